Source: an optimization exercise on an open RTL-to-GDS flow (aim: small area). Production flows keep margins and buffers that such runs may drop.
RTL that was checked went through simulation tests only; none was proved equivalent to the original.
Order is by start time. A run may have started before the one above it ended, and the first run may already hold edits.
The series may have gaps, and a smaller design here may also do less where the tests do not look.
Function not checked in run 3: the RTL went through the layout flow alone.
Power is estimated from default activity; no workload was simulated.

$ cat design.v
module regfile_scoreboard #(
  parameter int DATA_W   = 32,
  parameter int ADDR_W   = 5,
  parameter int ZERO_REG = 1,
  parameter int BYPASS   = 1
) (
  input  logic              clk,
  input  logic              reset,
  input  logic [ADDR_W-1:0] rd_addr1,
  output logic [DATA_W-1:0] rd_data1,
  output logic              rd_busy1,
  input  logic [ADDR_W-1:0] rd_addr2,
  output logic [DATA_W-1:0] rd_data2,
  output logic              rd_busy2,
  input  logic              wr_en,
  input  logic [ADDR_W-1:0] wr_addr,
  input  logic [DATA_W-1:0] wr_data,
  input  logic              rsv_en,
  input  logic [ADDR_W-1:0] rsv_addr,
  input  logic              flush,
  output logic [ADDR_W:0]   busy_cnt
);
  localparam int DEPTH = 1 << ADDR_W;
  localparam bit ZR    = (ZERO_REG != 0);
  localparam bit BP    = (BYPASS != 0);
  logic [DATA_W-1:0] regs_q [DEPTH];
  logic [DEPTH-1:0]  busy_q, busy_d;
  logic [ADDR_W:0]   busy_cnt_q, busy_cnt_d;
  logic              wr_ok, rsv_ok;
  function automatic logic [ADDR_W:0] popcount(input logic [DEPTH-1:0] v);
    logic [ADDR_W:0] c;
    c = '0;
    for (int i = 0; i < DEPTH; i++) begin
      c = c + {{ADDR_W{1'b0}}, v[i]};
    end
    popcount = c;
  endfunction
  assign wr_ok  = wr_en  && !(ZR && (wr_addr  == '0));
  assign rsv_ok = rsv_en && !(ZR && (rsv_addr == '0));
  always_comb begin
    busy_d = busy_q;
    if (wr_ok) begin
      busy_d[wr_addr] = 1'b0;
    end
    if (flush) begin
      busy_d = '0;
    end else if (rsv_ok) begin
      busy_d[rsv_addr] = 1'b1;
    end
    busy_cnt_d = popcount(busy_d);
  end
  always_ff @(posedge clk or posedge reset) begin
    if (reset) begin
      busy_q     <= '0;
      busy_cnt_q <= '0;
      for (int i = 0; i < DEPTH; i++) begin
        regs_q[i] <= '0;
      end
    end else begin
      busy_q     <= busy_d;
      busy_cnt_q <= busy_cnt_d;
      if (wr_ok) begin
        regs_q[wr_addr] <= wr_data;
      end
    end
  end
  assign busy_cnt = busy_cnt_q;
  always_comb begin
    rd_data1 = regs_q[rd_addr1];
    rd_busy1 = busy_q[rd_addr1];
    if (reset || (ZR && (rd_addr1 == '0))) begin
      rd_data1 = '0;
      rd_busy1 = 1'b0;
    end else if (BP && wr_ok && (wr_addr == rd_addr1)) begin
      rd_data1 = wr_data;
      if (!(rsv_en && (rsv_addr == rd_addr1))) begin
        rd_busy1 = 1'b0;
      end
    end
  end
  always_comb begin
    rd_data2 = regs_q[rd_addr2];
    rd_busy2 = busy_q[rd_addr2];
    if (reset || (ZR && (rd_addr2 == '0))) begin
      rd_data2 = '0;
      rd_busy2 = 1'b0;
    end else if (BP && wr_ok && (wr_addr == rd_addr2)) begin
      rd_data2 = wr_data;
      if (!(rsv_en && (rsv_addr == rd_addr2))) begin
        rd_busy2 = 1'b0;
      end
    end
  end
endmodule
$ cat run.sh
#!/bin/bash
# synth_recipe.tcl (not shown) runs the flow's synth.tcl, then flattens the netlist and writes it again
# the make line also repeats each setting of config.mk as NAME=value (left out here)
make -C /OpenROAD-flow-scripts/flow DESIGN_CONFIG=/design/flow/config.mk WORK_HOME=/design/flow/orfs CLKGATE_MAP_FILE= SYNTH_SCRIPT=/design/flow/synth_recipe.tcl finish
$ cat config.mk
export PLATFORM = sky130hd
export DESIGN_NAME = regfile_scoreboard
export DESIGN_NICKNAME = regfile_scoreboard
export VERILOG_FILES = /design/flow/design.v
export SDC_FILE = /design/flow/constraint.sdc
export NUM_CORES = 4
export LEC_CHECK = 0
export CAP_MARGIN = 20
export CORE_MARGIN = 2
export CORE_UTILIZATION = 30
export SLEW_MARGIN = 20
$ cat constraint.sdc
create_clock -name core_clock -period 8.0 [get_ports {clk}]
set_input_delay 1.6000 -clock core_clock [delete_from_list [all_inputs] [get_ports {clk}]]
set_output_delay 1.6000 -clock core_clock [all_outputs]
set_load 0.01 [all_outputs]
==> flow_metrics.env, run 1 <==
export IMPL_synthesis_area_sq_um=54100
export IMPL_synth_flop_cell="dfrtp_1"
export IMPL_synth_commonest_cells="dfrtp_1 (1030), mux2_2 (1006), a22oi_1 (726)"
export IMPL_synth_top_cells_by_area="dfrtp_1 (48%), mux2_2 (21%), a22oi_1 (10%)"
export IMPL_grt_pass1_vias=47830
export IMPL_synth_top_cell_area_share_pct=47.64
export IMPL_grt_max_degree=156
export IMPL_met2_usage_pct=42.13
export IMPL_cts_resized=0
export IMPL_path_clk_slew_ns=0.06
export IMPL_drc_errors=0
export IMPL_min_path_type="reg -> reg"
export IMPL_synth_edf_count=0
export IMPL_cts_buffers_inserted=111
export IMPL_critPathCaptureType="output pin"
export IMPL_multi_input_area_sq_um=26660
export IMPL_power_density_nw_per_um2=238.5
export IMPL_clock_latency_ns=0.81
export IMPL_nets=4896
export IMPL_maxCapViolCount=0
export IMPL_drtIter0Drc=9980
export IMPL_cts_hold_buf=0
export IMPL_synth_most_common_cell="dfrtp_1"
export IMPL_min_period_ns=7.522
export IMPL_vias=50410
export IMPL_yosys_area_top_type="dfrtp_1"
export IMPL_finalClockSkew_ns=0.01318
export IMPL_synth_seq_cells=1030
export IMPL_first_pass_iters=10
export IMPL_register_area_sq_um=25770
export IMPL_rows=155
export IMPL_htreeDepth=3
export IMPL_async_reset_ff_share_pct=100.0
export IMPL_peakVddDrop_mv=0.1837
export IMPL_place_hpwl_microns=183200
export IMPL_cts_tree="built"
export IMPL_die_area_sq_um=183700
export IMPL_max_freq_mhz=132.9
export IMPL_ys_seq_area_share_pct=47.64
export IMPL_die_w_microns=428.7
export IMPL_route_final_wire_length_microns=294600
export IMPL_cts_setup_buffers=0
export IMPL_placed_area_sq_um=59710
export IMPL_avgSynthCellArea_sq_um=11.55
export IMPL_wl_per_cell_microns=40.50
export IMPL_cts_num_sinks=1030
export IMPL_start_util_pct=30.25
export IMPL_stdcell_area_sq_um=63760
export IMPL_busiest_layer="met2"
export IMPL_cp_arrival_ns=5.92
export IMPL_cp_start_kind="input pin"
export IMPL_drv_slew=0
export IMPL_hold_viol=0
export IMPL_cts_root_buf="clkbuf_16"
export IMPL_die_h_microns=428.7
export IMPL_critPathKind="in -> out"
export IMPL_outcome="timing/DRC/antenna clean"
export IMPL_path_max_fanout=18
export IMPL_via_per_inst=6.930
export IMPL_use_met3_pct=13.74
export IMPL_ys_warn_count=2
export IMPL_final_cells=7275
export IMPL_rsz0062_at_grt="no"
export IMPL_utilization_pct=35.66
export IMPL_grt_pass1_wl_microns=401200
export IMPL_grtUsageTotal_pct=30.98
export IMPL_static_leakage_power_nw=27.17
export IMPL_synthToLayoutAreaGrowth_pct=17.87
export IMPL_synth_cell_type_count=77
export IMPL_core_area_sq_um=178800
export IMPL_gp_congestion=1.001
export IMPL_fillerInstances=17660
export IMPL_clk_path_buf_depth=3
export IMPL_overflow=0
export IMPL_port_buffers=128
export IMPL_period_share_pct=94.02
export IMPL_slew_headroom_pct=17.15
export IMPL_layout_drive_gt1_share_pct=34.25
export IMPL_antenna_found_initial=42
export IMPL_timing_hold_ws_ns=0.5274
export IMPL_cp_required_ns=6.40
export IMPL_setup_viol=0
export IMPL_ioPinCount=129
export IMPL_dp_cells=7037
export IMPL_use_met1_pct=37.52
export IMPL_tightestPinTransition_ns=1.238
export IMPL_final_antenna_net_count=0
export IMPL_syn_inst=4682
[registers in the layout (all words and copies together) (netlist names)]
register,cells
regs_q,992
busy_q,32
busy_cnt_q,6
[metal layers]
layer | up-vias | part of all wire [%]
met5 | - | 0.12
met4 | 50 | 10
met3 | 1792 | 15
met2 | 5271 | 39
met1 | 25130 | 35
li1 | 18170 | -
[worst max-delay path, cell delays in order]
cell	delay, ns
buf_2	0.58
nand3_1	0.70
buf_4	0.45
nor2_4	0.50
buf_4	0.51
a22oi_1	0.14
nand4_1	0.15
nor2_1	0.06
a21oi_1	0.51
clkdlybuf4s50_1	0.66
[kinds of logic (layout without fill, tap and decap cells)]
group,after synthesis,in the layout,share of synthesized area [%]
AOI/OAI and AO/OA,1210,1210,16.27
muxes,1055,1055,22.26
DFF,1030,1030,47.64
and+or+nand+nor,805,805,7.815
buffers and inverters,509,717,4.212
adders and majority gates,41,41,1.281
xor gates and xnor gates,32,32,0.5181
other,0,30,0
[final timing paths]
check                              start              to  slack [ns]  cells after the start
min in group asynchronous          reset   regs_q[6][18]        1.45                      3
hold / removal             regs_q[1][17]   regs_q[1][17]        0.53                      1
setup reg to reg              busy_q[23]   busy_cnt_q[4]        2.89                     16
setup / recovery             rd_addr1[2]    rd_data1[16]        0.48                     10
max in group asynchronous          reset  regs_q[20][29]        4.66                      5
hold reg to reg            regs_q[1][17]   regs_q[1][17]        0.53                      1
[final cells by class]
type	count	area share, %
multi-input combinational	3143	41.82
inverter	62	0.3709
tap	2355	4.621
clock buffer	159	5.131
antenna	30	0.1177
sequential	1030	40.42
clock inverter	46	1.091
timing repair buffer	450	6.428
[report_power, final]
part           switching [mW]  internal [mW]  leakage (nW)  total, mW
Combinational            1.18           1.12          12.0       2.30
Clock                    2.39           3.33          1.93       5.72
Sequential              0.986           6.20          13.2       7.19
[metrics by stage]
step	total power [mW]	setup TNS, ns	setup WS (ns)
after floorplan	8.347	-8031.80	-7.798
after global placement	9.331	-0.3842	-0.2305
after detailed placement	9.417	-0.6750	-0.2928
after CTS	15.04	0	0.5033
after global routing	15.58	0	0.2295
final	15.21	0	0.4782
[placed cells by master, fill, tap and decap left out, types with 15 or more instances in the layout]
cell / netlist / final
dfrtp_1: 1030 / 1030
mux2_2: 1006 / 1006
a22oi_1: 726 / 726
buf_4: 20 / 287
nand2_1: 210 / 197
nand4_1: 128 / 128
clkbuf_16: 0 / 114
o21ai_0: 111 / 110
clkdlybuf4s50_1: 0 / 109
a21oi_1: 104 / 103
nor2_4: 6 / 75
nand3_1: 77 / 73
a22o_1: 72 / 72
nor2_1: 108 / 63
nor3_1: 67 / 62
inv_1: 62 / 61
a221oi_1: 49 / 49
and3_1: 43 / 43
nor4_1: 38 / 38
buf_12: 0 / 36
mux2i_1: 31 / 31
diode_2: 0 / 30
a31oi_1: 25 / 25
clkbuf_8: 0 / 25
fa_1: 24 / 24
xor2_1: 22 / 22
a21o_1: 21 / 21
a32oi_1: 20 / 20
clkbuf_1: 177 / 20
mux4_2: 18 / 18
ha_1: 17 / 17
clkinv_2: 0 / 16
a2111oi_0: 15 / 15
bufinv_16: 0 / 15
==> run 2, diff against run 1 <==
==> design.v (replaced) <==
module regfile_scoreboard #(
  parameter int DATA_W   = 32,
  parameter int ADDR_W   = 5,
  parameter int ZERO_REG = 1,
  parameter int BYPASS   = 1
) (
  input  logic              clk,
  input  logic              reset,
  input  logic [ADDR_W-1:0] rd_addr1,
  output logic [DATA_W-1:0] rd_data1,
  output logic              rd_busy1,
  input  logic [ADDR_W-1:0] rd_addr2,
  output logic [DATA_W-1:0] rd_data2,
  output logic              rd_busy2,
  input  logic              wr_en,
  input  logic [ADDR_W-1:0] wr_addr,
  input  logic [DATA_W-1:0] wr_data,
  input  logic              rsv_en,
  input  logic [ADDR_W-1:0] rsv_addr,
  input  logic              flush,
  output logic [ADDR_W:0]   busy_cnt
);
  localparam int DEPTH = 1 << ADDR_W;
  logic [DEPTH-1:1][DATA_W-1:0] regs_q;
  logic [DEPTH-1:1]             valid_q;
  logic [DEPTH-1:1]             busy_q;
  logic [ADDR_W:0]              cnt_q;
  logic [DEPTH-1:1] wdec, rdec, dec1, dec2, sel1, sel2;
  logic             wr_ok, rsv_ok, hit1, hit2, by1, by2;
  logic             clr, set;
  assign wr_ok  = wr_en  && (wr_addr  != '0);
  assign rsv_ok = rsv_en && (rsv_addr != '0);
  always_comb begin
    for (int i = 1; i < DEPTH; i++) begin
      wdec[i] = wr_ok  && (wr_addr  == ADDR_W'(i));
      rdec[i] = rsv_ok && (rsv_addr == ADDR_W'(i));
      dec1[i] = (rd_addr1 == ADDR_W'(i));
      dec2[i] = (rd_addr2 == ADDR_W'(i));
    end
  end
  always_ff @(posedge clk) begin
    for (int i = 1; i < DEPTH; i++) begin
      if (wdec[i]) regs_q[i] <= wr_data;
    end
  end
  always_ff @(posedge clk or posedge reset) begin
    if (reset) valid_q <= '0;
    else       valid_q <= valid_q | wdec;
  end
  always_ff @(posedge clk or posedge reset) begin
    if (reset)      busy_q <= '0;
    else if (flush) busy_q <= '0;
    else            busy_q <= (busy_q & ~wdec) | rdec;
  end
  assign clr = |(wdec & busy_q);
  assign set = rsv_ok && !(|(rdec & busy_q & ~wdec));
  always_ff @(posedge clk or posedge reset) begin
    if (reset)            cnt_q <= '0;
    else if (flush)       cnt_q <= '0;
    else if (set && !clr) cnt_q <= cnt_q + 1'b1;
    else if (clr && !set) cnt_q <= cnt_q - 1'b1;
  end
  assign busy_cnt = cnt_q;
  assign hit1 = wr_ok && (wr_addr == rd_addr1);
  assign hit2 = wr_ok && (wr_addr == rd_addr2);
  assign by1  = hit1 && !reset;
  assign by2  = hit2 && !reset;
  assign sel1 = dec1 & valid_q & {(DEPTH-1){!hit1}};
  assign sel2 = dec2 & valid_q & {(DEPTH-1){!hit2}};
  for (genvar b = 0; b < DATA_W; b++) begin : g_rd
    logic [DEPTH-1:0] col;
    for (genvar i = 1; i < DEPTH; i++) begin : g_col
      assign col[i] = regs_q[i][b];
    end
    assign col[0] = wr_data[b];
    regfile_scoreboard_sel #(.N(DEPTH)) u_p1 (.sel({sel1, by1}), .d(col), .y(rd_data1[b]));
    regfile_scoreboard_sel #(.N(DEPTH)) u_p2 (.sel({sel2, by2}), .d(col), .y(rd_data2[b]));
  end
  assign rd_busy1 = |(dec1 & busy_q) && (!hit1 || (rsv_en && (rsv_addr == rd_addr1)));
  assign rd_busy2 = |(dec2 & busy_q) && (!hit2 || (rsv_en && (rsv_addr == rd_addr2)));
endmodule
module regfile_scoreboard_sel #(
  parameter int N = 32
) (
  input  logic [N-1:0] sel,
  input  logic [N-1:0] d,
  output logic         y
);
  localparam int G = (N + 2) / 3;
  logic [3*G-1:0] s, v;
  logic [G-1:0]   n;
  assign s = {{(3*G-N){1'b0}}, sel};
  assign v = {{(3*G-N){1'b0}}, d};
  for (genvar g = 0; g < G; g++) begin : g_grp
    if (3*g+2 < N) begin : g_3
      regfile_scoreboard_aoi3 u (.s(s[3*g+:3]), .d(v[3*g+:3]), .y(n[g]));
    end else begin : g_2
      regfile_scoreboard_aoi2 u (.s(s[3*g+:2]), .d(v[3*g+:2]), .y(n[g]));
    end
  end
  assign y = ~&n;
endmodule
module regfile_scoreboard_aoi3 (
  input  logic [2:0] s,
  input  logic [2:0] d,
  output logic       y
);
  assign y = ~((s[0] & d[0]) | (s[1] & d[1]) | (s[2] & d[2]));
endmodule
module regfile_scoreboard_aoi2 (
  input  logic [1:0] s,
  input  logic [1:0] d,
  output logic       y
);
  assign y = ~((s[0] & d[0]) | (s[1] & d[1]));
endmodule
--- a/config.mk
+++ b/config.mk
@@ -11 +11,2 @@
 export SLEW_MARGIN = 20
+export SYNTH_HIERARCHICAL = 1
==> run 2 against run 1 <==
Net effect: now fails the layout checks on setup timing; critical path depth grew 2; via count is 33% lower; clock power fell by 18%; non-clock buffer count shrank 125; highest routed layer unchanged; largest power group unchanged.
==> flow_metrics.env, run 2 <==
export IMPL_synth_commonest_cells="edfxtp_1 (992), a222oi_1 (640), nand4_1 (138)"
export IMPL_slew_headroom_pct=22.30
export IMPL_overflow=0
export IMPL_maxCapViolCount=0
export IMPL_die_w_microns=386.4
export IMPL_crit_buf_inv=3
export IMPL_final_antenna_net_count=0
export IMPL_critPathCaptureType="output pin"
export IMPL_synthesis_area_sq_um=43880
export IMPL_clk_path_buf_depth=3
export IMPL_cp_num_cells=12
export IMPL_reg2regPathDepth=13
export IMPL_worst_path_max_delay_cell="or4_1"
export IMPL_utilization_pct=36.17
export IMPL_layout_setup_ws_ns=-0.06448
export IMPL_crit_path_start="wr_addr[2]"
export IMPL_synth_top_cell_area_share_pct=67.89
export IMPL_vias=33550
export IMPL_place_hpwl_microns=106000
export IMPL_die_h_microns=386.4
export IMPL_grt_pass1_vias=31580
export IMPL_cp_start_kind="input pin"
export IMPL_grtUsageTotal_pct=21.62
export IMPL_path_clk_slew_ns=0.06
export IMPL_max_freq_mhz=124.0
export IMPL_ioPinCount=129
export IMPL_finalPower_mw=11.90
export IMPL_min_period_ns=8.064
export IMPL_tightestPinTransition_ns=1.163
export IMPL_grt_pass1_wl_microns=236000
export IMPL_first_pass_iters=14
export IMPL_peakVddDrop_mv=0.1740
export IMPL_slowest_delay_ns=0.70
export IMPL_via_per_inst=6.692
export IMPL_largest_reg_flops=992
export IMPL_min_path_type="reg -> reg"
export IMPL_period_share_pct=100.8
export IMPL_die_area_sq_um=149300
export IMPL_final_common_cell="edfxtp_1"
export IMPL_htreeDepth=3
export IMPL_reg_largest_list="regs_q x992, busy_q x31, valid_q x31"
export IMPL_rsz0062_at_grt="no"
export IMPL_port_buffers=128
export IMPL_static_leakage_power_nw=16.65
export IMPL_finalClockSkew_ns=0.01426
export IMPL_grt_max_degree=69
export IMPL_synth_most_common_cell="edfxtp_1"
export IMPL_syn_inst=2628
export IMPL_avgSynthCellArea_sq_um=16.70
export IMPL_cp_arrival_ns=6.46
export IMPL_cp_common_cell="clkdlybuf4s50_1"
export IMPL_drtIter0Drc=8992
export IMPL_critical_path_top_delay_family="simple AND/OR/NAND/NOR gates"
export IMPL_cp_required_ns=6.40
export IMPL_reg2reg_from="busy_q[6]"
export IMPL_wl_per_cell_microns=34.00
export IMPL_cts_root_buf="clkbuf_16"
export IMPL_antenna_found_initial=9
export IMPL_cts_num_sinks=1060
export IMPL_layout_drive_gt1_share_pct=17.42
export IMPL_route_final_wire_length_microns=170400
export IMPL_setup_viol=1
export IMPL_synth_top_cells_by_area="edfxtp_1 (68%), a222oi_1 (15%), dfrtp_1 (3.9%)"
export IMPL_cts_tree="built"
export IMPL_timing_rr_end="cnt_q[5]"
export IMPL_critPathKind="in -> out"
export IMPL_synth_cell_type_count=70
export IMPL_check_faults="setup timing"
export IMPL_start_util_pct=30.18
export IMPL_outcome="complete, but fails checks"
export IMPL_synth_flop_cell="edfxtp_1"
export IMPL_layout_common_cells="edfxtp_1 (992), a222oi_1 (640), buf_4 (174)"
export IMPL_ys_seq_area_share_pct=71.77
export IMPL_synth_edf_count=992
export IMPL_core_area_sq_um=145400
export IMPL_nets=3064
export IMPL_clock_latency_ns=0.70
export IMPL_drc_errors=0
export IMPL_hold_viol=0
export IMPL_rrSetupSlack_ns=4.04
export IMPL_gp_congestion=0.9499
export IMPL_synthToLayoutAreaGrowth_pct=19.84
export IMPL_path_max_fanout=13
export IMPL_crit_end="rd_data2[8]"
export IMPL_rows=140
export IMPL_cts_buffers_inserted=104
export IMPL_cts_hold_buf=0
export IMPL_yosys_area_top_type="edfxtp_1"
export IMPL_min_path_cells=1
export IMPL_drv_slew=0
export IMPL_path_cells="clkdlybuf4s50_1, or2_2, o41ai_2, or4_1, nor2b_1, nand2_1, nor2_4, buf_12, a222oi_1, nand4_1, or3_1, clkdlybuf4s50_1"
export IMPL_fillerInstances=13700
export IMPL_async_reset_ff_share_pct=6.415
export IMPL_synth_seq_cells=1060
export IMPL_ys_warn_count=7
export IMPL_power_density_nw_per_um2=226.3
export IMPL_regMostFlops="regs_q"
[run 2: modules after synthesis (local to each module, per instance), excerpt]
module,flip-flops and latches,copies in the design,cell area (sq um),cells
regfile_scoreboard_aoi2,0,64,12.51,1
regfile_scoreboard_aoi3,0,640,10.01,1
regfile_scoreboard,1060,1,35150,1668
[run 2: logic make-up (layout without fill, tap and decap cells)]
group	count (synthesis)	count (layout)	share of synthesized area [%]
compound gates	834	834	18.39
xor+xnor	24	24	0.4962
fa+ha+maj	5	5	0.1597
buf+inv	78	536	0.7329
flops	1060	1060	71.77
mux	20	20	0.5104
other cells	0	7	0
simple gates	607	610	7.942
[run 2: worst reg2reg max path: stages (launching register included)]
cell	delay [ns]
dfrtp_1	0.50
o211ai_1	0.14
a2111oi_0	0.89
a221oi_1	0.29
nand4_2	0.29
or2_2	0.21
ha_1	0.24
a21o_1	0.15
a21oi_1	0.22
o21bai_1	0.09
a21oi_1	0.16
and3b_1	0.19
mux2i_1	0.14
mux2_1	0.33
[run 2: layout make-up]
cell class / count / area, sq um / area share, %
Antenna cell: 7 / 17.52 / 0.03331
Sequential cell: 1060 / 31490 / 59.89
Clock inverter: 62 / 474.2 / 0.9018
Clock buffer: 131 / 2734 / 5.199
Tap cell: 1917 / 2399 / 4.562
Timing Repair Buffer: 325 / 3023 / 5.749
Inverter: 18 / 67.56 / 0.1285
Multi-Input combinational cell: 1493 / 12380 / 23.54
[run 2: per-stage QoR]
| stage | hold slack, ns | TNS [ns] | cells | worst slack [ns] | instance area [sq um] |
|---|---|---|---|---|---|
| 2_1_floorplan | 0.4403 | 0 | 2628 | 0.6606 | 43880 |
| 3_3_place_gp | 0.4573 | -0.09937 | 4797 | -0.04890 | 49170 |
| 3_5_place_dp | 0.4594 | 0 | 4797 | 0.004117 | 49160 |
| 4_1_cts | 0.4746 | 0 | 4990 | 0.04118 | 52370 |
| 5_1_grt | 0.4972 | 0 | 5007 | 0.01818 | 52570 |
| 6_report | 0.4759 | -0.06448 | 5013 | -0.06448 | 52580 |
[run 2: layer usage]
layer / share of wire (%) / track usage [%]
met5: 0.020 / 0
met4: 4.9 / 9.283
met3: 15 / 5.059
met2: 44 / 33.15
met1: 36 / 29.27
[run 2: repair_timing]
action	in CTS	in global routing
setup buffers	0	12
pin swaps	0	4
endpoints found under the setup margin	2	61
resized for setup	1	5
gates cloned	0	3
[run 2: worst min-delay path by stage]
stage / from / end
after global placement: valid_q[23] / valid_q[23]
after detailed placement: valid_q[24] / valid_q[24]
after CTS: valid_q[27] / valid_q[27]
after floorplan: valid_q[10] / valid_q[10]
final: valid_q[24] / valid_q[24]
after global routing: valid_q[28] / valid_q[28]
[run 2: where the power goes]
| group | leakage [nW] | total (mW) | internal, mW | switching (mW) |
|---|---|---|---|---|
| Clock | 1.58 | 4.70 | 2.53 | 2.17 |
| Sequential | 9.80 | 6.24 | 6.17 | 0.0667 |
| Combinational | 5.27 | 0.968 | 0.342 | 0.626 |
| Total | 16.7 | 11.9 | 9.04 | 2.86 |
==> run 3, diff against run 2 <==
==> design.v (replaced) <==
module regfile_scoreboard #(
  parameter int DATA_W   = 32,
  parameter int ADDR_W   = 5,
  parameter int ZERO_REG = 1,
  parameter int BYPASS   = 1
) (
  input  logic              clk,
  input  logic              reset,
  input  logic [ADDR_W-1:0] rd_addr1,
  output logic [DATA_W-1:0] rd_data1,
  output logic              rd_busy1,
  input  logic [ADDR_W-1:0] rd_addr2,
  output logic [DATA_W-1:0] rd_data2,
  output logic              rd_busy2,
  input  logic              wr_en,
  input  logic [ADDR_W-1:0] wr_addr,
  input  logic [DATA_W-1:0] wr_data,
  input  logic              rsv_en,
  input  logic [ADDR_W-1:0] rsv_addr,
  input  logic              flush,
  output logic [ADDR_W:0]   busy_cnt
);
  logic [31:1][DATA_W-1:0] regs_q;
  logic [31:1]             valid_q;
  logic [31:1]             busy_q;
  logic [5:0]              cnt_q;
  logic [31:1] wdec, rdec, busy_mid;
  logic [31:1] g1, g2, s1, s2;
  logic        wr_ok, rsv_ok, hit1, hit2, by1, by2;
  logic        clr, rsv_hit, set, x;
  assign wr_ok  = wr_en  && (wr_addr  != '0);
  assign rsv_ok = rsv_en && (rsv_addr != '0);
  regfile_scoreboard_dec u_wdec (.a(wr_addr),  .en(wr_en),  .y(wdec));
  regfile_scoreboard_dec u_rdec (.a(rsv_addr), .en(rsv_en), .y(rdec));
  always_ff @(posedge clk) begin
    for (int i = 1; i < 32; i++) begin
      if (wdec[i]) regs_q[i] <= wr_data;
    end
  end
  always_ff @(posedge clk or posedge reset) begin
    if (reset) valid_q <= '0;
    else       valid_q <= valid_q | wdec;
  end
  assign busy_mid = busy_q & ~wdec;
  always_ff @(posedge clk or posedge reset) begin
    if (reset)      busy_q <= '0;
    else if (flush) busy_q <= '0;
    else            busy_q <= busy_mid | rdec;
  end
  regfile_scoreboard_sel u_clr (.sel({wdec, 1'b0}), .d({busy_q,   1'b0}), .y(clr));
  regfile_scoreboard_sel u_set (.sel({rdec, 1'b0}), .d({busy_mid, 1'b0}), .y(rsv_hit));
  assign set = rsv_ok && !rsv_hit;
  always_ff @(posedge clk or posedge reset) begin
    if (reset)            cnt_q <= '0;
    else if (flush)       cnt_q <= '0;
    else if (set && !clr) cnt_q <= cnt_q + 1'b1;
    else if (clr && !set) cnt_q <= cnt_q - 1'b1;
  end
  assign busy_cnt = cnt_q;
  assign hit1 = wr_ok && (wr_addr == rd_addr1);
  assign hit2 = wr_ok && (wr_addr == rd_addr2);
  assign by1  = hit1 && !reset;
  assign by2  = hit2 && !reset;
  regfile_scoreboard_rdsel u_rs1 (.a(rd_addr1), .hit(hit1), .valid(valid_q), .g(g1), .s(s1));
  regfile_scoreboard_rdsel u_rs2 (.a(rd_addr2), .hit(hit2), .valid(valid_q), .g(g2), .s(s2));
  for (genvar b = 0; b < DATA_W; b++) begin : g_rd
    logic [31:0] col;
    for (genvar i = 1; i < 32; i++) begin : g_col
      assign col[i] = regs_q[i][b];
    end
    assign col[0] = wr_data[b];
    regfile_scoreboard_sel u_p1 (.sel({s1, by1}), .d(col), .y(rd_data1[b]));
    regfile_scoreboard_sel u_p2 (.sel({s2, by2}), .d(col), .y(rd_data2[b]));
  end
  assign x = clr && rsv_en && (rsv_addr == wr_addr);
  regfile_scoreboard_sel u_b1 (.sel({g1, hit1}), .d({busy_q, x}), .y(rd_busy1));
  regfile_scoreboard_sel u_b2 (.sel({g2, hit2}), .d({busy_q, x}), .y(rd_busy2));
endmodule
module regfile_scoreboard_dec (
  input  logic [4:0]  a,
  input  logic        en,
  output logic [31:1] y
);
  always_comb begin
    for (int i = 1; i < 32; i++) y[i] = en && (a == 5'(i));
  end
endmodule
module regfile_scoreboard_rdsel (
  input  logic [4:0]  a,
  input  logic        hit,
  input  logic [31:1] valid,
  output logic [31:1] g,
  output logic [31:1] s
);
  always_comb begin
    for (int i = 1; i < 32; i++) begin
      g[i] = !hit && (a == 5'(i));
      s[i] = g[i] && valid[i];
    end
  end
endmodule
module regfile_scoreboard_sel (
  input  logic [31:0] sel,
  input  logic [31:0] d,
  output logic        y
);
  logic [11:0] n;
  for (genvar g = 0; g < 10; g++) begin : g_grp
    regfile_scoreboard_aoi3 u (.s(sel[3*g+:3]), .d(d[3*g+:3]), .y(n[g]));
  end
  regfile_scoreboard_nand2 u_n30 (.a(sel[30]), .b(d[30]), .y(n[10]));
  regfile_scoreboard_nand2 u_n31 (.a(sel[31]), .b(d[31]), .y(n[11]));
  assign y = ~&n;
endmodule
module regfile_scoreboard_aoi3 (
  input  logic [2:0] s,
  input  logic [2:0] d,
  output logic       y
);
  assign y = ~((s[0] & d[0]) | (s[1] & d[1]) | (s[2] & d[2]));
endmodule
module regfile_scoreboard_nand2 (
  input  logic a,
  input  logic b,
  output logic y
);
  assign y = ~(a & b);
endmodule
==> flow/run.sh (new file) <==
#!/bin/bash
# The standard layout (standard.sh, unchanged synthesis) with three
# changes to how the layout is made, all to cut cell area:
#  - ports are buffered with buf_2 instead of the resizer's default buffer;
#  - the clock tree uses clkbuf_4/clkbuf_8 with sinks clustered in tens and
#    no dummy loads;
#  - after global routing, non-critical gates are downsized (RECOVER_POWER).
# Every tool's full output is in standard.log and the ORFS logs under orfs/logs.
set -euo pipefail
export BUFFER_PORTS_ARGS="-buffer_cell sky130_fd_sc_hd__buf_2"
export CTS_ARGS="-sink_clustering_enable -repair_clock_nets -sink_clustering_size 10 -buf_list {sky130_fd_sc_hd__clkbuf_4 sky130_fd_sc_hd__clkbuf_8} -dont_use_dummy_load"
export RECOVER_POWER=100
bash standard.sh "BUFFER_PORTS_ARGS=$BUFFER_PORTS_ARGS" "CTS_ARGS=$CTS_ARGS" "RECOVER_POWER=$RECOVER_POWER" finish > standard.log 2>&1
==> standard.sh (new file) <==
#!/bin/bash
# synth_recipe.tcl (not shown) runs the flow's synth.tcl, then flattens the netlist and writes it again
# the make line also repeats each setting of config.mk as NAME=value (left out here)
make -C /OpenROAD-flow-scripts/flow DESIGN_CONFIG=/design/flow/config.mk WORK_HOME=/design/flow/orfs CLKGATE_MAP_FILE= SYNTH_SCRIPT=/design/flow/synth_recipe.tcl "${@:-finish}"
--- a/config.mk
+++ b/config.mk
@@ -9,3 +9,3 @@
 export CORE_MARGIN = 2
-export CORE_UTILIZATION = 30
+export CORE_UTILIZATION = 55
 export SLEW_MARGIN = 20
removed: run.sh
==> run 3 against run 2 <==
Net effect: the layout fails its checks (capacitance limit, slew limit); combinational power is 19% lower; flip-flop and latch count did not move; register-to-register slack gained 0.19 ns; largest power group unchanged; highest routed layer unchanged.
==> flow_metrics.env, run 3 <==
export IMPL_route_final_wire_length_microns=178800
export IMPL_syn_inst=2627
export IMPL_synth_flop_cell="edfxtp_1"
export IMPL_ioPinCount=129
export IMPL_critical_path_top_delay_family="simple AND/OR/NAND/NOR gates"
export IMPL_clock_latency_ns=0.82
export IMPL_largest_reg_flops=992
export IMPL_reg2regPathDepth=13
export IMPL_synth_compound_area_share_pct=15.92
export IMPL_start_util_pct=55.67
export IMPL_grtUsageTotal_pct=43.36
export IMPL_place_hpwl_microns=102200
export IMPL_met2_usage_pct=62.98
export IMPL_synth_comb_area_leader="compound AO/OA/AOI/OAI gates"
export IMPL_synth_commonest_cells="edfxtp_1 (992), a222oi_1 (680), nand4_1 (207)"
export IMPL_cts_hold_buf=0
export IMPL_cp_common_cell="buf_4"
export IMPL_avgSynthCellArea_sq_um=16.47
export IMPL_cts_root_buf="clkbuf_8"
export IMPL_drc_errors=0
export IMPL_synthesis_area_sq_um=43270
export IMPL_finalClockSkew_ns=0.01237
export IMPL_synth_mux_area_fraction_pct=0.09543
export IMPL_busiest_layer="met2"
export IMPL_regMostFlops="regs_q"
export IMPL_synthToLayoutAreaGrowth_pct=12.83
export IMPL_final_antenna_net_count=0
export IMPL_gp_congestion=0.9302
export IMPL_path_max_fanout=17
export IMPL_die_w_microns=284.5
export IMPL_synth_seq_cells=1060
export IMPL_period_share_pct=93.81
export IMPL_cts_tree="built"
export IMPL_htreeDepth=4
export IMPL_port_buffers=128
export IMPL_static_leakage_power_nw=15.59
export IMPL_synth_top_cells_by_area="edfxtp_1 (69%), a222oi_1 (16%), dfrtp_1 (3.9%)"
export IMPL_wl_per_cell_microns=43.80
export IMPL_use_met1_pct=55.88
export IMPL_die_h_microns=284.5
export IMPL_final_common_cell="edfxtp_1"
export IMPL_path_clk_slew_ns=0.05
export IMPL_maxCapViolCount=12
export IMPL_synth_simple_area_share_pct=10.38
export IMPL_final_cells=4083
export IMPL_synth_cell_type_count=42
export IMPL_first_pass_iters=14
export IMPL_drtIter0Drc=10260
export IMPL_rows=102
export IMPL_reg_largest_list="regs_q x992, busy_q x31, valid_q x31"
export IMPL_dp_cells=3901
export IMPL_synthXorXnorAreaFrac_pct=0.3644
export IMPL_via_per_inst=8.481
export IMPL_async_reset_ff_share_pct=6.415
export IMPL_min_path_cells=1
export IMPL_tightestPinTransition_ns=3.990
export IMPL_outcome="complete, but fails checks"
export IMPL_synth_most_common_cell="edfxtp_1"
export IMPL_vias=34630
export IMPL_ys_warn_count=9
export IMPL_critPathKind="in -> out"
export IMPL_antenna_found_initial=15
export IMPL_grt_pass1_vias=33920
export IMPL_drv_slew=412
export IMPL_path_cells="buf_2, or4_1, o21ai_0, nor3_1, buf_4, and4bb_2, and3_1, buf_4, a222oi_1, nand4_1, or3_1, clkbuf_1"
export IMPL_peakVddDrop_mv=0.1372
export IMPL_setup_viol=0
export IMPL_layout_common_cells="edfxtp_1 (992), a222oi_1 (680), nand4_1 (207)"
export IMPL_max_freq_mhz=133.3
export IMPL_slowest_delay_ns=1.16
export IMPL_crit_buf_inv=4
export IMPL_rsz0062_at_grt="no"
export IMPL_min_path_type="reg -> reg"
export IMPL_cp_num_cells=12
export IMPL_die_area_sq_um=80930
export IMPL_synth_edf_count=992
export IMPL_worst_path_max_delay_cell="and3_1"
export IMPL_yosys_area_top_type="edfxtp_1"
export IMPL_check_faults="capacitance limit, slew limit"
export IMPL_core_area_sq_um=77720
export IMPL_use_met3_pct=16.40
export IMPL_synth_fa_ha_area_share_pct=0.1619
export IMPL_grt_max_degree=69
export IMPL_cp_start_kind="input pin"
export IMPL_setup_tns_ns=0
export IMPL_cp_arrival_ns=5.90
export IMPL_fillerInstances=5797
export IMPL_cp_required_ns=6.40
export IMPL_cts_resized=0
export IMPL_cts_buffers_inserted=172
export IMPL_nets=3097
export IMPL_grt_pass1_wl_microns=245500
export IMPL_critPathCaptureType="output pin"
export IMPL_utilization_pct=62.81
export IMPL_min_period_ns=7.505
export IMPL_hold_viol=0
export IMPL_slew_headroom_pct=-166.0
export IMPL_cts_setup_buffers=0
export IMPL_overflow=0
export IMPL_ys_seq_area_share_pct=72.78
export IMPL_layout_drive_gt1_share_pct=15.56
export IMPL_power_density_nw_per_um2=222.4
export IMPL_synth_top_cell_area_share_pct=68.85
export IMPL_clk_path_buf_depth=3
export IMPL_cts_num_sinks=1060
-- run 3: cell types whose count changed after synthesis, sizes merged, moves of 27 or more --
cell / previous run / this run
o21ai: 31 / 4
a22oi: 78 / 0
nor2: 61 / 194
nand2: 66 / 143
a21oi: 31 / 4
a222oi: 640 / 680
nand4: 139 / 207
nand3: 104 / 5
-- run 3: final timing paths --
path,start,to,slack (ns)
max,wr_addr[2],rd_data2[24],0.50
min,valid_q[20],valid_q[20],0.48
max reg2reg,busy_q[2],cnt_q[5],4.23
min reg2reg,valid_q[20],valid_q[20],0.48
max in group asynchronous,reset,valid_q[15],3.31
min in group asynchronous,reset,busy_q[9],2.38
-- run 3: through the flow --
| stage | area (sq um) | power (mW) | setup WS [ns] | hold WS [ns] |
|---|---|---|---|---|
| 4_1_cts | 48970 | 10.84 | 1.161 | 0.4766 |
| 3_5_place_dp | 46600 | 7.117 | 1.165 | 0.4572 |
| 2_1_floorplan | 43280 | 6.682 | 1.397 | 0.4427 |
| 6_report | 48820 | 10.85 | 0.4955 | 0.4811 |
| 3_3_place_gp | 46600 | 7.097 | 1.185 | 0.4633 |
| 5_1_grt | 48800 | 11.12 | 0.4204 | 0.5043 |
-- run 3: Yosys stat by module, one instance, submodules excluded --
| module | copies in the design | flip-flops and latches |
|---|---|---|
| regfile_scoreboard | 1 | 1060 |
| regfile_scoreboard_aoi3 | 680 | 0 |
| regfile_scoreboard_dec | 2 | 0 |
| regfile_scoreboard_nand2 | 136 | 0 |
| regfile_scoreboard_rdsel | 2 | 0 |
| regfile_scoreboard_sel | 68 | 0 |
-- run 3: area by class of cell --
type / count / area [sq um] / share of cell area (%)
clock buffers: 172 / 2367 / 4.849
flip-flops and latches: 1060 / 31490 / 64.51
multi-input cells: 1541 / 11940 / 24.46
repair buffers: 256 / 1677 / 3.435
inverters: 4 / 15.01 / 0.03076
well taps: 1040 / 1301 / 2.666
diodes: 10 / 25.02 / 0.05126
-- run 3: cells by family (layout without fill, tap and decap cells) --
group                      count (synthesis)  after routing
and+or+nand+nor                          817            817
adders and majority gates                  5              5
AOI/OAI and AO/OA                        693            693
DFF                                     1060           1060
buffers and inverters                     29            432
other                                      1             14
muxes                                      4              4
xor gates and xnor gates                  18             18
-- run 3: power by group --
part | switching, mW | internal [mW] | total [mW]
Sequential | 0.0659 | 6.18 | 6.25
Clock | 1.94 | 1.88 | 3.82
Combinational | 0.552 | 0.231 | 0.784
Total | 2.56 | 8.30 | 10.9
-- run 3: metal layers --
metal  share of wire (%)  vias to the layer above
met3                  18                      828
met1                  33                    16840
met5              0.0062                        -
li1                    -                    13130
met2                  43                     3828
met4                 7.0                        2
==> run 4, diff against run 3 <==
==> design.v (replaced) <==
module regfile_scoreboard #(
  parameter int DATA_W   = 32,
  parameter int ADDR_W   = 5,
  parameter int ZERO_REG = 1,
  parameter int BYPASS   = 1
) (
  input  logic              clk,
  input  logic              reset,
  input  logic [ADDR_W-1:0] rd_addr1,
  output logic [DATA_W-1:0] rd_data1,
  output logic              rd_busy1,
  input  logic [ADDR_W-1:0] rd_addr2,
  output logic [DATA_W-1:0] rd_data2,
  output logic              rd_busy2,
  input  logic              wr_en,
  input  logic [ADDR_W-1:0] wr_addr,
  input  logic [DATA_W-1:0] wr_data,
  input  logic              rsv_en,
  input  logic [ADDR_W-1:0] rsv_addr,
  input  logic              flush,
  output logic [ADDR_W:0]   busy_cnt
);
  logic [31:1][DATA_W-1:0] regs_q, regs_d;
  logic [31:1]             valid_q, valid_d;
  logic [31:1]             busy_q, busy_d;
  logic [5:0]              cnt_q;
  logic [31:1] wdec, wdec_n, rdec;
  logic [31:1] d1, d2, s1, s2;
  logic        wr_ok, rsv_ok, hit1, hit2, by1, by2, wr_rsv;
  logic        clr, rsv_busy, set, bm1, bm2, bymask;
  assign wr_ok  = wr_en  && (wr_addr  != '0);
  assign rsv_ok = rsv_en && (rsv_addr != '0);
  regfile_scoreboard_dec u_wdec (.a(wr_addr),  .en(wr_en),  .y(wdec), .yn(wdec_n));
  regfile_scoreboard_dec u_rdec (.a(rsv_addr), .en(rsv_en), .y(rdec), .yn());
  for (genvar i = 1; i < 32; i++) begin : g_reg
    for (genvar b = 0; b < DATA_W; b++) begin : g_bit
      regfile_scoreboard_hold u_h (.q(regs_q[i][b]), .d(wr_data[b]), .w(wdec[i]), .wn(wdec_n[i]),
                                   .y(regs_d[i][b]));
    end
    regfile_scoreboard_or2 u_v (.a(valid_q[i]), .b(wdec[i]), .y(valid_d[i]));
    regfile_scoreboard_busy u_b (.q(busy_q[i]), .wn(wdec_n[i]), .r(rdec[i]), .f(flush), .y(busy_d[i]));
  end
  always_ff @(posedge clk) begin
    regs_q <= regs_d;
  end
  always_ff @(posedge clk or posedge reset) begin
    if (reset) begin
      valid_q <= '0;
      busy_q  <= '0;
    end else begin
      valid_q <= valid_d;
      busy_q  <= busy_d;
    end
  end
  assign wr_rsv = wr_ok && (wr_addr == rsv_addr);
  regfile_scoreboard_sel31 u_clr (.sel(wdec), .d(busy_q), .y(clr));
  regfile_scoreboard_sel31 u_rsb (.sel(rdec), .d(busy_q), .y(rsv_busy));
  assign set = rsv_ok && !(rsv_busy && !wr_rsv);
  always_ff @(posedge clk or posedge reset) begin
    if (reset)            cnt_q <= '0;
    else if (flush)       cnt_q <= '0;
    else if (set && !clr) cnt_q <= cnt_q + 1'b1;
    else if (clr && !set) cnt_q <= cnt_q - 1'b1;
  end
  assign busy_cnt = cnt_q;
  assign hit1 = wr_ok && (wr_addr == rd_addr1);
  assign hit2 = wr_ok && (wr_addr == rd_addr2);
  assign by1  = hit1 && !reset;
  assign by2  = hit2 && !reset;
  regfile_scoreboard_rdsel u_rs1 (.a(rd_addr1), .valid(valid_q), .wn(wdec_n), .d(d1), .s(s1));
  regfile_scoreboard_rdsel u_rs2 (.a(rd_addr2), .valid(valid_q), .wn(wdec_n), .d(d2), .s(s2));
  for (genvar b = 0; b < DATA_W; b++) begin : g_rd
    logic [31:0] col;
    for (genvar i = 1; i < 32; i++) begin : g_col
      assign col[i] = regs_q[i][b];
    end
    assign col[0] = wr_data[b];
    regfile_scoreboard_sel u_p1 (.sel({s1, by1}), .d(col), .y(rd_data1[b]));
    regfile_scoreboard_sel u_p2 (.sel({s2, by2}), .d(col), .y(rd_data2[b]));
  end
  regfile_scoreboard_sel31 u_b1 (.sel(d1), .d(busy_q), .y(bm1));
  regfile_scoreboard_sel31 u_b2 (.sel(d2), .d(busy_q), .y(bm2));
  assign bymask   = !(rsv_en && wr_rsv);
  assign rd_busy1 = bm1 && !(hit1 && bymask);
  assign rd_busy2 = bm2 && !(hit2 && bymask);
endmodule
module regfile_scoreboard_pre (
  input  logic [4:0] a,
  input  logic       en,
  output logic [7:0] hn,
  output logic [3:0] ln
);
  always_comb begin
    for (int j = 0; j < 8; j++) hn[j] = !(en && a[4:2] == 3'(j));
    for (int k = 0; k < 4; k++) ln[k] = !(a[1:0] == 2'(k));
  end
endmodule
module regfile_scoreboard_pre0 (
  input  logic [4:0] a,
  output logic [7:0] hn,
  output logic [3:0] ln
);
  always_comb begin
    for (int j = 0; j < 8; j++) hn[j] = !(a[4:2] == 3'(j));
    for (int k = 0; k < 4; k++) ln[k] = !(a[1:0] == 2'(k));
  end
endmodule
module regfile_scoreboard_dec (
  input  logic [4:0]  a,
  input  logic        en,
  output logic [31:1] y,
  output logic [31:1] yn
);
  logic [7:0] hn;
  logic [3:0] ln;
  regfile_scoreboard_pre u_pre (.a(a), .en(en), .hn(hn), .ln(ln));
  for (genvar i = 1; i < 32; i++) begin : g_line
    regfile_scoreboard_nor2 u_y (.a(hn[i/4]), .b(ln[i%4]), .y(y[i]));
    regfile_scoreboard_inv  u_n (.a(y[i]), .y(yn[i]));
  end
endmodule
module regfile_scoreboard_rdsel (
  input  logic [4:0]  a,
  input  logic [31:1] valid,
  input  logic [31:1] wn,
  output logic [31:1] d,
  output logic [31:1] s
);
  logic [7:0] hn;
  logic [3:0] ln;
  regfile_scoreboard_pre0 u_pre (.a(a), .hn(hn), .ln(ln));
  for (genvar i = 1; i < 32; i++) begin : g_line
    regfile_scoreboard_nor2 u_d (.a(hn[i/4]), .b(ln[i%4]), .y(d[i]));
    regfile_scoreboard_and3 u_s (.a(d[i]), .b(valid[i]), .c(wn[i]), .y(s[i]));
  end
endmodule
module regfile_scoreboard_sel (
  input  logic [31:0] sel,
  input  logic [31:0] d,
  output logic        y
);
  logic [11:0] n;
  for (genvar g = 0; g < 10; g++) begin : g_grp
    regfile_scoreboard_aoi3 u (.s(sel[3*g+:3]), .d(d[3*g+:3]), .y(n[g]));
  end
  regfile_scoreboard_nand2 u_n30 (.a(sel[30]), .b(d[30]), .y(n[10]));
  regfile_scoreboard_nand2 u_n31 (.a(sel[31]), .b(d[31]), .y(n[11]));
  assign y = ~&n;
endmodule
module regfile_scoreboard_sel31 (
  input  logic [31:1] sel,
  input  logic [31:1] d,
  output logic        y
);
  logic [10:0] n;
  for (genvar g = 0; g < 10; g++) begin : g_grp
    regfile_scoreboard_aoi3 u (.s(sel[3*g+1+:3]), .d(d[3*g+1+:3]), .y(n[g]));
  end
  regfile_scoreboard_nand2 u_n31 (.a(sel[31]), .b(d[31]), .y(n[10]));
  assign y = ~&n;
endmodule
module regfile_scoreboard_hold (
  input  logic q,
  input  logic d,
  input  logic w,
  input  logic wn,
  output logic y
);
  assign y = (q & wn) | (d & w);
endmodule
module regfile_scoreboard_busy (
  input  logic q,
  input  logic wn,
  input  logic r,
  input  logic f,
  output logic y
);
  assign y = !f && ((q && wn) || r);
endmodule
module regfile_scoreboard_aoi3 (
  input  logic [2:0] s,
  input  logic [2:0] d,
  output logic       y
);
  assign y = ~((s[0] & d[0]) | (s[1] & d[1]) | (s[2] & d[2]));
endmodule
module regfile_scoreboard_aoi21 (
  input  logic a1,
  input  logic a2,
  input  logic b,
  output logic y
);
  assign y = ~((a1 & a2) | b);
endmodule
module regfile_scoreboard_nand2 (
  input  logic a,
  input  logic b,
  output logic y
);
  assign y = ~(a & b);
endmodule
module regfile_scoreboard_nor2 (
  input  logic a,
  input  logic b,
  output logic y
);
  assign y = ~(a | b);
endmodule
module regfile_scoreboard_and2 (
  input  logic a,
  input  logic b,
  output logic y
);
  assign y = a & b;
endmodule
module regfile_scoreboard_and3 (
  input  logic a,
  input  logic b,
  input  logic c,
  output logic y
);
  assign y = a & b & c;
endmodule
module regfile_scoreboard_or2 (
  input  logic a,
  input  logic b,
  output logic y
);
  assign y = a | b;
endmodule
module regfile_scoreboard_inv (
  input  logic a,
  output logic y
);
  assign y = ~a;
endmodule
==> flow/run.sh (replaced) <==
#!/bin/bash
# The standard layout (standard.sh, unchanged synthesis) with two
# changes to how the layout is made, both to cut cell area:
#  - ports are buffered with buf_1 instead of the resizer's default buffer;
#  - the clock tree uses clkbuf_8 with sinks clustered up to 16 within 70 um,
#    and no dummy loads.
# Every tool's full output is in standard.log and the ORFS logs under orfs/logs.
set -euo pipefail
export BUFFER_PORTS_ARGS="-buffer_cell sky130_fd_sc_hd__buf_1"
export CTS_ARGS="-sink_clustering_enable -repair_clock_nets -sink_clustering_size 16 -sink_clustering_max_diameter 70 -buf_list {sky130_fd_sc_hd__clkbuf_8} -dont_use_dummy_load"
bash standard.sh "BUFFER_PORTS_ARGS=$BUFFER_PORTS_ARGS" "CTS_ARGS=$CTS_ARGS" finish > standard.log 2>&1
--- a/config.mk
+++ b/config.mk
@@ -7,6 +7,6 @@
 export LEC_CHECK = 0
-export CAP_MARGIN = 20
+export CAP_MARGIN = 10
 export CORE_MARGIN = 2
-export CORE_UTILIZATION = 55
-export SLEW_MARGIN = 20
+export CORE_UTILIZATION = 40
+export SLEW_MARGIN = 10
 export SYNTH_HIERARCHICAL = 1
==> run 4 against run 3 <==
Net effect: the run now finishes clean; register-to-register slack worse by 0.42 ns; hold slack worse by 0.0038 ns; fmax is 0.52% higher.
==> flow_metrics.env, run 4 <==
export IMPL_outcome="timing/DRC/antenna clean"
export IMPL_final_cells=5268
export IMPL_place_hpwl_microns=113400
export IMPL_slowest_delay_ns=0.72
export IMPL_reg2reg_from="busy_q[1]"
export IMPL_nets=3944
export IMPL_hold_viol=0
export IMPL_rows=118
export IMPL_cts_hold_buf=0
export IMPL_path_max_fanout=32
export IMPL_layout_common_cells="a22o_1 (992), dfxtp_1 (992), a222oi_1 (680)"
export IMPL_path_clk_slew_ns=0.09
export IMPL_maxCapViolCount=0
export IMPL_gp_congestion=0.9677
export IMPL_finalPower_mw=11.54
export IMPL_worst_path_max_delay_cell="and3_2"
export IMPL_synthesis_area_sq_um=41640
export IMPL_hp_start="valid_q[28]"
export IMPL_path_cells="buf_1, nand4b_1, nor2_4, clkinv_1, and3_2, a222oi_1, nand4_1, or3_1, buf_1"
export IMPL_final_antenna_net_count=0
export IMPL_cts_setup_buffers=0
export IMPL_utilization_pct=44.60
export IMPL_grtUsageTotal_pct=36.62
export IMPL_peakVddDrop_mv=0.1342
export IMPL_die_h_microns=326.7
export IMPL_max_freq_mhz=133.9
export IMPL_route_final_wire_length_microns=205800
export IMPL_cts_num_sinks=1060
export IMPL_critPathKind="in -> out"
export IMPL_cp_start_kind="input pin"
export IMPL_drc_errors=0
export IMPL_cp_common_cell="buf_1"
export IMPL_critical_path_top_delay_family="simple AND/OR/NAND/NOR gates"
export IMPL_port_buffers=128
export IMPL_rsz0062_at_grt="no"
export IMPL_min_period_ns=7.466
export IMPL_cp_arrival_ns=5.87
export IMPL_drtIter0Drc=9792
export IMPL_power_density_nw_per_um2=250.3
export IMPL_cts_root_buf="clkbuf_8"
export IMPL_finalClockSkew_ns=0.1245
export IMPL_setup_viol=0
export IMPL_dp_cells=5181
export IMPL_layout_drive_gt1_share_pct=8.505
export IMPL_cts_buffers_inserted=79
export IMPL_wl_per_cell_microns=39.07
export IMPL_die_w_microns=326.7
export IMPL_min_path_type="reg -> reg"
export IMPL_static_leakage_power_nw=16.98
export IMPL_grt_pass1_vias=39420
export IMPL_core_area_sq_um=103300
export IMPL_cp_required_ns=6.40
export IMPL_crit_path_start="wr_addr[2]"
export IMPL_layout_setup_ws_ns=0.5342
export IMPL_reg_largest_list="regs_q x992, busy_q x31, valid_q x31"
export IMPL_grt_max_degree=69
export IMPL_critPathCaptureType="output pin"
export IMPL_ys_warn_count=9
export IMPL_drv_slew=0
export IMPL_ioPinCount=129
export IMPL_grt_pass1_wl_microns=288200
export IMPL_synthToLayoutAreaGrowth_pct=10.68
export IMPL_syn_inst=3568
export IMPL_start_util_pct=40.30
export IMPL_period_share_pct=93.32
export IMPL_cts_tree="built"
export IMPL_overflow=0
export IMPL_avgSynthCellArea_sq_um=11.67
export IMPL_setup_tns_ns=0
export IMPL_clock_latency_ns=0.76
export IMPL_largest_reg_flops=992
export IMPL_crit_buf_inv=3
export IMPL_die_area_sq_um=106700
export IMPL_vias=41900
export IMPL_slew_headroom_pct=8.552
export IMPL_regMostFlops="regs_q"
export IMPL_first_pass_iters=14
export IMPL_antenna_found_initial=10
export IMPL_post_place_ws_ns=0.9087
export IMPL_htreeDepth=3
export IMPL_cts_resized=0
export IMPL_clk_path_buf_depth=3
export IMPL_tightestPinTransition_ns=1.368
export IMPL_via_per_inst=7.954
-- run 4: cell types whose count changed in the layout (fill, tap and decap cells not counted), moves of 24 or more --
cell / before / now
edfxtp_1: 992 / 0
or2_1: 0 / 31
clkbuf_2: 1 / 25
a22o_1: 0 / 992
clkbuf_8: 172 / 79
nor2_1: 168 / 126
buf_2: 38 / 0
buf_1: 0 / 103
clkbuf_1: 96 / 0
nor2b_1: 38 / 2
or2_2: 36 / 4
a21oi_1: 4 / 36
dfxtp_1: 0 / 992
-- run 4: cell type report --
| cell class | count | area (sq um) |
|---|---|---|
| Antenna cell | 8 | 20.02 |
| Inverter | 37 | 138.9 |
| Fill cell | 9796 | 57250 |
| Tap cell | 1380 | 1727 |
| Sequential cell | 1060 | 21560 |
| Timing Repair Buffer | 235 | 1315 |
| Clock buffer | 79 | 1087 |
| Multi-Input combinational cell | 2469 | 20250 |
-- run 4: per-layer routing --
metal / vias to the layer above / wire, microns / track usage [%]
li1: 16760 / - / -
met1: 20450 / 77160 / 48.26
met2: 3895 / 79510 / 49.12
met3: 788 / 33860 / 15.07
met4: 10 / 15130 / 22.78
met5: - / 163 / 0.7098
-- run 4: final timing paths --
path	endpoint	slack, ns	cells after the start
min in group asynchronous	busy_q[3]	1.20	3
setup / recovery	rd_data2[5]	0.53	9
hold / removal	valid_q[28]	0.48	1
setup reg to reg	cnt_q[5]	3.81	12
max in group asynchronous	cnt_q[2]	5.97	3
hold reg to reg	valid_q[28]	0.48	1
-- run 4: where the power goes --
group | internal, mW | switching (mW)
sequential | 6.31 | 0.796
clock | 0.887 | 1.78
combinational | 0.992 | 0.774
total | 8.19 | 3.35
-- run 4: worst register-to-register path: stages (launching register included) --
cell	delay (ns)
dfrtp_1	0.45
a222oi_1	0.62
nand4_1	0.26
or3_1	0.49
o21a_2	0.16
or3_4	0.46
ha_1	0.30
a21o_1	0.18
a21o_1	0.20
a21o_1	0.18
a21oi_1	0.16
mux2i_1	0.21
mux2_2	0.34
-- run 4: per-stage QoR --
| stage | instance area, sq um | hold WS [ns] |
|---|---|---|
| CTS | 46070 | 0.4761 |
| finish | 46090 | 0.4773 |
| global placement | 44990 | 0.4543 |
| floorplan | 41640 | 0.4371 |
| detailed placement | 44990 | 0.4532 |
| global route | 46080 | 0.5015 |
==> run 5, diff against run 4 <==
==> run.sh (new file) <==
#!/bin/bash
# synth_recipe.tcl (not shown) runs the flow's synth.tcl, then flattens the netlist and writes it again
# the make line also repeats each setting of config.mk as NAME=value (left out here)
make -C /OpenROAD-flow-scripts/flow DESIGN_CONFIG=/design/flow/config.mk WORK_HOME=/design/flow/orfs CLKGATE_MAP_FILE= SYNTH_SCRIPT=/design/flow/synth_recipe.tcl finish
--- a/config.mk
+++ b/config.mk
@@ -10,2 +10,5 @@
 export CORE_UTILIZATION = 40
+export CTS_BUF_LIST = sky130_fd_sc_hd__clkbuf_8
+export CTS_CLUSTER_DIAMETER = 70
+export CTS_CLUSTER_SIZE = 16
 export SLEW_MARGIN = 10
removed: flow/run.sh
removed: standard.sh
==> run 5 against run 4 <==
Net effect: routed wire length is 0.89% higher; clock skew decreased by 0.070 ns; clock power up 6%; core utilization increased by 1.1 points; critical path depth rose by 1; non-clock buffer count increased by 22; count of clock-buffer cells in the layout grew 3; critical endpoint is now rd_data2[10]; largest cell class unchanged; largest power group unchanged.
==> flow_metrics.env, run 5 <==
export IMPL_syn_inst=3568
export IMPL_seqPwrFrac_pct=60.2
export IMPL_cts_tree="built"
export IMPL_die_area_sq_um=106700
export IMPL_place_hpwl_microns=117300
export IMPL_max_freq_mhz=128.2
export IMPL_layout_common_cells="a22o_1 (992), dfxtp_1 (992), a222oi_1 (680)"
export IMPL_die_w_microns=326.7
export IMPL_combinationalPowerShare_pct=15.9
export IMPL_clock_latency_ns=0.79
export IMPL_rows=118
export IMPL_ioPinCount=129
export IMPL_cts_resized=0
export IMPL_drc_errors=0
export IMPL_stdcell_area_sq_um=47240
export IMPL_cts_num_sinks=1060
export IMPL_path_max_fanout=32
export IMPL_critPathKind="in -> out"
export IMPL_via_per_inst=7.945
export IMPL_min_path_type="reg -> reg"
export IMPL_timing_hold_ws_ns=0.4845
export IMPL_final_antenna_net_count=0
export IMPL_drtIter0Drc=10450
export IMPL_rsz0062_at_grt="no"
export IMPL_register_area_sq_um=21560
export IMPL_path_clk_slew_ns=0.09
export IMPL_vias=42210
export IMPL_multi_input_area_sq_um=20250
export IMPL_drv_slew=0
export IMPL_grt_pass1_vias=39880
export IMPL_grtUsageTotal_pct=37.07
export IMPL_placed_area_sq_um=45920
export IMPL_cp_required_ns=6.40
export IMPL_final_cells=5312
export IMPL_dp_cells=5203
export IMPL_grt_max_degree=69
export IMPL_die_h_microns=326.7
export IMPL_layout_drive_gt1_share_pct=8.681
export IMPL_cts_root_buf="clkbuf_8"
export IMPL_largest_reg_flops=992
export IMPL_static_leakage_power_nw=17.45
export IMPL_gp_congestion=0.9909
export IMPL_critPathCaptureType="output pin"
export IMPL_min_period_ns=7.799
export IMPL_start_util_pct=40.30
export IMPL_utilization_pct=45.70
export IMPL_outcome="timing/DRC/antenna clean"
export IMPL_cts_setup_buffers=0
export IMPL_cts_buffers_inserted=79
export IMPL_overflow=0
export IMPL_pwr_share_clk_pct=23.9
export IMPL_cp_arrival_ns=6.20
export IMPL_slew_headroom_pct=8.652
export IMPL_maxCapViolCount=0
export IMPL_hold_viol=0
export IMPL_antenna_found_initial=14
export IMPL_tightestPinTransition_ns=1.370
export IMPL_ys_warn_count=9
export IMPL_regMostFlops="regs_q"
export IMPL_peakVddDrop_mv=0.1592
export IMPL_setup_viol=0
export IMPL_grt_pass1_wl_microns=290300
export IMPL_cts_hold_buf=0
export IMPL_first_pass_iters=14
export IMPL_finalClockSkew_ns=0.05497
export IMPL_fillerInstances=9705
export IMPL_reg_largest_list="regs_q x992, busy_q x31, valid_q x31"
export IMPL_nets=3966
export IMPL_core_area_sq_um=103300
export IMPL_htreeDepth=3
export IMPL_swShare_pct=29.24
export IMPL_internal_power_mw=8.359
export IMPL_clk_path_buf_depth=3
export IMPL_cp_start_kind="input pin"
export IMPL_power_density_nw_per_um2=250.1
export IMPL_netSwitchingPower_mw=3.454
export IMPL_port_buffers=128
export IMPL_avgSynthCellArea_sq_um=11.67
export IMPL_synthesis_area_sq_um=41640
export IMPL_route_final_wire_length_microns=207700
export IMPL_wl_per_cell_microns=39.09
export IMPL_period_share_pct=97.49
export IMPL_setup_tns_ns=0
export IMPL_synthToLayoutAreaGrowth_pct=13.42
-- run 5: path summary, 6_finish.rpt --
kind,slack (ns),depth (start not counted),from,endpoint
worst max-delay path,0.20,10,wr_addr[0],rd_data2[10]
worst min-delay path,0.48,1,valid_q[13],valid_q[13]
worst max register to register,4.06,12,busy_q[28],cnt_q[5]
worst min register to register,0.48,1,valid_q[13],valid_q[13]
max in group asynchronous,5.69,3,reset,cnt_q[2]
min in group asynchronous,1.53,3,reset,busy_q[16]
-- run 5: power groups by stage --
stage	clock [mW]	sequential, mW	combinational, mW
floorplan	0	6.97	1.22
global placement	0	7.14	1.79
detailed placement	0	7.17	1.84
CTS	2.84	7.06	1.84
global route	3.03	7.23	1.97
finish	2.83	7.11	1.88
-- run 5: cell type report --
class / instances / share of cell area, %
diodes: 4 / 0.02119
clock buffers: 82 / 2.389
clock inverters: 23 / 0.3629
inverters: 37 / 0.2940
multi-input cells: 2469 / 42.87
flip-flops and latches: 1060 / 45.65
well taps: 1380 / 3.655
repair buffers: 257 / 4.763
-- run 5: per-layer routing --
metal / track usage [%] / wire length [microns]
met5: 0.2662 / 40
met4: 22.85 / 15800
met3: 15.24 / 34340
met2: 50.40 / 80900
met1: 48.42 / 76580
-- run 5: metrics by stage --
step                power, mW  setup slack [ns]
floorplan               8.195            0.7920
global placement        8.939            0.4466
detailed placement      9.008            0.4665
CTS                     11.74            0.4573
global route            12.23           0.02160
finish                  11.81            0.2006
-- run 5: worst max-delay path, stage by stage --
cell	delay [ns]
clkdlybuf4s50_1	0.61
or2_2	0.57
nor2_4	0.18
inv_1	0.06
buf_4	0.21
and3_2	0.62
a222oi_1	0.52
nand4_1	0.69
or3_1	0.60
clkdlybuf4s50_1	0.49
==> run 6, diff against run 5 <==
--- a/design.v
+++ b/design.v
@@ -33,3 +33,3 @@
   regfile_scoreboard_dec u_wdec (.a(wr_addr),  .en(wr_en),  .y(wdec), .yn(wdec_n));
-  regfile_scoreboard_dec u_rdec (.a(rsv_addr), .en(rsv_en), .y(rdec), .yn());
+  regfile_scoreboard_dec1 u_rdec (.a(rsv_addr), .en(rsv_en), .y(rdec));
   for (genvar i = 1; i < 32; i++) begin : g_reg
@@ -117,4 +117,18 @@
   for (genvar i = 1; i < 32; i++) begin : g_line
+    logic p;
+    regfile_scoreboard_nor2 u_p (.a(hn[i/4]), .b(ln[i%4]), .y(p));
+    regfile_scoreboard_inv  u_n (.a(p), .y(yn[i]));
+    regfile_scoreboard_inv  u_y (.a(yn[i]), .y(y[i]));
+  end
+endmodule
+module regfile_scoreboard_dec1 (
+  input  logic [4:0]  a,
+  input  logic        en,
+  output logic [31:1] y
+);
+  logic [7:0] hn;
+  logic [3:0] ln;
+  regfile_scoreboard_pre u_pre (.a(a), .en(en), .hn(hn), .ln(ln));
+  for (genvar i = 1; i < 32; i++) begin : g_line
     regfile_scoreboard_nor2 u_y (.a(hn[i/4]), .b(ln[i%4]), .y(y[i]));
-    regfile_scoreboard_inv  u_n (.a(y[i]), .y(yn[i]));
   end
==> flow/run.sh (new file) <==
#!/bin/bash
# The standard layout (standard.sh, unchanged synthesis) with two
# changes to how the layout is made, both to cut cell area:
#  - ports are buffered with buf_1 instead of the resizer's default buffer;
#  - the clock tree uses clkbuf_8 with sinks clustered up to 16 within 70 um,
#    and no dummy loads.
# Every tool's full output is in standard.log and the ORFS logs under orfs/logs.
set -euo pipefail
export BUFFER_PORTS_ARGS="-buffer_cell sky130_fd_sc_hd__buf_1"
export CTS_ARGS="-sink_clustering_enable -repair_clock_nets -sink_clustering_size 16 -sink_clustering_max_diameter 70 -buf_list {sky130_fd_sc_hd__clkbuf_8} -dont_use_dummy_load"
bash standard.sh "BUFFER_PORTS_ARGS=$BUFFER_PORTS_ARGS" "CTS_ARGS=$CTS_ARGS" finish > standard.log 2>&1
==> standard.sh (new file) <==
#!/bin/bash
# synth_recipe.tcl (not shown) runs the flow's synth.tcl, then flattens the netlist and writes it again
# the make line also repeats each setting of config.mk as NAME=value (left out here)
make -C /OpenROAD-flow-scripts/flow DESIGN_CONFIG=/design/flow/config.mk WORK_HOME=/design/flow/orfs CLKGATE_MAP_FILE= SYNTH_SCRIPT=/design/flow/synth_recipe.tcl "${@:-finish}"
--- a/config.mk
+++ b/config.mk
@@ -10,5 +10,2 @@
 export CORE_UTILIZATION = 40
-export CTS_BUF_LIST = sky130_fd_sc_hd__clkbuf_8
-export CTS_CLUSTER_DIAMETER = 70
-export CTS_CLUSTER_SIZE = 16
 export SLEW_MARGIN = 10
removed: run.sh
==> run 6 against run 5 <==
Net effect: synthesized area up 0.28%; highest routed layer unchanged; global-route usage down 0.44 points; sequential power about the same; power down 2.5%; routed wire length down 0.40%.
==> flow_metrics.env, run 6 <==
export IMPL_outcome="timing/DRC/antenna clean"
export IMPL_synth_flop_cell="dfxtp_1"
export IMPL_die_h_microns=327.1
export IMPL_peakVddDrop_mv=0.1485
export IMPL_htreeDepth=3
export IMPL_cp_start_kind="input pin"
export IMPL_min_period_ns=7.143
export IMPL_drc_errors=0
export IMPL_core_area_sq_um=103500
export IMPL_tightestPinTransition_ns=1.409
export IMPL_busiest_layer="met2"
export IMPL_synth_mux_area_fraction_pct=0.08689
export IMPL_hold_viol=0
export IMPL_via_per_inst=7.946
export IMPL_maxCapViolCount=0
export IMPL_layout_common_cells="a22o_1 (992), dfxtp_1 (992), a222oi_1 (680)"
export IMPL_worst_path_max_delay_cell="and3_2"
export IMPL_slowest_delay_ns=0.79
export IMPL_ioPinCount=129
export IMPL_path_max_fanout=34
export IMPL_static_leakage_power_nw=17.14
export IMPL_avgSynthCellArea_sq_um=11.60
export IMPL_synthesis_area_sq_um=41760
export IMPL_dp_cells=5208
export IMPL_largest_reg_flops=992
export IMPL_synth_top_cell_area_share_pct=47.55
export IMPL_drv_slew=0
export IMPL_layout_drive_gt1_share_pct=7.450
export IMPL_gp_congestion=0.9592
export IMPL_cts_root_buf="clkbuf_8"
export IMPL_clk_path_buf_depth=3
export IMPL_wl_per_cell_microns=39.08
export IMPL_cp_common_cell="buf_1"
export IMPL_syn_inst=3599
export IMPL_period_share_pct=89.28
export IMPL_final_cells=5292
export IMPL_synthXorXnorAreaFrac_pct=0.3775
export IMPL_drtIter0Drc=10020
export IMPL_path_cells="buf_1, nand4b_1, nor2_1, clkinv_1, buf_4, and3_2, a222oi_1, nand4_1, or3_1, buf_1"
export IMPL_synth_commonest_cells="a22o_1 (992), dfxtp_1 (992), a222oi_1 (680)"
export IMPL_cts_tree="built"
export IMPL_critPathKind="in -> out"
export IMPL_setup_tns_ns=0
export IMPL_use_met1_pct=49.87
export IMPL_power_density_nw_per_um2=250.9
export IMPL_timing_hold_ws_ns=0.4800
export IMPL_slew_headroom_pct=6.097
export IMPL_yosys_area_top_type="dfxtp_1"
export IMPL_antenna_found_initial=5
export IMPL_place_hpwl_microns=113300
export IMPL_port_buffers=128
export IMPL_finalClockSkew_ns=0.1330
export IMPL_cts_buffers_inserted=78
export IMPL_synth_edf_count=0
export IMPL_die_area_sq_um=107000
export IMPL_cts_hold_buf=0
export IMPL_overflow=0
export IMPL_grtUsageTotal_pct=36.63
export IMPL_met2_usage_pct=49.94
export IMPL_grt_pass1_vias=39150
export IMPL_final_antenna_net_count=0
export IMPL_cts_num_sinks=1060
export IMPL_route_final_wire_length_microns=206800
export IMPL_use_met3_pct=12.73
export IMPL_synth_fa_ha_area_share_pct=0.1678
export IMPL_start_util_pct=40.35
export IMPL_first_pass_iters=15
export IMPL_die_w_microns=327.1
export IMPL_utilization_pct=44.38
export IMPL_regMostFlops="regs_q"
export IMPL_synth_comb_area_leader="compound AO/OA/AOI/OAI gates"
export IMPL_synth_seq_cells=1060
export IMPL_ys_seq_area_share_pct=51.63
export IMPL_rsz0062_at_grt="no"
export IMPL_synth_simple_area_share_pct=9.216
export IMPL_grt_max_degree=41
export IMPL_setup_viol=0
export IMPL_synthToLayoutAreaGrowth_pct=9.980
export IMPL_synth_cell_type_count=45
export IMPL_cp_arrival_ns=5.54
export IMPL_reg_largest_list="regs_q x992, busy_q x31, valid_q x31"
export IMPL_rows=118
export IMPL_min_path_type="reg -> reg"
export IMPL_critPathCaptureType="output pin"
export IMPL_max_freq_mhz=140.0
export IMPL_cp_required_ns=6.40
export IMPL_synth_compound_area_share_pct=37.85
export IMPL_vias=42050
export IMPL_grt_pass1_wl_microns=287800
export IMPL_nets=3970
export IMPL_cts_resized=0
export IMPL_ys_warn_count=9
export IMPL_synth_top_cells_by_area="dfxtp_1 (48%), a22o_1 (21%), a222oi_1 (16%)"
export IMPL_clock_latency_ns=0.79
export IMPL_cts_setup_buffers=0
export IMPL_async_reset_ff_share_pct=6.415
export IMPL_path_clk_slew_ns=0.09
[run 6: routing by layer]
layer / share of wire [%] / wire length [microns]
met5: 0.016 / 34
met4: 6.9 / 14270
met3: 16 / 33080
met2: 39 / 80840
met1: 38 / 78590
[run 6: where the power goes]
group	internal [mW]	switching (mW)	total, mW
clock	0.877	1.78	2.65
sequential	6.31	0.810	7.12
combinational	0.990	0.764	1.75
total	8.17	3.35	11.5
[run 6: per-module statistics from Yosys, one instance, submodules excluded, excerpt]
module	flops+latches	cell area (sq um)
regfile_scoreboard_inv	0	3.754
regfile_scoreboard_aoi3	0	10.01
regfile_scoreboard_sel	0	25.02
regfile_scoreboard_hold	0	8.758
regfile_scoreboard_busy	0	8.758
regfile_scoreboard_sel31	0	23.77
regfile_scoreboard	1060	22160
regfile_scoreboard_pre0	0	82.58
regfile_scoreboard_nand2	0	3.754
regfile_scoreboard_pre	0	98.84
regfile_scoreboard_and3	0	6.256
regfile_scoreboard_nor2	0	3.754
regfile_scoreboard_or2	0	6.256
[run 6: layout make-up]
type | instances | area (sq um)
Clock buffer | 78 | 1074
Fill cell | 9790 | 57570
Sequential cell | 1060 | 21560
Timing Repair Buffer | 231 | 1285
Tap cell | 1380 | 1727
Inverter | 68 | 255.2
Multi-Input combinational cell | 2469 | 20010
Antenna cell | 6 | 15.01
[run 6: final timing paths]
path	start	to	slack (ns)	cells past startpoint
setup / recovery	wr_addr[4]	rd_data2[10]	0.86	10
hold / removal	valid_q[14]	valid_q[14]	0.48	1
setup reg to reg	busy_q[22]	cnt_q[5]	3.96	12
hold reg to reg	valid_q[14]	valid_q[14]	0.48	1
max in group asynchronous	reset	cnt_q[2]	5.81	3
min in group asynchronous	reset	valid_q[26]	0.98	2
[run 6: logic make-up after synthesis]
group	after synthesis
AO/OA/AOI/OAI	1722
flip-flops	1060
AND/OR/NAND/NOR	721
buffers and inverters	70
XOR/XNOR	18
adder cells (fa/ha/maj)	5
multiplexers	3
[run 6: worst max-delay path: cells and delay by family]
family	cells	cell delay, ns
simple gates	5	2.19
compound gates	1	0.55
buf+inv	4	1.16
[run 6: stage by stage]
step / area [sq um] / setup WS (ns) / total power [mW]
after global routing: 45920 / 0.7407 / 11.91
after global placement: 44840 / 1.092 / 8.829
after floorplan: 41760 / 1.968 / 8.194
final: 45930 / 0.8572 / 11.52
after CTS: 45910 / 1.111 / 11.44
after detailed placement: 44840 / 1.106 / 8.895
==> run 7, diff against run 6 <==
--- a/design.v
+++ b/design.v
@@ -28,3 +28,3 @@
   logic [31:1] d1, d2, s1, s2;
-  logic        wr_ok, rsv_ok, hit1, hit2, by1, by2, wr_rsv;
+  logic        wr_ok, rsv_ok, wr_go, hit1, hit2, wr_rsv;
   logic        clr, rsv_busy, set, bm1, bm2, bymask;
@@ -32,3 +32,4 @@
   assign rsv_ok = rsv_en && (rsv_addr != '0);
-  regfile_scoreboard_dec u_wdec (.a(wr_addr),  .en(wr_en),  .y(wdec), .yn(wdec_n));
+  assign wr_go = wr_en && !reset;
+  regfile_scoreboard_dec u_wdec (.a(wr_addr),  .en(wr_go),  .y(wdec), .yn(wdec_n));
   regfile_scoreboard_dec1 u_rdec (.a(rsv_addr), .en(rsv_en), .y(rdec));
@@ -65,16 +66,11 @@
   assign busy_cnt = cnt_q;
-  assign hit1 = wr_ok && (wr_addr == rd_addr1);
-  assign hit2 = wr_ok && (wr_addr == rd_addr2);
-  assign by1  = hit1 && !reset;
-  assign by2  = hit2 && !reset;
-  regfile_scoreboard_rdsel u_rs1 (.a(rd_addr1), .valid(valid_q), .wn(wdec_n), .d(d1), .s(s1));
-  regfile_scoreboard_rdsel u_rs2 (.a(rd_addr2), .valid(valid_q), .wn(wdec_n), .d(d2), .s(s2));
+  regfile_scoreboard_rdsel u_rs1 (.a(rd_addr1), .valid(valid_d), .d(d1), .s(s1));
+  regfile_scoreboard_rdsel u_rs2 (.a(rd_addr2), .valid(valid_d), .d(d2), .s(s2));
   for (genvar b = 0; b < DATA_W; b++) begin : g_rd
-    logic [31:0] col;
+    logic [31:1] col;
     for (genvar i = 1; i < 32; i++) begin : g_col
-      assign col[i] = regs_q[i][b];
+      assign col[i] = regs_d[i][b];
     end
-    assign col[0] = wr_data[b];
-    regfile_scoreboard_sel u_p1 (.sel({s1, by1}), .d(col), .y(rd_data1[b]));
-    regfile_scoreboard_sel u_p2 (.sel({s2, by2}), .d(col), .y(rd_data2[b]));
+    regfile_scoreboard_sel31 u_p1 (.sel(s1), .d(col), .y(rd_data1[b]));
+    regfile_scoreboard_sel31 u_p2 (.sel(s2), .d(col), .y(rd_data2[b]));
   end
@@ -82,2 +78,4 @@
   regfile_scoreboard_sel31 u_b2 (.sel(d2), .d(busy_q), .y(bm2));
+  assign hit1     = wr_ok && (wr_addr == rd_addr1);
+  assign hit2     = wr_ok && (wr_addr == rd_addr2);
   assign bymask   = !(rsv_en && wr_rsv);
@@ -138,3 +136,2 @@
   input  logic [31:1] valid,
-  input  logic [31:1] wn,
   output logic [31:1] d,
@@ -147,17 +144,4 @@
     regfile_scoreboard_nor2 u_d (.a(hn[i/4]), .b(ln[i%4]), .y(d[i]));
-    regfile_scoreboard_and3 u_s (.a(d[i]), .b(valid[i]), .c(wn[i]), .y(s[i]));
-  end
-endmodule
-module regfile_scoreboard_sel (
-  input  logic [31:0] sel,
-  input  logic [31:0] d,
-  output logic        y
-);
-  logic [11:0] n;
-  for (genvar g = 0; g < 10; g++) begin : g_grp
-    regfile_scoreboard_aoi3 u (.s(sel[3*g+:3]), .d(d[3*g+:3]), .y(n[g]));
-  end
-  regfile_scoreboard_nand2 u_n30 (.a(sel[30]), .b(d[30]), .y(n[10]));
-  regfile_scoreboard_nand2 u_n31 (.a(sel[31]), .b(d[31]), .y(n[11]));
-  assign y = ~&n;
+    regfile_scoreboard_and2 u_s (.a(d[i]), .b(valid[i]), .y(s[i]));
+  end
 endmodule
@@ -229,10 +213,2 @@
 endmodule
-module regfile_scoreboard_and3 (
-  input  logic a,
-  input  logic b,
-  input  logic c,
-  output logic y
-);
-  assign y = a & b & c;
-endmodule
 module regfile_scoreboard_or2 (
==> run 7 against run 6 <==
Net effect: clock skew is 0.058 ns lower; sequential share of layout area rose by 0.28 points; critical path depth grew 4; routed wire length is 3.0% lower; via count fell by 1.7%; largest cell class unchanged; largest power group unchanged.
==> flow_metrics.env, run 7 <==
export IMPL_outcome="timing/DRC/antenna clean"
export IMPL_synthesis_area_sq_um=41380
export IMPL_crit_buf_inv=6
export IMPL_overflow=0
export IMPL_reg_largest_list="regs_q x992, busy_q x31, valid_q x31"
export IMPL_wl_per_cell_microns=38.36
export IMPL_peakVddDrop_mv=0.1167
export IMPL_min_path_type="reg -> reg"
export IMPL_drc_errors=0
export IMPL_met2_usage_pct=49.07
export IMPL_slew_headroom_pct=17.66
export IMPL_path_clk_slew_ns=0.10
export IMPL_cts_num_sinks=1060
export IMPL_busiest_layer="met2"
export IMPL_layout_drive_gt1_share_pct=7.543
export IMPL_reg2reg_from="busy_q[22]"
export IMPL_drv_slew=0
export IMPL_htreeDepth=3
export IMPL_critical_path_top_delay_family="simple AND/OR/NAND/NOR gates"
export IMPL_vias=41350
export IMPL_cts_root_buf="clkbuf_8"
export IMPL_synth_edf_count=0
export IMPL_grt_pass1_wl_microns=282200
export IMPL_path_cells="buf_1, nor2b_1, or4b_1, nor2_1, clkinv_1, buf_4, inv_2, or2_1, and2_2, buf_4, a222oi_1, nand4_1, or3_1, buf_1"
export IMPL_path_max_fanout=22
export IMPL_grt_pass1_vias=39250
export IMPL_period_share_pct=95.43
export IMPL_cp_required_ns=6.40
export IMPL_critPathKind="in -> out"
export IMPL_slowest_delay_ns=0.64
export IMPL_setup_viol=0
export IMPL_gp_congestion=0.9886
export IMPL_tightestPinTransition_ns=1.235
export IMPL_clock_latency_ns=0.75
export IMPL_route_final_wire_length_microns=200600
export IMPL_max_freq_mhz=131.0
export IMPL_die_h_microns=325.7
export IMPL_synth_flop_cell="dfxtp_1"
export IMPL_utilization_pct=44.68
export IMPL_cts_resized=0
export IMPL_port_buffers=128
export IMPL_place_hpwl_microns=114100
export IMPL_ys_warn_count=9
export IMPL_use_met3_pct=14.82
export IMPL_cp_arrival_ns=6.03
export IMPL_cts_setup_buffers=0
export IMPL_cts_hold_buf=0
export IMPL_hold_viol=0
export IMPL_synth_cell_type_count=40
export IMPL_synth_top_cell_area_share_pct=47.99
export IMPL_grtUsageTotal_pct=35.89
export IMPL_first_pass_iters=21
export IMPL_grt_max_degree=69
export IMPL_synth_commonest_cells="a22o_1 (992), dfxtp_1 (992), a222oi_1 (680)"
export IMPL_clk_path_buf_depth=3
export IMPL_cts_tree="built"
export IMPL_rows=117
export IMPL_final_antenna_net_count=0
export IMPL_min_period_ns=7.634
export IMPL_async_reset_ff_share_pct=6.415
export IMPL_crit_path_start="wr_en"
export IMPL_yosys_area_top_type="dfxtp_1"
export IMPL_rsz0062_at_grt="no"
export IMPL_avgSynthCellArea_sq_um=11.72
export IMPL_synth_top_cells_by_area="dfxtp_1 (48%), a22o_1 (21%), a222oi_1 (16%)"
export IMPL_nets=3922
export IMPL_drtIter0Drc=10150
export IMPL_ys_seq_area_share_pct=52.10
export IMPL_use_met1_pct=47.59
export IMPL_cts_buffers_inserted=77
export IMPL_critPathCaptureType="output pin"
export IMPL_layout_common_cells="a22o_1 (992), dfxtp_1 (992), a222oi_1 (680)"
export IMPL_fillerInstances=9720
export IMPL_maxCapViolCount=0
export IMPL_setup_tns_ns=0
export IMPL_power_density_nw_per_um2=229.0
export IMPL_antenna_found_initial=11
export IMPL_via_per_inst=7.908
export IMPL_worst_path_max_delay_cell="or4b_1"
export IMPL_start_util_pct=40.50
export IMPL_die_w_microns=325.7
export IMPL_static_leakage_power_nw=17.02
export IMPL_syn_inst=3531
export IMPL_hp_start="valid_q[27]"
export IMPL_finalClockSkew_ns=0.07457
export IMPL_synth_seq_cells=1060
export IMPL_die_area_sq_um=106000
export IMPL_largest_reg_flops=992
export IMPL_cp_start_kind="input pin"
export IMPL_timing_hold_ws_ns=0.4756
export IMPL_synthToLayoutAreaGrowth_pct=10.32
export IMPL_core_area_sq_um=102200
export IMPL_ioPinCount=129
export IMPL_regMostFlops="regs_q"
run 7: layer usage:
layer	share of wire, %	wire, microns
met4	6.3	12620
met3	17	33480
met5	0.095	190
met1	37	75040
met2	40	79280
run 7: cell families after synthesis:
family / after synthesis / share of synthesized area, %
buffers and inverters: 70 / 0.6530
flip-flops: 1060 / 52.10
AND/OR/NAND/NOR: 654 / 8.487
XOR/XNOR: 18 / 0.3809
AO/OA/AOI/OAI: 1722 / 38.16
adder cells (fa/ha/maj): 5 / 0.1693
multiplexers: 2 / 0.05140
run 7: through the flow:
step / power (mW) / cell area, sq um / std cells / setup slack [ns]
finish: 10.46 / 45660 / 5229 / 0.3656
global route: 10.80 / 45650 / 5227 / 0.4148
CTS: 10.40 / 45650 / 5226 / 0.6995
detailed placement: 7.858 / 44590 / 5149 / 0.6995
global placement: 7.820 / 44590 / 5149 / 0.8568
floorplan: 7.361 / 41380 / 3531 / 1.656
run 7: worst paths after layout:
kind / end / slack (ns) / depth (start not counted)
worst min-delay path: valid_q[27] / 0.48 / 1
worst max register to register: cnt_q[5] / 4.06 / 14
min in group asynchronous: valid_q[1] / 1.15 / 3
worst max-delay path: rd_data2[19] / 0.37 / 14
max in group asynchronous: valid_q[31] / 6.09 / 3
worst min register to register: valid_q[27] / 0.48 / 1
run 7: final cells by class:
type	instances	area, sq um	area share, %
multi-input cells	2401	19630	43.00
clock buffers	77	1060	2.321
inverters	68	255.2	0.5591
well taps	1368	1712	3.749
repair buffers	252	1430	3.132
flip-flops and latches	1060	21560	47.23
diodes	3	7.507	0.01644
run 7: where the power goes:
part           switching [mW]  total [mW]  internal [mW]
Clock                    1.78        2.65          0.868
Sequential              0.190        6.18           5.99
Combinational           0.916        1.63          0.714
Total                    2.88        10.5           7.57
run 7: per-module statistics from Yosys (local to each module, per instance), excerpt:
module / cells / flops+latches / area [sq um]
regfile_scoreboard_busy: 2 / 0 / 8.758
regfile_scoreboard_or2: 1 / 0 / 6.256
regfile_scoreboard_pre: 12 / 0 / 98.84
regfile_scoreboard_aoi3: 1 / 0 / 10.01
regfile_scoreboard_nor2: 1 / 0 / 3.754
regfile_scoreboard_sel31: 4 / 0 / 23.77
regfile_scoreboard_pre0: 12 / 0 / 82.58
regfile_scoreboard_and2: 1 / 0 / 6.256
regfile_scoreboard: 1130 / 1060 / 22100
regfile_scoreboard_hold: 1 / 0 / 8.758
regfile_scoreboard_nand2: 1 / 0 / 3.754

## port drivers added, routing unchanged
The results above use ideal ports. As a check the final layouts listed here were re-extracted and re-timed, cells and wires unchanged.
Step 1 sets driving cells, clkbuf_16 on the clock port and buf_2 on the other inputs (assumed; they add their load-dependent delay and slew).
Step 2 adds t to the input delays and takes it off the output delays; t is the mean of the earliest and latest rising clock arrival at the registers after step 1. Input paths then give back, and output paths get back, about the clock's delay inside the block.
Slacks: no drivers / after step 1 / after step 2; pairs: no drivers / after step 1.
run	shift t [ns]	slack for setup (ns)	slew at the worst register clock pin (ns)
run 1	0.871	0.478 / 0.362 / -0.266	0.07 / 0.07
run 2	0.780	-0.064 / -0.088 / -0.088	0.07 / 0.07
run 3	0.903	0.495 / 0.470 / -0.124	0.07 / 0.07
run 4	0.780	0.534 / 0.510 / 0.510	0.11 / 0.11
run 5	0.842	0.201 / 0.180 / 0.180	0.12 / 0.12
run 6	0.795	0.857 / 0.832 / 0.832	0.12 / 0.12
run 7	0.794	0.366 / 0.344 / 0.344	0.11 / 0.11
The setup slack of run 1, which loses most, moves by -0.116 ns with the drivers and by -0.744 ns with both steps.
